This design comes from an exercise in tuning for small area and a short achievable clock period on the open sky130 flow, not from production work.
At most, simulation tests tie the RTL to the original design; equivalence was not proved.
Runs are listed by start time; runs that overlapped did not see each other's results, and the first one shown may already differ from the original design.
Not every run is shown, and edits may drop behaviour that the tests do not exercise.
For run 2, only the layout was checked, not whether the RTL still works.
The clock port is modelled as an ideal driver; clocking choices that lean on that would not hold on a real chip.
Power is estimated from default activity; no workload was simulated.

--- design.v ---
package cpu8_pkg;
  typedef enum logic [3:0] {
    OP_NOP = 4'h0,
    OP_LDO = 4'h1,
    OP_LDA = 4'h2,
    OP_LDR = 4'h3,
    OP_PRE = 4'h4,
    OP_STO = 4'h5,
    OP_ADD = 4'h6,
    OP_SHL = 4'h7,
    OP_SHR = 4'h8,
    OP_SUB = 4'h9,
    OP_AND = 4'hA,
    OP_OR  = 4'hB,
    OP_JMP = 4'hC,
    OP_JZ  = 4'hD,
    OP_OUT = 4'hE,
    OP_HLT = 4'hF
  } opcode_e;
  typedef enum logic [2:0] {
    ST_IDLE   = 3'd0,
    ST_FETCH  = 3'd1,
    ST_DECODE = 3'd2,
    ST_OPND   = 3'd3,
    ST_EXEC   = 3'd4,
    ST_MEM    = 3'd5,
    ST_WBACK  = 3'd6,
    ST_HALT   = 3'd7
  } ctrl_state_e;
  localparam logic [1:0] FETCH_NONE = 2'b00;
  localparam logic [1:0] FETCH_BYTE = 2'b01;
  localparam logic [1:0] FETCH_OPND = 2'b10;
  localparam int ERR_RW_BOTH = 0;   
  localparam int ERR_DUAL_RD = 1;   
  localparam int ERR_WR_PC   = 2;   
endpackage
module ram_array #(
  parameter int AW = 8,
  parameter int DW = 8
) (
  input  logic          clk,
  input  logic          we,
  input  logic          re,
  input  logic [AW-1:0] addr,
  input  logic [DW-1:0] wdata,
  output logic [DW-1:0] rdata
);
  logic [DW-1:0] mem [2**AW];
  always_ff @(posedge clk) begin
    if (we) mem[addr] <= wdata;
    if (re) rdata <= mem[addr];
  end
endmodule
module mem_responder #(
  parameter int AW = 8,
  parameter int DW = 8
) (
  input  logic          clk,
  input  logic          rst,
  input  logic          rom_ena,
  input  logic          rom_read,
  input  logic          ram_ena,
  input  logic          ram_read,
  input  logic          ram_write,
  input  logic          ad_sel,
  input  logic          PC_en,
  input  logic          pc_in,
  input  logic [1:0]    fetch,
  input  logic [DW-1:0] rom_data,
  input  logic [DW-1:0] wr_data,
  input  logic          err_clr,
  output logic [AW-1:0] rom_addr,
  output logic [3:0]    ins,
  output logic [AW-1:0] pc,
  output logic [DW-1:0] rd_data,
  output logic          rd_valid,
  output logic [2:0]    err
);
  logic          rom_rd, ram_rd, ram_wr;
  logic          ir_load, opnd_load, rom_data_load, ram_data_load;
  logic          ram_we, ram_re;
  logic [2:0]    err_new;
  logic [3:0]    ir;
  logic [AW-1:0] opnd;
  logic [DW-1:0] rom_q;
  logic [DW-1:0] ram_q;
  logic          src_ram;
  assign rom_rd = rom_ena & rom_read;
  assign ram_rd = ram_ena & ram_read;
  assign ram_wr = ram_ena & ram_write;
  assign ir_load       = (fetch == cpu8_pkg::FETCH_BYTE) & rom_rd & ~ad_sel & ~pc_in;
  assign opnd_load     = (fetch == cpu8_pkg::FETCH_OPND) & rom_rd;
  assign rom_data_load = (fetch == cpu8_pkg::FETCH_BYTE) & ad_sel & rom_rd;
  assign ram_data_load = ram_rd & ~rom_rd;
  assign ram_we = ram_wr & ad_sel & ~ram_read & rst;
  assign ram_re = ram_data_load & rst;
  always_comb begin
    err_new              = '0;
    err_new[cpu8_pkg::ERR_RW_BOTH] = ram_ena & ram_read & ram_write;
    err_new[cpu8_pkg::ERR_DUAL_RD] = rom_rd & ram_rd;
    err_new[cpu8_pkg::ERR_WR_PC]   = ram_wr & ~ad_sel;
  end
  assign rom_addr = ad_sel ? opnd : pc;
  assign ins      = ir;
  assign rd_data  = src_ram ? ram_q : rom_q;
  ram_array #(.AW(AW), .DW(DW)) u_ram (
    .clk   (clk),
    .we    (ram_we),
    .re    (ram_re),
    .addr  (opnd),
    .wdata (wr_data),
    .rdata (ram_q)
  );
  always_ff @(posedge clk or negedge rst) begin
    if (!rst) begin
      pc       <= '0;
      ir       <= cpu8_pkg::OP_NOP;
      opnd     <= '0;
      rom_q    <= '0;
      src_ram  <= 1'b0;
      rd_valid <= 1'b0;
      err      <= '0;
    end else begin
      if (PC_en && pc_in && rom_rd) pc <= rom_data[AW-1:0];
      else if (PC_en && !pc_in)     pc <= pc + AW'(1);
      if (ir_load)   ir   <= rom_data[DW-1:DW-4];
      if (opnd_load) opnd <= rom_data[AW-1:0];
      if (rom_data_load) begin
        rom_q   <= rom_data;
        src_ram <= 1'b0;
      end else if (ram_data_load) begin
        src_ram <= 1'b1;
      end
      rd_valid <= rom_data_load | ram_data_load;
      err <= (err & ~{3{err_clr}}) | err_new;
    end
  end
endmodule
--- run.sh ---
#!/bin/bash
# synth_recipe.tcl (not shown) runs the flow's synth.tcl, then flattens the netlist and writes it again
# the make line also repeats each setting of config.mk as NAME=value (left out here)
make -C /OpenROAD-flow-scripts/flow DESIGN_CONFIG=/design/flow/config.mk WORK_HOME=/design/flow/orfs CLKGATE_MAP_FILE= SYNTH_SCRIPT=/design/flow/synth_recipe.tcl finish
--- config.mk ---
export PLATFORM = sky130hd
export DESIGN_NAME = mem_responder
export DESIGN_NICKNAME = mem_responder
export VERILOG_FILES = /design/flow/design.v
export SDC_FILE = /design/flow/constraint.sdc
export NUM_CORES = 4
export LEC_CHECK = 0
export CAP_MARGIN = 20
export CORE_MARGIN = 2
export CORE_UTILIZATION = 40
export SLEW_MARGIN = 20
--- constraint.sdc ---
create_clock -name core_clock -period 5.0 [get_ports {clk}]
set_input_delay 1.0000 -clock core_clock [delete_from_list [all_inputs] [get_ports {clk}]]
set_output_delay 1.0000 -clock core_clock [all_outputs]
set_load 0.01 [all_outputs]
==> impl_metrics.json, run 1 <==
{
  "chipHeight_um": 452,
  "cp-startpoint": "opnd[1]",
  "drtPass1Iterations": 5,
  "die_x_um": 452,
  "synthAdderAreaFrac_pct": 0.0156,
  "cts_setup_buffers": 0,
  "leakagePower_nw": 27.7,
  "avgViaCountPerCell": 5.80,
  "cts_tree": "built",
  "fin_crit_ns": 4.10,
  "r2r_cells": 7,
  "seq_area_frac_synth_pct": 78.1,
  "dieArea_um2": 204000,
  "fin_hold_ws_ns": 0.504,
  "finalClockSkew_ns": 0.0503,
  "period_share_pct": 82.0,
  "initial_utilization_pct": 40.2,
  "synth_fp_nets": 3698,
  "slew_viol_final": 0,
  "finalSetupTns_ns": 0,
  "avgSynthCellArea_um2": 21.8,
  "clk_path_buf_depth": 3,
  "synth.area.mux_share_pct": 14.9,
  "worstMarginPinSlew_ns": 1.15,
  "setup_viol": 0,
  "io_pins": 61,
  "grt_usage_pct": 19.5,
  "clk_pin_slew_ns": 0.06,
  "antenna_found_initial": 7,
  "hp-class": "reg2reg",
  "slew_headroom_pct": 23.5,
  "synth_xor_area_share_pct": 0,
  "place.gp.congestion": 0.820,
  "synthSimpleGateAreaFrac_pct": 1.75,
  "power.total_mw": 40.3,
  "reg2reg_to": "u_ram.rdata[4]",
  "synth-seq-cells": 2089,
  "drive_gt1_share_pct": 25.7,
  "dpl.hpwl_mm": 117,
  "ant_nets": 0,
  "fillCellCount": 16500,
  "rsz0062_at_grt": "no",
  "grt_pass1_wl_mm": 289,
  "min_to": "rom_q[4]",
  "rows": 164,
  "post_cts_resized": 0,
  "status": "complete, no violations",
  "floorplan.core_area_um2": 199000,
  "synthCells": 3668,
  "grt-ovfl-total": 0,
  "worstHoldStart": "rom_q[4]",
  "hold_depth": 1,
  "cts-root-buf": "clkbuf_16",
  "cts-htree-levels": 4,
  "fin_ws_ns": 0.900,
  "cts_hold_buffers": 0,
  "max_freq_mhz": 244,
  "finalNetCount": 3903,
  "crit_type": "reg2out",
  "dp.cells": 6325,
  "drt-total-wl_mm": 199,
  "cellPowerDensity_nw_per_um2": 441,
  "fin_area_um2": 91400,
  "place_area_um2": 84800,
  "ys_warn_count": 2,
  "synth_compound_area_share_pct": 3.80,
  "layoutNonFillerInstCount": 6698,
  "grt_max_degree": 144,
  "drv_cap": 0,
  "ir_drop_mv": 0.308,
  "cp-start-kind": "register",
  "post-place-ws_ns": 0.802,
  "clk-insertion-delay-late_ns": 0.86,
  "syn_area_um2": 80100,
  "regArea_um2": 62600,
  "rr_startpoint": "opnd[1]",
  "cts.sink_count": 2089,
  "num_vias": 38800,
  "grt_pass1_vias": 39600,
  "reg2reg_setup_slack_ns": 0.98,
  "synth.distinct_cells": 40,
  "crit_path_end_kind": "output port",
  "crit_fanout": 50,
  "hold_violations": 0,
  "area_growth_pct": 14.1,
  "first_iter_violations": 5272,
  "wl_per_cell_um": 29.7,
  "drc": 0,
  "utilization_pct": 45.8,
  "numCtsBuffers": 201,
  "port_buffers": 60,
  "crit_arrival_ns": 3.10,
  "multi_input_area_um2": 16500,
  "cp.required_ns": 4.00,
  "synth_comb_area_leader": "multiplexers"
}
metal layers:
metal  up-vias  global-route usage, %  routed length (um)
met5         -                      0                  23
met1     21000                   27.9               83800
li1      15900                      -                   -
met3       273                   3.41               14100
met4         2                   5.19                4560
met2      1612                   31.2               96600
worst max path at each step:
stage / endpoint / cells past startpoint
after floorplan: u_ram.mem[117][0] / 5
after detailed placement: u_ram.mem[67][7] / 5
after global routing: rom_addr[1] / 3
final: rom_addr[1] / 3
after global placement: u_ram.mem[83][5] / 6
after CTS: rom_addr[1] / 3
flip-flops by register name (all words and copies together) (netlist names):
register and flops:
u_ram.mem 2048, opnd 8, pc 8, rom_q 8, u_ram.rdata 8, ir 4, err 3, rd_valid 1
src_ram 1
critical path: stages, from the launching register on:
cell and delay, ns:
dfrtp_4 1.11, buf_12 0.35, mux2_2 0.22, clkdlybuf4s50_1 0.55
Yosys cell counts:
cell         n  area share [%]
nand4b_1     2           0.022
nand3b_1     2           0.019
nor4b_1      2           0.022
buf_1       20           0.094
nand4_1     10           0.078
o22ai_1      9           0.070
mux2_2      35            0.49
buf_4       12            0.11
nand2b_1     4           0.031
nor3_1       2           0.012
o41ai_1     32            0.35
mux2i_1      2           0.025
o221ai_1     1           0.011
clkbuf_1   137            0.64
or2_2        1          0.0078
mux4_2     511              14
o31ai_1      1          0.0094
nor2b_1      7           0.055
a22oi_1    256             2.4
mux4_1       1           0.033
nor4_1       1          0.0078
o21a_1       3           0.028
a31oi_1      1          0.0078
buf_6       17            0.24
and4bb_2     1           0.016
nor2_1     262             1.2
inv_1        4           0.019
a211oi_1     2           0.019
buf_2       46            0.29
nand2_1     37            0.17
buf_8        1           0.019
o32ai_1      1           0.011
a21oi_1    136            0.85
dfrtp_1     33             1.0
ha_1         1           0.016
edfxtp_1  2056              77
and2_1       4           0.031
o21bai_1     1          0.0094
nand3_1      8           0.050
o21ai_0      6           0.037
area by class of cell:
cell class,instances,share of cell area (%)
Antenna cell,2,0.00548
Clock buffer,235,5.64
Clock inverter,135,1.58
Inverter,4,0.0164
Multi-Input combinational cell,1342,18.0
Sequential cell,2089,68.5
Tap cell,2656,3.64
Timing Repair Buffer,235,2.61
cells in the final DEF (no fill, tap or decap), types with 10 or more instances in the layout:
cell type | Yosys | layout
edfxtp_1 | 2056 | 2056
mux4_2 | 511 | 511
nor2_1 | 262 | 261
a22oi_1 | 256 | 256
clkbuf_16 | 0 | 201
buf_4 | 12 | 141
a21oi_1 | 136 | 136
clkinv_1 | 0 | 54
clkdlybuf4s50_1 | 0 | 52
clkinv_2 | 0 | 36
mux2_2 | 35 | 35
clkbuf_1 | 137 | 34
buf_12 | 0 | 33
o41ai_1 | 32 | 32
dfrtp_1 | 33 | 31
nand2_1 | 37 | 21
bufinv_16 | 0 | 20
nand2_2 | 0 | 16
nand4_1 | 10 | 10
power by group:
part / leakage [nW] / switching (mW) / internal (mW)
sequential: 18.9 / 0.166 / 19.3
clock: 3.20 / 6.69 / 8.48
combinational: 5.59 / 3.26 / 2.39
cells by family (layout without fill, tap and decap cells):
kind of cell / count (synthesis) / count (layout)
adders and majority gates: 1 / 1
muxes: 549 / 549
DFF: 2089 / 2089
buffers and inverters: 237 / 609
AOI/OAI and AO/OA: 449 / 449
other: 0 / 2
and+or+nand+nor: 343 / 343
==> run 2: changes to the inputs <==
--- a/design.v
+++ b/design.v
@@ -35,20 +35,33 @@
   localparam int ERR_WR_PC   = 2;   
 endpackage
 module ram_array #(
-  parameter int AW = 8,
   parameter int DW = 8
 ) (
   input  logic          clk,
   input  logic          we,
-  input  logic          re,
-  input  logic [AW-1:0] addr,
+  input  logic [15:0]   hi,
+  input  logic [15:0]   lo,
   input  logic [DW-1:0] wdata,
   output logic [DW-1:0] rdata
 );
-  logic [DW-1:0] mem [2**AW];
-  always_ff @(posedge clk) begin
-    if (we) mem[addr] <= wdata;
-    if (re) rdata <= mem[addr];
+  logic [DW-1:0] row_q [16];
+  for (genvar i = 0; i < 16; i++) begin : g_row
+    logic [DW-1:0] q [16];
+    for (genvar j = 0; j < 16; j++) begin : g_word
+      logic [DW-1:0] w;
+      always_ff @(posedge clk) begin
+        if (we && hi[i] && lo[j]) w <= wdata;
+      end
+      assign q[j] = w;
+    end
+    always_comb begin
+      row_q[i] = '0;
+      for (int j = 0; j < 16; j++) row_q[i] = row_q[i] | (q[j] & {DW{lo[j]}});
+    end
+  end
+  always_comb begin
+    rdata = '0;
+    for (int i = 0; i < 16; i++) rdata = rdata | (row_q[i] & {DW{hi[i]}});
   end
 endmodule
 module mem_responder #(
@@ -78,13 +91,12 @@
 );
   logic          rom_rd, ram_rd, ram_wr;
   logic          ir_load, opnd_load, rom_data_load, ram_data_load;
-  logic          ram_we, ram_re;
+  logic          ram_we;
   logic [2:0]    err_new;
   logic [3:0]    ir;
   logic [AW-1:0] opnd;
-  logic [DW-1:0] rom_q;
-  logic [DW-1:0] ram_q;
-  logic          src_ram;
+  logic [DW-1:0] ram_rdata;
+  logic [15:0]   opnd_lo, opnd_hi;
   assign rom_rd = rom_ena & rom_read;
   assign ram_rd = ram_ena & ram_read;
   assign ram_wr = ram_ena & ram_write;
@@ -93,7 +105,6 @@
   assign rom_data_load = (fetch == cpu8_pkg::FETCH_BYTE) & ad_sel & rom_rd;
   assign ram_data_load = ram_rd & ~rom_rd;
   assign ram_we = ram_wr & ad_sel & ~ram_read & rst;
-  assign ram_re = ram_data_load & rst;
   always_comb begin
     err_new              = '0;
     err_new[cpu8_pkg::ERR_RW_BOTH] = ram_ena & ram_read & ram_write;
@@ -102,35 +113,35 @@
   end
   assign rom_addr = ad_sel ? opnd : pc;
   assign ins      = ir;
-  assign rd_data  = src_ram ? ram_q : rom_q;
-  ram_array #(.AW(AW), .DW(DW)) u_ram (
+  ram_array #(.DW(DW)) u_ram (
     .clk   (clk),
     .we    (ram_we),
-    .re    (ram_re),
-    .addr  (opnd),
+    .hi    (opnd_hi),
+    .lo    (opnd_lo),
     .wdata (wr_data),
-    .rdata (ram_q)
+    .rdata (ram_rdata)
   );
   always_ff @(posedge clk or negedge rst) begin
     if (!rst) begin
       pc       <= '0;
       ir       <= cpu8_pkg::OP_NOP;
       opnd     <= '0;
-      rom_q    <= '0;
-      src_ram  <= 1'b0;
+      opnd_lo  <= 16'd1;
+      opnd_hi  <= 16'd1;
+      rd_data  <= '0;
       rd_valid <= 1'b0;
       err      <= '0;
     end else begin
       if (PC_en && pc_in && rom_rd) pc <= rom_data[AW-1:0];
       else if (PC_en && !pc_in)     pc <= pc + AW'(1);
       if (ir_load)   ir   <= rom_data[DW-1:DW-4];
-      if (opnd_load) opnd <= rom_data[AW-1:0];
-      if (rom_data_load) begin
-        rom_q   <= rom_data;
-        src_ram <= 1'b0;
-      end else if (ram_data_load) begin
-        src_ram <= 1'b1;
+      if (opnd_load) begin
+        opnd    <= rom_data[AW-1:0];
+        opnd_lo <= 16'd1 << rom_data[3:0];
+        opnd_hi <= 16'd1 << rom_data[7:4];
       end
+      if (rom_data_load)      rd_data <= rom_data;
+      else if (ram_data_load) rd_data <= ram_rdata;
       rd_valid <= rom_data_load | ram_data_load;
       err <= (err & ~{3{err_clr}}) | err_new;
     end
--- a/config.mk
+++ b/config.mk
@@ -7,5 +7,8 @@
 export LEC_CHECK = 0
 export CAP_MARGIN = 20
 export CORE_MARGIN = 2
-export CORE_UTILIZATION = 40
+export CORE_UTILIZATION = 60
+export CTS_BUF_LIST = sky130_fd_sc_hd__clkbuf_4 sky130_fd_sc_hd__clkbuf_8
+export CTS_CLUSTER_SIZE = 24
+export PLACE_DENSITY = 0.7
 export SLEW_MARGIN = 20
==> impl_metrics.json, run 2 <==
{
  "synth-seq-cells": 2112,
  "synth_edf_count": 2048,
  "die_x_um": 364,
  "crit_type": "reg2reg",
  "worstMarginPinSlew_ns": 1.17,
  "grtUsageMet3_pct": 6.76,
  "avgSynthCellArea_um2": 18.3,
  "port_buffers": 60,
  "crit_fanout": 50,
  "regArea_um2": 63200,
  "grt_use_met2_pct": 48.8,
  "cts-root-buf": "clkbuf_8",
  "ys.flop_type": "edfxtp_1",
  "clk_path_buf_depth": 4,
  "io_pins": 61,
  "seq_area_frac_synth_pct": 81.1,
  "drive_gt1_share_pct": 13.5,
  "leakagePower_nw": 28.0,
  "area_growth_pct": 10.9,
  "cts_tree": "built",
  "crit_path_end_kind": "register",
  "rsz0062_at_grt": "no",
  "synth_top_cell_by_area": "edfxtp_1",
  "cts_hold_buffers": 0,
  "crit_arrival_ns": 4.60,
  "cp-start-kind": "register",
  "wl_per_cell_um": 33.3,
  "avgViaCountPerCell": 7.15,
  "hp-class": "in2async",
  "grt_usage_pct": 31.8,
  "floorplan.core_area_um2": 129000,
  "drtPass1Iterations": 9,
  "num_vias": 45400,
  "place.gp.congestion": 0.881,
  "rows": 132,
  "dieArea_um2": 133000,
  "ant_nets": 0,
  "ys_async_sr_fraction_pct": 3.03,
  "finalClockSkew_ns": 0.0387,
  "critPathSlowestCell": "dfrtp_4",
  "multi_input_area_um2": 13200,
  "grt-ovfl-total": 0,
  "finalSetupTns_ns": 0,
  "power.total_mw": 35.7,
  "rr_startpoint": "opnd_lo[1]",
  "max_freq_mhz": 267,
  "dp.cells": 5804,
  "synth_area_leaders": "edfxtp_1 79%, a22oi_1 4.2%, a22o_1 3.5%",
  "layoutNonFillerInstCount": 6357,
  "synth.most_common_cell": "edfxtp_1",
  "critPathMaxStageDelay_ns": 0.80,
  "grt_max_degree": 148,
  "status": "complete, no violations",
  "cts_setup_buffers": 0,
  "synth_fp_nets": 4281,
  "cellPowerDensity_nw_per_um2": 414,
  "cts.sink_count": 2112,
  "use_met1_pct": 45.9,
  "drc": 0,
  "grt_pass1_vias": 43500,
  "cts-htree-levels": 5,
  "clk_pin_slew_ns": 0.06,
  "syn_area_um2": 77800,
  "reg.largest.list": "u_ram.g_row.g_word.w: 2048 flops, opnd_hi: 16 flops, opnd_lo: 16 flops",
  "grt-busiest-layer": "met2",
  "cp-startpoint": "opnd_lo[1]",
  "synth.top_cell.area_share_pct": 79.1,
  "fillCellCount": 8522,
  "hold_violations": 0,
  "r2r_cells": 8,
  "final_cell_mix": "2048 x edfxtp_1, 431 x a22oi_1, 348 x clkbuf_8, 311 x a22o_1, 306 x a221oi_1",
  "clk-insertion-delay-late_ns": 1.00,
  "synth.distinct_cells": 39,
  "synthCells": 4251,
  "synthTopCellsByCount": "2048 x edfxtp_1, 431 x a22oi_1, 311 x a22o_1",
  "antenna_found_initial": 6,
  "numCtsBuffers": 332,
  "first_iter_violations": 7529,
  "slew_viol_final": 0,
  "grt_pass1_wl_mm": 304,
  "post_cts_resized": 0,
  "slew_headroom_pct": 22.1,
  "crit_buf_inv": 1,
  "ir_drop_mv": 0.349,
  "chipHeight_um": 364,
  "final_common_cell": "edfxtp_1",
  "fin_hold_ws_ns": 0.181,
  "fin_crit_ns": 3.75,
  "initial_utilization_pct": 60.2,
  "ys_warn_count": 19,
  "dpl.hpwl_mm": 120,
  "cp.required_ns": 5.85,
  "setup_viol": 0,
  "drt-total-wl_mm": 212,
  "regMostFlops": "u_ram.g_row.g_word.w",
  "period_share_pct": 75.0,
  "finalNetCount": 4426,
  "worstPathCellList": "buf_12, a22o_1, a221oi_1, nand4_1, a22oi_1, nand4_1, a2111oi_2, a22oi_1",
  "path_delay_family": "compound AO/OA/AOI/OAI gates",
  "drv_cap": 0,
  "reg2reg_setup_slack_ns": 1.25,
  "largest_reg_flops": 2048,
  "reg2reg_to": "rd_data[7]"
}
## run 2: power by group
part	internal [mW]	switching (mW)	total (mW)
Combinational	0.748	1.59	2.33
Sequential	19.5	0.237	19.7
Clock	7.22	6.47	13.7
Total	27.4	8.29	35.7
## run 2: worst max path at each step
| stage | to | slack (ns) | cells past startpoint |
|---|---|---|---|
| finish | rd_data[7] | 1.25 | 8 |
| global route | rom_addr[1] | 1.23 | 3 |
| CTS | rom_addr[1] | 1.31 | 3 |
| detailed placement | u_ram.g_row[3].g_word[7].w[2] | 1.01 | 6 |
| global placement | u_ram.g_row[3].g_word[7].w[2] | 1.05 | 6 |
| floorplan | rom_addr[0] | 2.29 | 2 |
## run 2: routing by layer
| layer | routed length (um) | share of wire [%] |
|---|---|---|
| met4 | 7010 | 3.3 |
| met3 | 25000 | 12 |
| met1 | 80400 | 38 |
| met2 | 99100 | 47 |
| met5 | 42 | 0.020 |
## run 2: layout make-up
cell class / instances / share of cell area (%)
flip-flops and latches: 2112 / 73.2
multi-input cells: 1796 / 15.3
clock buffers: 417 / 6.09
well taps: 1742 / 2.53
repair buffers: 149 / 1.95
clock inverters: 133 / 0.901
inverters: 5 / 0.0218
diodes: 3 / 0.00870
## run 2: cell families after synthesis
family	after synthesis	share of synthesized area (%)
AO/OA/AOI/OAI	1205	12.4
adder cells (fa/ha/maj)	1	0.0161
buffers and inverters	343	1.92
flip-flops	2112	81.1
multiplexers	21	0.304
AND/OR/NAND/NOR	569	4.23
## run 2: per-stage QoR
step	area [um2]	worst slack [ns]	utilization, %
after detailed placement	80200	1.01	62.1
after global routing	86300	1.23	66.8
after global placement	80200	1.05	62.1
after CTS	86300	1.31	66.8
after floorplan	77800	2.29	-
final	86300	1.25	66.8
==> run 3: changes to the inputs <==
--- a/design.v
+++ b/design.v
@@ -39,30 +39,109 @@
 ) (
   input  logic          clk,
   input  logic          we,
+  input  logic          re,
   input  logic [15:0]   hi,
-  input  logic [15:0]   lo,
+  input  logic [15:0]   lo0,
+  input  logic [15:0]   lo1,
   input  logic [DW-1:0] wdata,
-  output logic [DW-1:0] rdata
-);
-  logic [DW-1:0] row_q [16];
+  output logic [DW-1:0] rdn0,
+  output logic [DW-1:0] rdn1
+);
+  logic [DW-1:0] row_q [32];
   for (genvar i = 0; i < 16; i++) begin : g_row
-    logic [DW-1:0] q [16];
-    for (genvar j = 0; j < 16; j++) begin : g_word
-      logic [DW-1:0] w;
-      always_ff @(posedge clk) begin
-        if (we && hi[i] && lo[j]) w <= wdata;
+    logic [15:0] lo, wl, load, hold;
+    assign lo = (i < 8) ? lo0 : lo1;
+    for (genvar j = 0; j < 16; j++) begin : g_wl
+      ram_and2 u_wl (.a(hi[i]), .b(lo[j]), .y(wl[j]));
+    end
+    assign load = wl & {16{we}};
+    assign hold = ~load;
+    ram_row #(.DW(DW)) u_row (
+      .clk   (clk),
+      .wl    (wl),
+      .load  (load),
+      .hold  (hold),
+      .wdata (wdata),
+      .rq0   (row_q[2*i]),
+      .rq1   (row_q[2*i+1])
+    );
+  end
+  for (genvar b = 0; b < DW; b++) begin : g_bit
+    for (genvar h = 0; h < 2; h++) begin : g_half
+      logic [7:0] n1;
+      logic [1:0] a2;
+      for (genvar m = 0; m < 8; m++) begin : g_n1
+        ram_nor2 u_g (.a(row_q[16*h+2*m][b]), .b(row_q[16*h+2*m+1][b]), .y(n1[m]));
       end
-      assign q[j] = w;
-    end
-    always_comb begin
-      row_q[i] = '0;
-      for (int j = 0; j < 16; j++) row_q[i] = row_q[i] | (q[j] & {DW{lo[j]}});
-    end
-  end
-  always_comb begin
-    rdata = '0;
-    for (int i = 0; i < 16; i++) rdata = rdata | (row_q[i] & {DW{hi[i]}});
-  end
+      ram_nand4 u_a0 (.a(n1[0]), .b(n1[1]), .c(n1[2]), .d(n1[3]), .y(a2[0]));
+      ram_nand4 u_a1 (.a(n1[4]), .b(n1[5]), .c(n1[6]), .d(n1[7]), .y(a2[1]));
+      if (h == 0) begin : g_o0
+        ram_oai21 u_o (.a1(a2[0]), .a2(a2[1]), .b(re), .y(rdn0[b]));
+      end else begin : g_o1
+        ram_oai21 u_o (.a1(a2[0]), .a2(a2[1]), .b(re), .y(rdn1[b]));
+      end
+    end
+  end
+endmodule
+module ram_row #(
+  parameter int DW = 8
+) (
+  input  logic          clk,
+  input  logic [15:0]   wl,
+  input  logic [15:0]   load,
+  input  logic [15:0]   hold,
+  input  logic [DW-1:0] wdata,
+  output logic [DW-1:0] rq0,
+  output logic [DW-1:0] rq1
+);
+  logic [DW-1:0] q [16];
+  for (genvar j = 0; j < 16; j++) begin : g_word
+    always_ff @(posedge clk) begin
+      q[j] <= (q[j] & {DW{hold[j]}}) | (wdata & {DW{load[j]}});
+    end
+  end
+  for (genvar b = 0; b < DW; b++) begin : g_bit
+    logic [7:0] p;
+    for (genvar m = 0; m < 8; m++) begin : g_pair
+      ram_aoi22 u_g (
+        .a1 (q[2*m][b]),   .a2 (wl[2*m]),
+        .b1 (q[2*m+1][b]), .b2 (wl[2*m+1]),
+        .y  (p[m])
+      );
+    end
+    ram_nand4 u_r0 (.a(p[0]), .b(p[1]), .c(p[2]), .d(p[3]), .y(rq0[b]));
+    ram_nand4 u_r1 (.a(p[4]), .b(p[5]), .c(p[6]), .d(p[7]), .y(rq1[b]));
+  end
+endmodule
+module ram_aoi22 (
+  input  logic a1, a2, b1, b2,
+  output logic y
+);
+  assign y = ~((a1 & a2) | (b1 & b2));
+endmodule
+module ram_nand4 (
+  input  logic a, b, c, d,
+  output logic y
+);
+  assign y = ~(a & b & c & d);
+endmodule
+module ram_and2 (
+  input  logic a, b,
+  output logic y
+);
+  assign y = a & b;
+endmodule
+module ram_oai21 (
+  input  logic a1, a2, b,
+  output logic y
+);
+  assign y = ~((a1 | a2) & b);
+endmodule
+module ram_nor2 (
+  input  logic a, b,
+  output logic y
+);
+  assign y = ~(a | b);
 endmodule
 module mem_responder #(
   parameter int AW = 8,
@@ -95,8 +174,8 @@
   logic [2:0]    err_new;
   logic [3:0]    ir;
   logic [AW-1:0] opnd;
-  logic [DW-1:0] ram_rdata;
-  logic [15:0]   opnd_lo, opnd_hi;
+  logic [DW-1:0] ram_rdn0, ram_rdn1;
+  logic [15:0]   opnd_lo0, opnd_lo1, opnd_hi;
   assign rom_rd = rom_ena & rom_read;
   assign ram_rd = ram_ena & ram_read;
   assign ram_wr = ram_ena & ram_write;
@@ -111,23 +190,36 @@
     err_new[cpu8_pkg::ERR_DUAL_RD] = rom_rd & ram_rd;
     err_new[cpu8_pkg::ERR_WR_PC]   = ram_wr & ~ad_sel;
   end
-  assign rom_addr = ad_sel ? opnd : pc;
-  assign ins      = ir;
+  logic [AW-1:0] ra_o, ra_p;
+  logic          ad_sel_n;
+  assign ad_sel_n = ~ad_sel;
+  for (genvar b = 0; b < AW; b++) begin : g_ra
+    mr_nand2 u_o (.a(ad_sel),   .b(opnd[b]), .y(ra_o[b]));
+    mr_nand2 u_p (.a(ad_sel_n), .b(pc[b]),   .y(ra_p[b]));
+    mr_nand2 u_y (.a(ra_o[b]),  .b(ra_p[b]), .y(rom_addr[b]));
+  end
+  assign ins = ir;
   ram_array #(.DW(DW)) u_ram (
     .clk   (clk),
     .we    (ram_we),
+    .re    (ram_data_load),
     .hi    (opnd_hi),
-    .lo    (opnd_lo),
+    .lo0   (opnd_lo0),
+    .lo1   (opnd_lo1),
     .wdata (wr_data),
-    .rdata (ram_rdata)
+    .rdn0  (ram_rdn0),
+    .rdn1  (ram_rdn1)
   );
+  mr_onehot u_lo0 (.clk(clk), .rst(rst), .ld(opnd_load), .nib(rom_data[3:0]), .q(opnd_lo0));
+  mr_onehot u_lo1 (.clk(clk), .rst(rst), .ld(opnd_load), .nib(rom_data[3:0]), .q(opnd_lo1));
+  mr_onehot u_hi  (.clk(clk), .rst(rst), .ld(opnd_load), .nib(rom_data[7:4]), .q(opnd_hi));
+  logic [DW-1:0] rd_keep;
+  assign rd_keep = rom_data_load ? rom_data : (ram_data_load ? '0 : rd_data);
   always_ff @(posedge clk or negedge rst) begin
     if (!rst) begin
       pc       <= '0;
       ir       <= cpu8_pkg::OP_NOP;
       opnd     <= '0;
-      opnd_lo  <= 16'd1;
-      opnd_hi  <= 16'd1;
       rd_data  <= '0;
       rd_valid <= 1'b0;
       err      <= '0;
@@ -135,15 +227,30 @@
       if (PC_en && pc_in && rom_rd) pc <= rom_data[AW-1:0];
       else if (PC_en && !pc_in)     pc <= pc + AW'(1);
       if (ir_load)   ir   <= rom_data[DW-1:DW-4];
-      if (opnd_load) begin
-        opnd    <= rom_data[AW-1:0];
-        opnd_lo <= 16'd1 << rom_data[3:0];
-        opnd_hi <= 16'd1 << rom_data[7:4];
-      end
-      if (rom_data_load)      rd_data <= rom_data;
-      else if (ram_data_load) rd_data <= ram_rdata;
+      if (opnd_load) opnd <= rom_data[AW-1:0];
+      rd_data <= rd_keep | ~(ram_rdn0 & ram_rdn1);
       rd_valid <= rom_data_load | ram_data_load;
       err <= (err & ~{3{err_clr}}) | err_new;
     end
   end
 endmodule
+module mr_onehot (
+  input  logic        clk,
+  input  logic        rst,
+  input  logic        ld,
+  input  logic [3:0]  nib,
+  output logic [15:0] q
+);
+  logic [15:0] r;
+  always_ff @(posedge clk or negedge rst) begin
+    if (!rst)    r <= '0;
+    else if (ld) r <= (16'd1 << nib) ^ 16'd1;
+  end
+  assign q = r ^ 16'd1;
+endmodule
+module mr_nand2 (
+  input  logic a, b,
+  output logic y
+);
+  assign y = ~(a & b);
+endmodule
==> flow/run.sh (new file) <==
#!/bin/bash
# Layout flow: the standard ORFS flow (standard.sh, unchanged synthesis)
# with these changes:
#  - repair may swap a cell for one of another footprint (MATCH_CELL_FOOTPRINT=0),
#  - ports are buffered with buf_4 instead of the resizer's default pick,
#  - after floorplan, combinational cells that synthesis upsized against its
#    own load model are set back to drive 1 (post_fp.tcl); placement and
#    timing repair upsize them again where the placed loads need it.
# make's full output goes to flow_make.log; ORFS's per-step logs stay under
# orfs/logs/.
set -euo pipefail
W=$(cd "$(dirname "$0")/.." && pwd)
cd "$W"
bash standard.sh \
  MATCH_CELL_FOOTPRINT=0 \
  "BUFFER_PORTS_ARGS=-buffer_cell sky130_fd_sc_hd__buf_4" \
  POST_FLOORPLAN_TCL="$W/flow/post_fp.tcl" \
  finish > "$W/flow_make.log" 2>&1
==> flow/post_fp.tcl (new file) <==
# Downsize combinational cells that synthesis upsized against its own load
# model; placement-time repair upsizes again wherever real loads need it.
set n 0
foreach inst [get_cells *] {
  set m [get_property $inst ref_name]
  if {![regexp {^(sky130_fd_sc_hd__)([a-z0-9]+)_([0-9]+)$} $m -> pfx fam drv]} { continue }
  if {$drv <= 1} { continue }
  if {[regexp {^(df|edf|sdf|dl|buf|clkbuf|clkinv|inv|tap|fill|decap|conb|clkdly|dlygate|dlymetal)} $fam]} { continue }
  set new "${pfx}${fam}_1"
  if {[llength [get_lib_cells -quiet */$new]] == 0} { continue }
  replace_cell $inst [lindex [get_lib_cells */$new] 0]
  incr n
}
puts "post_fp: downsized $n cells"
==> standard.sh (new file) <==
#!/bin/bash
# synth_recipe.tcl (not shown) runs the flow's synth.tcl, then flattens the netlist and writes it again
# the make line also repeats each setting of config.mk as NAME=value (left out here)
make -C /OpenROAD-flow-scripts/flow DESIGN_CONFIG=/design/flow/config.mk WORK_HOME=/design/flow/orfs CLKGATE_MAP_FILE= SYNTH_SCRIPT=/design/flow/synth_recipe.tcl "${@:-finish}"
--- a/config.mk
+++ b/config.mk
@@ -8,7 +8,10 @@
 export CAP_MARGIN = 20
 export CORE_MARGIN = 2
 export CORE_UTILIZATION = 60
-export CTS_BUF_LIST = sky130_fd_sc_hd__clkbuf_4 sky130_fd_sc_hd__clkbuf_8
-export CTS_CLUSTER_SIZE = 24
+export CTS_BUF_LIST = sky130_fd_sc_hd__clkbuf_16
+export CTS_CLUSTER_DIAMETER = 80
+export CTS_CLUSTER_SIZE = 30
 export PLACE_DENSITY = 0.7
+export SETUP_SLACK_MARGIN = 2.5
 export SLEW_MARGIN = 20
+export SYNTH_HIERARCHICAL = 1
removed: run.sh
==> impl_metrics.json, run 3 <==
{
  "path_delay_family": "simple AND/OR/NAND/NOR gates",
  "utilization_pct": 58.4,
  "crit_arrival_ns": 3.26,
  "regMostFlops": "u_ram.g_row.u_row.q",
  "slew_headroom_pct": 29.7,
  "worstMarginPinSlew_ns": 1.05,
  "num_vias": 62800,
  "setup_viol": 0,
  "max_freq_mhz": 379,
  "cellPowerDensity_nw_per_um2": 324,
  "crit_type": "reg2reg",
  "cts.sink_count": 2128,
  "clk_path_buf_depth": 3,
  "antenna_found_initial": 18,
  "ys_warn_count": 13,
  "crit_fanout": 10,
  "hold_violations": 0,
  "initial_utilization_pct": 60.4,
  "cts_hold_buffers": 0,
  "floorplan.core_area_um2": 146000,
  "synth_fp_nets": 7567,
  "final_cell_mix": "2048 x a22o_1, 2048 x dfxtp_1, 912 x a22oi_1, 425 x and2_1, 300 x nand4_1",
  "synth-seq-cells": 2128,
  "fin_ws_ns": 2.36,
  "dp.cells": 8670,
  "ir_drop_mv": 0.327,
  "die_x_um": 387,
  "worstPathCellList": "buf_4, buf_4, and2_1, a22oi_1, nand4_1, nor2_1, nand4_1, o21ai_2, nand4_1",
  "drive_gt1_share_pct": 9.55,
  "clk-insertion-delay-late_ns": 0.75,
  "numCtsBuffers": 87,
  "fin_area_um2": 85100,
  "chipHeight_um": 387,
  "grt-ovfl-total": 0,
  "synthTopCellsByCount": "2048 x a22o_1, 2048 x dfxtp_1, 1024 x a22oi_2",
  "crit_path_end_kind": "register",
  "grt_max_degree": 177,
  "io_pins": 61,
  "rows": 140,
  "grt_pass1_wl_mm": 356,
  "drt-total-wl_mm": 242,
  "rsz0062_at_grt": "yes",
  "largest_reg_flops": 2048,
  "slew_viol_final": 0,
  "ant_nets": 0,
  "grt_pass1_vias": 56300,
  "hp-class": "in2async",
  "place.gp.congestion": 1.00,
  "leakagePower_nw": 31.4,
  "status": "complete, no violations",
  "cts_tree": "built",
  "layoutNonFillerInstCount": 8905,
  "ys_async_sr_fraction_pct": 3.76,
  "synth.distinct_cells": 47,
  "period_share_pct": 52.7,
  "worst_path_most_repeated_cell": "nand4_1",
  "syn_area_um2": 88100,
  "critPathSlowestCell": "dfrtp_4",
  "clk_pin_slew_ns": 0.11,
  "post-place-ws_ns": 1.49,
  "drc": 0,
  "synth_top_cell_by_area": "dfxtp_1",
  "seq_area_frac_synth_pct": 48.8,
  "cp-start-kind": "register",
  "grt_usage_pct": 30.0,
  "area_growth_pct": -3.38,
  "avgSynthCellArea_um2": 11.7,
  "dieArea_um2": 150000,
  "synth.top_cell.area_share_pct": 46.6,
  "critPathMaxStageDelay_ns": 0.54,
  "cp.required_ns": 5.62,
  "dpl.hpwl_mm": 146,
  "cts-htree-levels": 3,
  "avgViaCountPerCell": 7.05,
  "crit_buf_inv": 2,
  "synthCells": 7537,
  "place_area_um2": 80200,
  "wl_per_cell_um": 27.2,
  "fin_crit_ns": 2.64,
  "ys.flop_type": "dfxtp_1",
  "synth_area_leaders": "dfxtp_1 47%, a22o_1 20%, a22oi_2 15%",
  "finalClockSkew_ns": 0.0324,
  "first_iter_violations": 8010,
  "drtPass1Iterations": 6,
  "cts-root-buf": "clkbuf_16",
  "finalSetupTns_ns": 0,
  "finalNetCount": 6964,
  "synth_edf_count": 0,
  "port_buffers": 60,
  "drv_cap": 0
}
[run 3: cell types whose count changed after synthesis, sizes merged, moves of 511 or more]
| cell | previous run | this run |
|---|---|---|
| and2 | 2 | 513 |
| buf | 129 | 726 |
| dfxtp | 0 | 2048 |
| edfxtp | 2048 | 0 |
| a22o | 311 | 2048 |
| a22oi | 431 | 1024 |
[run 3: through the flow]
| step | total power [mW] | hold slack, ns |
|---|---|---|
| floorplan | 18.5 | 0.460 |
| finish | 27.6 | 0.0724 |
| global route | 28.4 | 0.0328 |
| global placement | 18.9 | 0.452 |
| CTS | 27.6 | 0.0232 |
| detailed placement | 18.9 | 0.453 |
[run 3: area by class of cell]
class | count | area, um2
Fill cell | 12000 | 60600
Sequential cell | 2128 | 43200
Multi-Input combinational cell | 4512 | 34700
Tap cell | 1917 | 2400
Clock buffer | 89 | 2230
Timing Repair Buffer | 191 | 2100
Clock inverter | 42 | 375
Inverter | 14 | 72.6
Antenna cell | 12 | 30.0
[run 3: Yosys stat by module (local to each module, per instance), excerpt]
module         cell area (um2)  times used
mr_onehot                  833           3
ram_nand4                 6.26         288
ram_oai21                 5.00          16
ram_nor2                  3.75         128
mr_nand2                  3.75          24
mem_responder             1510           1
ram_aoi22                 12.5        1024
ram_and2                  6.26         256
[run 3: where the power goes]
group          switching, mW  internal, mW
clock                   5.38          3.45
combinational          0.849         0.437
sequential             0.292          17.2
[run 3: final timing paths]
path	start	to	slack, ns	depth (start not counted)
max	u_lo1.r[10]	rd_data[7]	2.36	9
min	rst	err[0]	0.07	1
max reg2reg	u_lo1.r[10]	rd_data[7]	2.36	9
min reg2reg	u_ram.g_row[9].u_row.q[3][2]	u_ram.g_row[9].u_row.q[3][2]	0.48	1
max in group asynchronous	rst	u_hi.r[8]	3.57	2
min in group core_clock	err_clr	err[1]	0.45	2
[run 3: logic make-up after synthesis]
logic type | count (synthesis) | share of synthesized area (%)
DFF | 2128 | 48.8
buffers and inverters | 897 | 6.99
adders and majority gates | 1 | 0.0142
and+or+nand+nor | 1332 | 8.29
AOI/OAI and AO/OA | 3163 | 35.7
muxes | 16 | 0.200
[run 3: timing repair]
action	4_1_cts	5_1_grt
endpoints found under the hold margin	0	0
setup endpoints to repair	1058	1509
gates resized for setup	133	297
gates cloned	1	2
pin swaps	15	81
setup buffers	34	55
[run 3: routing by layer]
layer | vias to the layer above | track usage (%) | share of wire (%)
met4 | 6 | 11.1 | 3.8
met5 | - | 0 | 0.018
met1 | 31300 | 44.5 | 45
met2 | 3158 | 43.7 | 43
li1 | 27900 | - | -
met3 | 455 | 4.82 | 8.4
==> run 4: changes to the inputs <==
--- a/design.v
+++ b/design.v
@@ -47,6 +47,8 @@
   output logic [DW-1:0] rdn0,
   output logic [DW-1:0] rdn1
 );
+  logic [DW-1:0] wdata_g;
+  assign wdata_g = wdata & {DW{we}};
   logic [DW-1:0] row_q [32];
   for (genvar i = 0; i < 16; i++) begin : g_row
     logic [15:0] lo, wl, load, hold;
@@ -54,14 +56,14 @@
     for (genvar j = 0; j < 16; j++) begin : g_wl
       ram_and2 u_wl (.a(hi[i]), .b(lo[j]), .y(wl[j]));
     end
-    assign load = wl & {16{we}};
-    assign hold = ~load;
+    assign load = wl;
+    assign hold = ~(wl & {16{we}});
     ram_row #(.DW(DW)) u_row (
       .clk   (clk),
       .wl    (wl),
       .load  (load),
       .hold  (hold),
-      .wdata (wdata),
+      .wdata (wdata_g),
       .rq0   (row_q[2*i]),
       .rq1   (row_q[2*i+1])
     );
@@ -195,10 +197,18 @@
   assign ad_sel_n = ~ad_sel;
   for (genvar b = 0; b < AW; b++) begin : g_ra
     mr_nand2 u_o (.a(ad_sel),   .b(opnd[b]), .y(ra_o[b]));
-    mr_nand2 u_p (.a(ad_sel_n), .b(pc[b]),   .y(ra_p[b]));
+    mr_nand2 u_p (.a(ad_sel_n), .b(pc_a[b]), .y(ra_p[b]));
     mr_nand2 u_y (.a(ra_o[b]),  .b(ra_p[b]), .y(rom_addr[b]));
   end
   assign ins = ir;
+  logic [AW-1:0] pc_next, pc_a;
+  always_comb begin
+    pc_next = pc;
+    if (PC_en && pc_in && rom_rd) pc_next = rom_data[AW-1:0];
+    else if (PC_en && !pc_in)     pc_next = pc + AW'(1);
+  end
+  mr_reg8 u_pc  (.clk(clk), .rst(rst), .d(pc_next), .q(pc));
+  mr_reg8 u_pca (.clk(clk), .rst(rst), .d(pc_next), .q(pc_a));
   ram_array #(.DW(DW)) u_ram (
     .clk   (clk),
     .we    (ram_we),
@@ -217,15 +227,12 @@
   assign rd_keep = rom_data_load ? rom_data : (ram_data_load ? '0 : rd_data);
   always_ff @(posedge clk or negedge rst) begin
     if (!rst) begin
-      pc       <= '0;
       ir       <= cpu8_pkg::OP_NOP;
       opnd     <= '0;
       rd_data  <= '0;
       rd_valid <= 1'b0;
       err      <= '0;
     end else begin
-      if (PC_en && pc_in && rom_rd) pc <= rom_data[AW-1:0];
-      else if (PC_en && !pc_in)     pc <= pc + AW'(1);
       if (ir_load)   ir   <= rom_data[DW-1:DW-4];
       if (opnd_load) opnd <= rom_data[AW-1:0];
       rd_data <= rd_keep | ~(ram_rdn0 & ram_rdn1);
@@ -248,6 +255,17 @@
   end
   assign q = r ^ 16'd1;
 endmodule
+module mr_reg8 (
+  input  logic       clk,
+  input  logic       rst,
+  input  logic [7:0] d,
+  output logic [7:0] q
+);
+  always_ff @(posedge clk or negedge rst) begin
+    if (!rst) q <= '0;
+    else      q <= d;
+  end
+endmodule
 module mr_nand2 (
   input  logic a, b,
   output logic y
--- a/flow/run.sh
+++ b/flow/run.sh
@@ -5,7 +5,10 @@
 #  - ports are buffered with buf_4 instead of the resizer's default pick,
 #  - after floorplan, combinational cells that synthesis upsized against its
 #    own load model are set back to drive 1 (post_fp.tcl); placement and
-#    timing repair upsize them again where the placed loads need it.
+#    timing repair upsize them again where the placed loads need it,
+#  - after CTS, the predecoded RAM address registers get their clock one
+#    buffer level earlier, a useful skew for the RAM's internal read and
+#    write paths (post_cts.tcl), followed by another timing repair.
 # make's full output goes to flow_make.log; ORFS's per-step logs stay under
 # orfs/logs/.
 set -euo pipefail
@@ -15,4 +18,5 @@
   MATCH_CELL_FOOTPRINT=0 \
   "BUFFER_PORTS_ARGS=-buffer_cell sky130_fd_sc_hd__buf_4" \
   POST_FLOORPLAN_TCL="$W/flow/post_fp.tcl" \
+  POST_CTS_TCL="$W/flow/post_cts.tcl" \
   finish > "$W/flow_make.log" 2>&1
==> flow/post_cts.tcl (new file) <==
# Useful skew for the RAM's read and write paths: the predecoded address
# registers (u_lo0, u_lo1, u_hi) launch every path into the RAM words and
# the read data register, and feed nothing else; their own inputs come from
# input ports. Each group gets its own clkbuf_16 tapped from the clock
# root's net, so their clock arrives one buffer level earlier than the rest.
# Then placement is legalized and timing repaired again.
set block [ord::get_db_block]
set root_net ""
foreach inst [$block getInsts] {
  if {[$inst getName] eq "clkbuf_0_clk"} {
    set root_net [[$inst findITerm X] getNet]
  }
}
if {$root_net eq ""} { error "post_cts: clock root buffer not found" }
set master [[ord::get_db] findMaster sky130_fd_sc_hd__clkbuf_16]
foreach grp {u_lo0 u_lo1 u_hi} {
  set flops {}
  foreach inst [$block getInsts] {
    if {[string match "${grp}.r*" [$inst getName]] && [[$inst getMaster] isSequential]} {
      lappend flops $inst
    }
  }
  if {[llength $flops] == 0} { error "post_cts: no registers in $grp" }
  set sx 0; set sy 0
  foreach f $flops { set bb [$f getBBox]; set sx [expr {$sx + [$bb xMin]}]; set sy [expr {$sy + [$bb yMin]}] }
  set cx [expr {int($sx / [llength $flops])}]
  set cy [expr {int($sy / [llength $flops])}]
  set buf [odb::dbInst_create $block $master "clkbuf_early_${grp}"]
  set net [odb::dbNet_create $block "clknet_early_${grp}"]
  $net setSigType CLOCK
  [$buf findITerm A] connect $root_net
  [$buf findITerm X] connect $net
  foreach it [$buf getITerms] {
    if {[[$it getMTerm] getSigType] eq "POWER"} { $it connect [$block findNet VDD] }
    if {[[$it getMTerm] getSigType] eq "GROUND"} { $it connect [$block findNet VSS] }
  }
  foreach f $flops {
    set it [$f findITerm CLK]
    $it disconnect
    $it connect $net
  }
  $buf setLocation $cx $cy
  $buf setPlacementStatus PLACED
  puts "post_cts: [llength $flops] registers of $grp on clknet_early_${grp}"
}
detailed_placement
estimate_parasitics -placement
repair_timing_helper
detailed_placement
check_placement -verbose
--- a/config.mk
+++ b/config.mk
@@ -12,6 +12,6 @@
 export CTS_CLUSTER_DIAMETER = 80
 export CTS_CLUSTER_SIZE = 30
 export PLACE_DENSITY = 0.7
-export SETUP_SLACK_MARGIN = 2.5
+export SETUP_SLACK_MARGIN = 2.65
 export SLEW_MARGIN = 20
 export SYNTH_HIERARCHICAL = 1
==> impl_metrics.json, run 4 <==
{
  "status": "complete, no violations",
  "grt_max_degree": 94,
  "cp.required_ns": 4.00,
  "fillCellCount": 11700,
  "dieArea_um2": 147000,
  "synth_area_leaders": "dfxtp_1 47%, a22o_1 21%, a22oi_2 15%",
  "layoutNonFillerInstCount": 8703,
  "crit_type": "reg2out",
  "initial_utilization_pct": 60.3,
  "finalSetupTns_ns": 0,
  "rows": 139,
  "first_iter_violations": 6915,
  "synth-seq-cells": 2136,
  "fin_crit_ns": 2.46,
  "grt_usage_pct": 30.0,
  "cts_tree": "built",
  "critPathMaxStageDelay_ns": 0.52,
  "die_x_um": 383,
  "fin_hold_ws_ns": 0.0584,
  "p_sw_mw": 6.61,
  "rsz0062_at_grt": "yes",
  "clk_pin_slew_ns": 0.11,
  "syn_area_um2": 86400,
  "largest_reg_flops": 2048,
  "place.gp.congestion": 0.866,
  "drc": 0,
  "cellPowerDensity_nw_per_um2": 333,
  "drv_cap": 0,
  "ys_warn_count": 14,
  "ys_async_sr_fraction_pct": 4.12,
  "cp-start-kind": "register",
  "cell_internal_pwr_mw": 21.6,
  "dpl.hpwl_mm": 135,
  "hp-class": "in2async",
  "switching_share_pct": 23.4,
  "synthTopCellsByCount": "2048 x a22o_1, 2048 x dfxtp_1, 1024 x a22oi_2",
  "regMostFlops": "u_ram.g_row.u_row.q",
  "ir_drop_mv": 0.343,
  "seq_area_frac_synth_pct": 50.0,
  "chipHeight_um": 383,
  "crit_fanout": 2,
  "path_delay_family": "flip-flops",
  "drt-total-wl_mm": 233,
  "port_buffers": 60,
  "num_vias": 60600,
  "p_seq_share_pct": 62.3,
  "crit_arrival_ns": 1.46,
  "io_pins": 61,
  "crit_buf_inv": 1,
  "wl_per_cell_um": 26.8,
  "leakagePower_nw": 31.2,
  "dp.cells": 8410,
  "final_cell_mix": "2048 x a22o_1, 2048 x dfxtp_1, 971 x a22oi_1, 293 x nand4_1, 277 x nand2_1",
  "grt_pass1_vias": 54700,
  "area_growth_pct": -1.74,
  "synth_fp_nets": 7287,
  "cts.sink_count": 2136,
  "setup_viol": 0,
  "crit_path_end_kind": "output port",
  "max_freq_mhz": 406,
  "period_share_pct": 49.3,
  "finalNetCount": 6765,
  "slew_viol_final": 0,
  "clk-insertion-delay-late_ns": 0.80,
  "floorplan.core_area_um2": 143000,
  "comb_power_share_pct": 4.0,
  "grt-ovfl-total": 0,
  "avgViaCountPerCell": 6.96,
  "synth.distinct_cells": 41,
  "drtPass1Iterations": 6,
  "synthCells": 7257,
  "drive_gt1_share_pct": 11.1,
  "power.total_mw": 28.2,
  "worstMarginPinSlew_ns": 0.855,
  "slew_headroom_pct": 43.0,
  "ys.flop_type": "dfxtp_1",
  "synth_top_cell_by_area": "dfxtp_1",
  "pwr-share-clk_pct": 33.7,
  "critPathSlowestCell": "dfrtp_2",
  "worstPathCellList": "buf_6",
  "synth.top_cell.area_share_pct": 47.5,
  "ant_nets": 0,
  "avgSynthCellArea_um2": 11.9,
  "hold_violations": 0,
  "grt_pass1_wl_mm": 346,
  "finalClockSkew_ns": 0.313,
  "synth_edf_count": 0,
  "antenna_found_initial": 17
}
[run 4: cell count changes after synthesis, sizes merged, moves of 7 or more]
| cell | previous run | this run |
|---|---|---|
| nand4 | 300 | 293 |
| nand2 | 297 | 286 |
| dfrtp | 80 | 88 |
| clkbuf | 157 | 131 |
| o21ai | 21 | 29 |
| nand3 | 17 | 10 |
| o2111ai | 0 | 8 |
| and2 | 513 | 266 |
[run 4: stage by stage]
| stage | area [um2] | utilization [%] | setup slack, ns |
|---|---|---|---|
| floorplan | 86500 | - | 2.68 |
| global placement | 79000 | 55.1 | 1.36 |
| detailed placement | 79000 | 55.1 | 1.31 |
| global route | 84900 | 59.2 | 2.49 |
| finish | 84900 | 59.2 | 2.54 |
[run 4: layer usage]
layer | global-route usage [%] | share of wire, %
met1 | 43.4 | 45
met2 | 45.3 | 44
met3 | 4.41 | 7.5
met4 | 11.0 | 3.7
met5 | 0.747 | 0.081
[run 4: cell families (layout without fill, tap and decap cells)]
group / count (synthesis) / in the layout / synth area share (%)
AND/OR/NAND/NOR: 1068 / 1078 / 6.53
buffers and inverters: 869 / 393 / 6.84
multiplexers: 16 / 16 / 0.203
flip-flops: 2136 / 2136 / 50.0
other: 0 / 9 / 0
adder cells (fa/ha/maj): 1 / 1 / 0.0145
XOR/XNOR: 2 / 2 / 0.0203
AO/OA/AOI/OAI: 3165 / 3165 / 36.4
[run 4: cell type report, clock buffers not listed]
class	count	area [um2]	area share [%]
flip-flops and latches	2136	43300	51.0
multi-input cells	4262	33200	39.1
repair buffers	228	2950	3.48
well taps	1903	2380	2.80
clock inverters	54	520	0.613
plain buffers	3	75.1	0.0884
inverters	13	68.8	0.0811
diodes	9	22.5	0.0265
[run 4: worst paths after layout]
kind	to	startpoint	slack [ns]	cells past startpoint
hold reg to reg	u_ram.g_row[6].u_row.q[10][7]	u_ram.g_row[6].u_row.q[10][7]	0.48	1
setup / recovery	ins[1]	ir[1]	2.54	1
setup reg to reg	rd_data[7]	u_hi.r[11]	2.60	8
hold / removal	u_pc.q[0]	rst	0.06	1
min in group core_clock	err[1]	err_clr	0.42	2
max in group asynchronous	u_lo1.r[1]	rst	3.40	2
[run 4: Yosys stat by module (local to each module, per instance), a selection]
module         flops+latches  cells
mr_onehot                 16     74
mr_nand2                   0      1
mem_responder             24    126
ram_oai21                  0      1
mr_reg8                    8      8
ram_aoi22                  0      1
ram_nor2                   0      1
ram_nand4                  0      1
ram_and2                   0      1
[run 4: power by group through the flow]
stage          Clock (mW)  Sequential (mW)  Combinational, mW
5_1_grt              10.2             17.6               1.20
3_3_place_gp            0             18.0              0.751
2_1_floorplan           0             17.8              0.569
6_report             9.52             17.6               1.14
3_5_place_dp            0             18.0              0.776
==> run 5: changes to the inputs <==
--- a/flow/run.sh
+++ b/flow/run.sh
@@ -3,6 +3,8 @@
 # with these changes:
 #  - repair may swap a cell for one of another footprint (MATCH_CELL_FOOTPRINT=0),
 #  - ports are buffered with buf_4 instead of the resizer's default pick,
+#  - CTS uses clkbuf_16 only, clusters of up to 30 sinks within 80 um, and
+#    no dummy loads,
 #  - after floorplan, combinational cells that synthesis upsized against its
 #    own load model are set back to drive 1 (post_fp.tcl); placement and
 #    timing repair upsize them again where the placed loads need it,
@@ -19,4 +21,5 @@
   "BUFFER_PORTS_ARGS=-buffer_cell sky130_fd_sc_hd__buf_4" \
   POST_FLOORPLAN_TCL="$W/flow/post_fp.tcl" \
   POST_CTS_TCL="$W/flow/post_cts.tcl" \
+  "CTS_ARGS=-sink_clustering_enable -repair_clock_nets -sink_clustering_size 30 -sink_clustering_max_diameter 80 -buf_list sky130_fd_sc_hd__clkbuf_16 -dont_use_dummy_load" \
   finish > "$W/flow_make.log" 2>&1
==> config.mk (replaced) <==
export PLATFORM = sky130hd
export DESIGN_NAME = mem_responder
export DESIGN_NICKNAME = mem_responder
export VERILOG_FILES = /design/flow/design.v
export SDC_FILE = /design/flow/constraint.sdc
export NUM_CORES = 4
export LEC_CHECK = 0
export CAP_MARGIN = 20
export CORE_MARGIN = 2
export CORE_UTILIZATION = 68
export PLACE_DENSITY = 0.78
export SETUP_SLACK_MARGIN = 2.65
export SLEW_MARGIN = 20
export SYNTH_HIERARCHICAL = 1
export TNS_END_PERCENT = 0
==> impl_metrics.json, run 5 <==
{
  "fin_area_um2": 83100,
  "cp.required_ns": 4.00,
  "period_share_pct": 50.3,
  "critPathMaxStageDelay_ns": 0.57,
  "grt_pass1_vias": 54600,
  "seq_area_frac_synth_pct": 50.0,
  "leakagePower_nw": 30.5,
  "ant_nets": 0,
  "grt_usage_pct": 32.9,
  "drc": 0,
  "crit_arrival_ns": 1.52,
  "critPathSlowestCell": "dfrtp_1",
  "wl_per_cell_um": 26.7,
  "synthCells": 7257,
  "grt_max_degree": 83,
  "synth_area_leaders": "dfxtp_1 47%, a22o_1 21%, a22oi_2 15%",
  "cts.sink_count": 2136,
  "rsz0062_at_grt": "yes",
  "drv_cap": 0,
  "clk_pin_slew_ns": 0.11,
  "die_x_um": 360,
  "drt-total-wl_mm": 223,
  "crit_fanout": 2,
  "hold_violations": 0,
  "synthTopCellsByCount": "2048 x a22o_1, 2048 x dfxtp_1, 1024 x a22oi_2",
  "drive_gt1_share_pct": 10.3,
  "hp-class": "in2async",
  "cp-start-kind": "register",
  "path_delay_family": "flip-flops",
  "clk-insertion-delay-late_ns": 0.80,
  "rr_startpoint": "u_lo1.r[1]",
  "largest_reg_flops": 2048,
  "synth.distinct_cells": 41,
  "synth.top_cell.area_share_pct": 47.5,
  "crit_buf_inv": 1,
  "drtPass1Iterations": 8,
  "ys_async_sr_fraction_pct": 4.12,
  "syn_area_um2": 86400,
  "dpl.hpwl_mm": 133,
  "synth-seq-cells": 2136,
  "place.gp.congestion": 0.904,
  "port_buffers": 60,
  "reg2reg_setup_slack_ns": 2.54,
  "slew_viol_final": 0,
  "ys_warn_count": 14,
  "grt-ovfl-total": 0,
  "ir_drop_mv": 0.313,
  "synth.area.mux_share_pct": 0.203,
  "slew_headroom_pct": 42.6,
  "antenna_found_initial": 15,
  "rows": 130,
  "synth_comb_area_leader": "compound AO/OA/AOI/OAI gates",
  "fin_crit_ns": 2.52,
  "fin_ws_ns": 2.48,
  "crit_path_end_kind": "output port",
  "place_area_um2": 78700,
  "r2r_cells": 7,
  "grt_pass1_wl_mm": 339,
  "synth_top_cell_by_area": "dfxtp_1",
  "fillCellCount": 9494,
  "finalClockSkew_ns": 0.317,
  "cellPowerDensity_nw_per_um2": 324,
  "area_growth_pct": -3.83,
  "final_cell_mix": "2048 x a22o_1, 2048 x dfxtp_1, 958 x a22oi_1, 293 x nand4_1, 286 x nand2_1",
  "power.total_mw": 26.9,
  "setup_viol": 0,
  "floorplan.core_area_um2": 126000,
  "synthAdderAreaFrac_pct": 0.0145,
  "synth_fp_nets": 7287,
  "crit_type": "reg2out",
  "reg2reg_to": "rd_data[4]",
  "first_iter_violations": 8490,
  "synth_compound_area_share_pct": 36.4,
  "synth_edf_count": 0,
  "finalSetupTns_ns": 0,
  "cts_tree": "built",
  "post-place-ws_ns": 1.37,
  "chipHeight_um": 360,
  "ys.flop_type": "dfxtp_1",
  "max_freq_mhz": 398,
  "dieArea_um2": 130000,
  "regMostFlops": "u_ram.g_row.u_row.q",
  "initial_utilization_pct": 68.6,
  "avgSynthCellArea_um2": 11.9,
  "io_pins": 61,
  "finalNetCount": 6728,
  "status": "complete, no violations",
  "avgViaCountPerCell": 7.26,
  "synth_xor_area_share_pct": 0.0203,
  "worstMarginPinSlew_ns": 0.861,
  "num_vias": 60600,
  "synthSimpleGateAreaFrac_pct": 6.53,
  "worstPathCellList": "buf_4"
}
==> run 5: cell counts after synthesis <==
Identical to the previous run, type by type.
==> run 5: stage by stage <==
step           util [%]  hold slack (ns)  cells
2_1_floorplan         -            0.460   7257
3_3_place_gp       62.5            0.452   8167
3_5_place_dp       62.5            0.453   8167
5_1_grt            66.0           0.0450   8346
6_report           66.0           0.0505   8350
==> run 5: per-module statistics from Yosys, one instance, submodules excluded, a selection <==
module	area, um2	cells inside
ram_nor2	3.75	1
ram_nand4	6.26	1
ram_oai21	5.00	1
mr_onehot	833	74
mr_nand2	3.75	1
ram_and2	6.26	1
ram_aoi22	12.5	1
mem_responder	1260	126
mr_reg8	200	8
==> run 5: where the power goes <==
group / switching, mW / internal (mW) / total (mW)
Combinational: 0.528 / 0.388 / 0.916
Clock: 5.15 / 3.27 / 8.42
Sequential: 0.307 / 17.3 / 17.6
Total: 5.98 / 21.0 / 26.9
==> run 5: worst max path at each step <==
stage	startpoint	to	slack [ns]	cells past startpoint
after global placement	rst	u_ram.g_row[11].u_row.q[10][7]	1.45	7
after floorplan	ad_sel	rom_addr[0]	2.68	4
after global routing	opnd[5]	rom_addr[5]	2.46	3
after detailed placement	rst	u_ram.g_row[14].u_row.q[12][7]	1.37	7
final	ir[0]	ins[0]	2.48	1
==> run 5: cell type report, clock buffers not listed <==
class	count	area [um2]	share of cell area (%)
inverter	13	66.3	0.0798
tap	1650	2060	2.48
buffer	3	75.1	0.0904
sequential	2136	43300	52.1
multi-input combinational	4264	33200	40.0
antenna	4	10.0	0.0120
timing repair buffer	192	2150	2.59
==> run 5: logic make-up after synthesis <==
| group | Yosys count |
|---|---|
| compound gates | 3165 |
| xor+xnor | 2 |
| flops | 2136 |
| fa+ha+maj | 1 |
| simple gates | 1068 |
| mux | 16 |
| buf+inv | 869 |
==> run 5: per-layer routing <==
| metal | global-route usage, % | part of all wire [%] | vias up | wire length (um) |
|---|---|---|---|---|
| met5 | 0 | 0.028 | - | 63 |
| met2 | 49.1 | 43 | 2877 | 97000 |
| met3 | 5.62 | 8.6 | 503 | 19200 |
| li1 | - | - | 27000 | - |
| met4 | 13.4 | 4.5 | 10 | 10100 |
| met1 | 47.3 | 43 | 30200 | 97000 |
==> run 6: changes to the inputs <==
--- a/design.v
+++ b/design.v
@@ -41,8 +41,7 @@
   input  logic          we,
   input  logic          re,
   input  logic [15:0]   hi,
-  input  logic [15:0]   lo0,
-  input  logic [15:0]   lo1,
+  input  logic [15:0]   lo,
   input  logic [DW-1:0] wdata,
   output logic [DW-1:0] rdn0,
   output logic [DW-1:0] rdn1
@@ -51,8 +50,7 @@
   assign wdata_g = wdata & {DW{we}};
   logic [DW-1:0] row_q [32];
   for (genvar i = 0; i < 16; i++) begin : g_row
-    logic [15:0] lo, wl, load, hold;
-    assign lo = (i < 8) ? lo0 : lo1;
+    logic [15:0] wl, load, hold;
     for (genvar j = 0; j < 16; j++) begin : g_wl
       ram_and2 u_wl (.a(hi[i]), .b(lo[j]), .y(wl[j]));
     end
@@ -177,7 +175,7 @@
   logic [3:0]    ir;
   logic [AW-1:0] opnd;
   logic [DW-1:0] ram_rdn0, ram_rdn1;
-  logic [15:0]   opnd_lo0, opnd_lo1, opnd_hi;
+  logic [15:0]   opnd_lo, opnd_hi;
   assign rom_rd = rom_ena & rom_read;
   assign ram_rd = ram_ena & ram_read;
   assign ram_wr = ram_ena & ram_write;
@@ -214,14 +212,12 @@
     .we    (ram_we),
     .re    (ram_data_load),
     .hi    (opnd_hi),
-    .lo0   (opnd_lo0),
-    .lo1   (opnd_lo1),
+    .lo    (opnd_lo),
     .wdata (wr_data),
     .rdn0  (ram_rdn0),
     .rdn1  (ram_rdn1)
   );
-  mr_onehot u_lo0 (.clk(clk), .rst(rst), .ld(opnd_load), .nib(rom_data[3:0]), .q(opnd_lo0));
-  mr_onehot u_lo1 (.clk(clk), .rst(rst), .ld(opnd_load), .nib(rom_data[3:0]), .q(opnd_lo1));
+  mr_onehot u_lo  (.clk(clk), .rst(rst), .ld(opnd_load), .nib(rom_data[3:0]), .q(opnd_lo));
   mr_onehot u_hi  (.clk(clk), .rst(rst), .ld(opnd_load), .nib(rom_data[7:4]), .q(opnd_hi));
   logic [DW-1:0] rd_keep;
   assign rd_keep = rom_data_load ? rom_data : (ram_data_load ? '0 : rd_data);
--- a/flow/post_cts.tcl
+++ b/flow/post_cts.tcl
@@ -1,5 +1,5 @@
 # Useful skew for the RAM's read and write paths: the predecoded address
-# registers (u_lo0, u_lo1, u_hi) launch every path into the RAM words and
+# registers (u_lo, u_hi) launch every path into the RAM words and
 # the read data register, and feed nothing else; their own inputs come from
 # input ports. Each group gets its own clkbuf_16 tapped from the clock
 # root's net, so their clock arrives one buffer level earlier than the rest.
@@ -13,7 +13,7 @@
 }
 if {$root_net eq ""} { error "post_cts: clock root buffer not found" }
 set master [[ord::get_db] findMaster sky130_fd_sc_hd__clkbuf_16]
-foreach grp {u_lo0 u_lo1 u_hi} {
+foreach grp {u_lo u_hi} {
   set flops {}
   foreach inst [$block getInsts] {
     if {[string match "${grp}.r*" [$inst getName]] && [[$inst getMaster] isSequential]} {
==> impl_metrics.json, run 6 <==
{
  "comb_power_share_pct": 3.6,
  "initial_utilization_pct": 68.3,
  "synth_fp_nets": 7213,
  "cell_internal_pwr_mw": 20.6,
  "synthTopCellsByCount": "2048 x a22o_1, 2048 x dfxtp_1, 1024 x a22oi_2",
  "seq_area_frac_synth_pct": 50.0,
  "grt_usage_pct": 32.5,
  "syn_area_um2": 85600,
  "p_seq_share_pct": 65.7,
  "cp.required_ns": 5.63,
  "num_vias": 60200,
  "ys_warn_count": 14,
  "synth.distinct_cells": 41,
  "switching_share_pct": 22.2,
  "grt_pass1_wl_mm": 331,
  "final_cell_mix": "2048 x a22o_1, 2048 x dfxtp_1, 988 x a22oi_1, 292 x nand4_1, 284 x nand2_1",
  "leakagePower_nw": 29.8,
  "rsz0062_at_grt": "yes",
  "antenna_found_initial": 20,
  "layoutNonFillerInstCount": 8268,
  "ys.flop_type": "dfxtp_1",
  "ir_drop_mv": 0.275,
  "regMostFlops": "u_ram.g_row.u_row.q",
  "grt_max_degree": 102,
  "fin_hold_ws_ns": 0.0910,
  "cts.sink_count": 2120,
  "clk-insertion-delay-late_ns": 0.76,
  "pwr-share-clk_pct": 30.7,
  "utilization_pct": 65.2,
  "drv_cap": 0,
  "clk_pin_slew_ns": 0.11,
  "drtPass1Iterations": 8,
  "ys_async_sr_fraction_pct": 3.40,
  "dp.cells": 8121,
  "crit_type": "reg2reg",
  "cellPowerDensity_nw_per_um2": 324,
  "rows": 130,
  "io_pins": 61,
  "hp-class": "in2async",
  "dpl.hpwl_mm": 136,
  "port_buffers": 60,
  "setup_viol": 0,
  "synth.top_cell.area_share_pct": 47.9,
  "max_freq_mhz": 405,
  "slew_headroom_pct": 29.4,
  "grt-ovfl-total": 0,
  "finalClockSkew_ns": 0.314,
  "finalNetCount": 6638,
  "fillCellCount": 9620,
  "cp-start-kind": "register",
  "worstMarginPinSlew_ns": 1.06,
  "fin_crit_ns": 2.47,
  "cts_tree": "built",
  "wl_per_cell_um": 26.6,
  "synthCells": 7183,
  "floorplan.core_area_um2": 125000,
  "crit_fanout": 17,
  "power.total_mw": 26.5,
  "slew_viol_final": 0,
  "period_share_pct": 49.4,
  "first_iter_violations": 8358,
  "drc": 0,
  "largest_reg_flops": 2048,
  "ant_nets": 0,
  "avgSynthCellArea_um2": 11.9,
  "crit_path_end_kind": "register",
  "drive_gt1_share_pct": 8.34,
  "reg.largest.list": "u_ram.g_row.u_row.q: 2048 flops, u_hi.r: 16 flops, u_lo.r: 16 flops",
  "synth_top_cell_by_area": "dfxtp_1",
  "avgViaCountPerCell": 7.29,
  "grt_pass1_vias": 53800,
  "synth-seq-cells": 2120,
  "synth_area_leaders": "dfxtp_1 48%, a22o_1 21%, a22oi_2 15%",
  "hold_violations": 0,
  "synth_edf_count": 0,
  "crit_arrival_ns": 3.10,
  "chipHeight_um": 359,
  "finalSetupTns_ns": 0,
  "drt-total-wl_mm": 220,
  "area_growth_pct": -4.60,
  "place.gp.congestion": 0.889,
  "status": "complete, no violations",
  "die_x_um": 359,
  "p_sw_mw": 5.87,
  "dieArea_um2": 129000
}
run 6: changes by cell type in the layout (fill, tap and decap cells not counted), moves of 10 or more:
| cell | previous run | this run |
|---|---|---|
| buf_6 | 7 | 17 |
| nor2_2 | 59 | 45 |
| and2_1 | 70 | 114 |
| nor2b_1 | 49 | 33 |
| and2_2 | 147 | 107 |
| a22oi_1 | 958 | 988 |
| buf_4 | 128 | 111 |
| a22oi_2 | 66 | 36 |
| and2_4 | 61 | 50 |
| dfrtp_4 | 22 | 9 |
run 6: kinds of logic after synthesis:
group,share of synthesized area (%)
AND/OR/NAND/NOR,6.43
AO/OA/AOI/OAI,36.6
XOR/XNOR,0.0205
flip-flops,50.0
adder cells (fa/ha/maj),0.0146
multiplexers,0.193
buffers and inverters,6.74
run 6: final timing paths:
kind                                                from                       endpoint  slack, ns  cells past startpoint
max reg2reg                                    u_lo.r[7]                     rd_data[6]       2.53                      8
min in group core_clock                          err_clr                         err[1]       0.46                      2
max                                            u_lo.r[7]                     rd_data[6]       2.53                      8
max in group asynchronous                            rst                     u_lo.r[11]       3.44                      2
min reg2reg                u_ram.g_row[9].u_row.q[13][7]  u_ram.g_row[9].u_row.q[13][7]       0.48                      1
min                                                  rst                          ir[1]       0.09                      1
run 6: worst max-delay path, stage by stage, from the launching register on:
cell and delay (ns):
dfrtp_2 0.53, buf_6 0.30, and2_4 0.27, a22oi_1 0.27, nand4_1 0.21, nor2_2 0.22
nand4_1 0.36, o21ai_2 0.32, o2111ai_1 0.13
run 6: routing by layer:
layer / part of all wire (%) / global-route usage, %
met3: 9.4 / 5.06
met1: 44 / 48.8
met2: 44 / 48.5
met5: 0.016 / 0
met4: 3.0 / 9.10
run 6: cell type report, clock buffers not listed:
cell class                 instances  area, um2  area share (%)
multi-input combinational       4219      32600            39.9
antenna                           12       30.0          0.0368
timing repair buffer             171       1920            2.35
buffer                             2       50.0          0.0613
tap                             1650       2060            2.53
inverter                          11       75.1          0.0920
sequential                      2120      42900            52.5
run 6: power groups by stage:
stage	Sequential, mW	Combinational (mW)	Clock [mW]
2_1_floorplan	17.7	0.543	0
3_3_place_gp	17.8	0.798	0
3_5_place_dp	17.8	0.822	0
5_1_grt	17.4	0.999	8.77
6_report	17.4	0.948	8.13
run 6: per-stage QoR:
stage	instance area, um2	setup slack (ns)
after floorplan	85600	2.68
after global placement	78100	1.62
after detailed placement	78100	1.59
after global routing	81600	2.51
final	81600	2.53
run 6: modules after synthesis, one instance, submodules excluded, a selection:
module | area (um2) | flops+latches
ram_nor2 | 3.75 | 0
mr_reg8 | 200 | 8
mr_nand2 | 3.75 | 0
ram_nand4 | 6.26 | 0
ram_and2 | 6.26 | 0
mem_responder | 1260 | 24
mr_onehot | 833 | 16
ram_oai21 | 5.00 | 0
==> run 7: changes to the inputs <==
--- a/flow/post_cts.tcl
+++ b/flow/post_cts.tcl
@@ -1,17 +1,13 @@
 # Useful skew for the RAM's read and write paths: the predecoded address
 # registers (u_lo, u_hi) launch every path into the RAM words and
 # the read data register, and feed nothing else; their own inputs come from
-# input ports. Each group gets its own clkbuf_16 tapped from the clock
-# root's net, so their clock arrives one buffer level earlier than the rest.
+# input ports. Each group gets its own clkbuf_16 driven straight from the
+# clock port (which then feeds 3 cells: the tree's root buffer and these
+# two), so their clock arrives two buffer levels earlier than the rest.
 # Then placement is legalized and timing repaired again.
 set block [ord::get_db_block]
-set root_net ""
-foreach inst [$block getInsts] {
-  if {[$inst getName] eq "clkbuf_0_clk"} {
-    set root_net [[$inst findITerm X] getNet]
-  }
-}
-if {$root_net eq ""} { error "post_cts: clock root buffer not found" }
+set root_net [$block findNet clk]
+if {$root_net eq "NULL" || $root_net eq ""} { error "post_cts: clock port net not found" }
 set master [[ord::get_db] findMaster sky130_fd_sc_hd__clkbuf_16]
 foreach grp {u_lo u_hi} {
   set flops {}
==> impl_metrics.json, run 7 <==
{
  "fin_area_um2": 81600,
  "crit_fanout": 21,
  "utilization_pct": 65.1,
  "initial_utilization_pct": 68.3,
  "port_buffers": 60,
  "synth.area.mux_share_pct": 0.193,
  "synth_fp_nets": 7213,
  "ir_drop_mv": 0.247,
  "wl_per_cell_um": 26.7,
  "synth_top_cell_by_area": "dfxtp_1",
  "path_delay_family": "buffers and inverters",
  "ant_nets": 0,
  "seq_area_frac_synth_pct": 50.0,
  "cts_tree": "built",
  "clk_pin_slew_ns": 0.11,
  "max_freq_mhz": 399,
  "die_x_um": 359,
  "avgSynthCellArea_um2": 11.9,
  "num_vias": 60500,
  "finalNetCount": 6636,
  "synth_area_leaders": "dfxtp_1 48%, a22o_1 21%, a22oi_2 15%",
  "first_iter_violations": 8666,
  "finalClockSkew_ns": 0.592,
  "cp.required_ns": 4.00,
  "setup_viol": 0,
  "synthAdderAreaFrac_pct": 0.0146,
  "synth-seq-cells": 2120,
  "slew_viol_final": 0,
  "clk-insertion-delay-late_ns": 0.73,
  "cp-start-kind": "input pin",
  "drtPass1Iterations": 6,
  "hold_violations": 0,
  "ys_warn_count": 14,
  "worstPathCellList": "buf_12, inv_6, nand2_1, nand2_1, buf_4",
  "rows": 130,
  "period_share_pct": 50.1,
  "largest_reg_flops": 2048,
  "synth_edf_count": 0,
  "syn_area_um2": 85600,
  "synth.top_cell.area_share_pct": 47.9,
  "crit_arrival_ns": 1.50,
  "multi_input_area_um2": 32600,
  "synthCells": 7183,
  "grt_pass1_wl_mm": 331,
  "cellPowerDensity_nw_per_um2": 324,
  "grt_pass1_vias": 53800,
  "slew_headroom_pct": 31.2,
  "antenna_found_initial": 22,
  "grt-ovfl-total": 0,
  "worstMarginPinSlew_ns": 1.03,
  "crit_type": "in2out",
  "dpl.hpwl_mm": 136,
  "ys.flop_type": "dfxtp_1",
  "rsz0062_at_grt": "yes",
  "leakagePower_nw": 29.8,
  "grt_max_degree": 102,
  "io_pins": 61,
  "grt_usage_pct": 32.5,
  "drc": 0,
  "crit_path_end_kind": "output port",
  "area_growth_pct": -4.69,
  "ys_async_sr_fraction_pct": 3.40,
  "drv_cap": 0,
  "finalSetupTns_ns": 0,
  "drive_gt1_share_pct": 8.28,
  "synth_xor_area_share_pct": 0.0205,
  "place_area_um2": 78100,
  "cts.sink_count": 2120,
  "regArea_um2": 42900,
  "fin_crit_ns": 2.50,
  "synth_comb_area_leader": "compound AO/OA/AOI/OAI gates",
  "worst_path_most_repeated_cell": "nand2_1",
  "status": "complete, no violations",
  "chipHeight_um": 359,
  "critPathMaxStageDelay_ns": 0.15,
  "floorplan.core_area_um2": 125000,
  "synthTopCellsByCount": "2048 x a22o_1, 2048 x dfxtp_1, 1024 x a22oi_2",
  "crit_buf_inv": 3,
  "regMostFlops": "u_ram.g_row.u_row.q",
  "reg.largest.list": "u_ram.g_row.u_row.q: 2048 flops, u_hi.r: 16 flops, u_lo.r: 16 flops",
  "synth_compound_area_share_pct": 36.6,
  "final_cell_mix": "2048 x a22o_1, 2048 x dfxtp_1, 989 x a22oi_1, 292 x nand4_1, 286 x nand2_1",
  "critPathSlowestCell": "buf_4",
  "synthSimpleGateAreaFrac_pct": 6.43,
  "dieArea_um2": 129000,
  "hp-class": "in2async",
  "fillCellCount": 9638,
  "drt-total-wl_mm": 221,
  "avgViaCountPerCell": 7.30,
  "place.gp.congestion": 0.889,
  "synth.distinct_cells": 41
}
run 7: cell counts after synthesis:
Identical to the previous run, type by type.
run 7: layer usage:
layer	vias up	share of wire [%]	global-route usage, %	routed length [um]
li1	26700	-	-	-
met3	341	9.4	5.04	20700
met1	30400	44	48.8	97200
met5	-	0.018	0	39
met2	3012	44	48.5	96600
met4	6	2.7	9.18	6060
run 7: cell type report, clock buffers not listed:
cell class | count | share of cell area (%)
Sequential cell | 2120 | 52.6
Tap cell | 1650 | 2.53
Buffer | 2 | 0.0614
Multi-Input combinational cell | 4220 | 39.9
Inverter | 11 | 0.0813
Antenna cell | 25 | 0.0767
Timing Repair Buffer | 168 | 2.23
run 7: kinds of logic (layout without fill, tap and decap cells):
group / after synthesis / after routing
fa+ha+maj: 1 / 1
other cells: 0 / 25
buf+inv: 849 / 264
mux: 15 / 15
simple gates: 1046 / 1052
compound gates: 3150 / 3150
xor+xnor: 2 / 2
flops: 2120 / 2120
run 7: power by group:
group	internal, mW	switching, mW	total [mW]
sequential	17.2	0.239	17.4
clock	3.08	5.04	8.11
combinational	0.362	0.567	0.929
run 7: through the flow:
step / instances / hold slack, ns / total power [mW] / worst slack, ns
global route: 8254 / 0.103 / 27.2 / 2.48
global placement: 8121 / 0.452 / 18.6 / 1.62
finish: 8279 / 0.121 / 26.4 / 2.50
detailed placement: 8121 / 0.453 / 18.6 / 1.59
floorplan: 7183 / 0.460 / 18.2 / 2.68
run 7: worst paths after layout:
kind	startpoint	slack [ns]	endpoint	cells after the start
worst min register to register	u_hi.r[5]	0.40	u_ram.g_row[5].u_row.q[12][6]	3
worst min-delay path	rst	0.12	u_pc.q[2]	1
max in group asynchronous	rst	3.15	u_lo.r[15]	2
worst max-delay path	ad_sel	2.50	rom_addr[1]	5
worst max register to register	u_lo.r[11]	2.82	rd_data[1]	8
min in group core_clock	u_hi.r[5]	0.40	u_ram.g_row[5].u_row.q[12][6]	3
run 7: Yosys stat by module (local to each module, per instance), excerpt:
module | flip-flops and latches | cells
ram_nor2 | 0 | 1
ram_aoi22 | 0 | 1
mr_nand2 | 0 | 1
ram_oai21 | 0 | 1
mr_reg8 | 8 | 8
ram_nand4 | 0 | 1
ram_and2 | 0 | 1
mem_responder | 24 | 126
mr_onehot | 16 | 74
==> run 8: changes to the inputs <==
--- a/design.v
+++ b/design.v
@@ -101,16 +101,31 @@
     end
   end
   for (genvar b = 0; b < DW; b++) begin : g_bit
-    logic [7:0] p;
-    for (genvar m = 0; m < 8; m++) begin : g_pair
-      ram_aoi22 u_g (
-        .a1 (q[2*m][b]),   .a2 (wl[2*m]),
-        .b1 (q[2*m+1][b]), .b2 (wl[2*m+1]),
-        .y  (p[m])
+    for (genvar h = 0; h < 2; h++) begin : g_half
+      logic [2:0] p;
+      ram_aoi222 u_g0 (
+        .a1 (q[8*h+0][b]), .a2 (wl[8*h+0]),
+        .b1 (q[8*h+1][b]), .b2 (wl[8*h+1]),
+        .c1 (q[8*h+2][b]), .c2 (wl[8*h+2]),
+        .y  (p[0])
       );
-    end
-    ram_nand4 u_r0 (.a(p[0]), .b(p[1]), .c(p[2]), .d(p[3]), .y(rq0[b]));
-    ram_nand4 u_r1 (.a(p[4]), .b(p[5]), .c(p[6]), .d(p[7]), .y(rq1[b]));
+      ram_aoi222 u_g1 (
+        .a1 (q[8*h+3][b]), .a2 (wl[8*h+3]),
+        .b1 (q[8*h+4][b]), .b2 (wl[8*h+4]),
+        .c1 (q[8*h+5][b]), .c2 (wl[8*h+5]),
+        .y  (p[1])
+      );
+      ram_aoi22 u_g2 (
+        .a1 (q[8*h+6][b]), .a2 (wl[8*h+6]),
+        .b1 (q[8*h+7][b]), .b2 (wl[8*h+7]),
+        .y  (p[2])
+      );
+      if (h == 0) begin : g_r0
+        ram_nand3 u_r (.a(p[0]), .b(p[1]), .c(p[2]), .y(rq0[b]));
+      end else begin : g_r1
+        ram_nand3 u_r (.a(p[0]), .b(p[1]), .c(p[2]), .y(rq1[b]));
+      end
+    end
   end
 endmodule
 module ram_aoi22 (
@@ -118,6 +133,18 @@
   output logic y
 );
   assign y = ~((a1 & a2) | (b1 & b2));
+endmodule
+module ram_aoi222 (
+  input  logic a1, a2, b1, b2, c1, c2,
+  output logic y
+);
+  assign y = ~((a1 & a2) | (b1 & b2) | (c1 & c2));
+endmodule
+module ram_nand3 (
+  input  logic a, b, c,
+  output logic y
+);
+  assign y = ~(a & b & c);
 endmodule
 module ram_nand4 (
   input  logic a, b, c, d,
--- a/flow/run.sh
+++ b/flow/run.sh
@@ -8,8 +8,8 @@
 #  - after floorplan, combinational cells that synthesis upsized against its
 #    own load model are set back to drive 1 (post_fp.tcl); placement and
 #    timing repair upsize them again where the placed loads need it,
-#  - after CTS, the predecoded RAM address registers get their clock one
-#    buffer level earlier, a useful skew for the RAM's internal read and
+#  - after CTS, the predecoded RAM address registers get their clock from
+#    their own buffers driven by the clock port, a useful skew for the RAM's internal read and
 #    write paths (post_cts.tcl), followed by another timing repair.
 # make's full output goes to flow_make.log; ORFS's per-step logs stay under
 # orfs/logs/.
==> impl_metrics.json, run 8 <==
{
  "status": "complete, no violations",
  "r2r_cells": 7,
  "dr_wl_met3_mm": 22.4,
  "finalNetCount": 6380,
  "synth_top_cell_by_area": "dfxtp_1",
  "hp-class": "reg2reg",
  "synthSimpleGateAreaFrac_pct": 6.41,
  "synth.area.mux_share_pct": 0.205,
  "crit_type": "in2out",
  "drc": 0,
  "syn_area_um2": 80800,
  "grt_pass1_wl_mm": 332,
  "cp-start-kind": "input pin",
  "top_layer": "met5",
  "grt_usage_pct": 34.5,
  "synth.distinct_cells": 42,
  "period_share_pct": 48.8,
  "fillCellCount": 8721,
  "synth_compound_area_share_pct": 33.2,
  "synthCells": 6927,
  "finalSetupTns_ns": 0,
  "synth-seq-cells": 2120,
  "reg2reg_to": "rd_data[1]",
  "hold_violations": 0,
  "critical_path.endpoint": "rom_addr[3]",
  "wl_met2_mm": 95.3,
  "dieArea_um2": 122000,
  "crit_path_end_kind": "output port",
  "synthAdderAreaFrac_pct": 0.0155,
  "power.total_mw": 26.6,
  "slew_viol_final": 0,
  "avgSynthCellArea_um2": 11.7,
  "clk-insertion-delay-late_ns": 0.73,
  "wirelength_met1_mm": 95.2,
  "synth_fp_nets": 6957,
  "max_freq_mhz": 410,
  "final_cell_mix": "2048 x a22o_1, 2048 x dfxtp_1, 512 x a222oi_1, 267 x nand2_1, 264 x nand3_1",
  "dpl.hpwl_mm": 133,
  "ys.flop_type": "dfxtp_1",
  "num_vias": 59700,
  "rr_startpoint": "u_hi.r[14]",
  "leakagePower_nw": 30.0,
  "floorplan.core_area_um2": 118000,
  "fin_crit_ns": 2.44,
  "largest_reg_flops": 2048,
  "cts.sink_count": 2120,
  "ant_nets": 0,
  "grt_pass1_vias": 53400,
  "rows": 126,
  "clk_pin_slew_ns": 0.11,
  "place.gp.congestion": 0.895,
  "wl_per_cell_um": 27.9,
  "cellPowerDensity_nw_per_um2": 330,
  "initial_utilization_pct": 68.5,
  "drive_gt1_share_pct": 7.64,
  "first_iter_violations": 10500,
  "crit_arrival_ns": 1.44,
  "cp-startpoint": "ad_sel",
  "crit_fanout": 8,
  "setup_viol": 0,
  "chipHeight_um": 349,
  "ys_warn_count": 14,
  "die_x_um": 349,
  "synthTopCellsByCount": "2048 x a22o_1, 2048 x dfxtp_1, 512 x a222oi_1",
  "drtPass1Iterations": 11,
  "seq_area_frac_synth_pct": 53.0,
  "ys_async_sr_fraction_pct": 3.40,
  "drt-total-wl_mm": 220,
  "drv_cap": 0,
  "slew_headroom_pct": 34.7,
  "grt_max_degree": 103,
  "cts_tree": "built",
  "synth_comb_area_leader": "compound AO/OA/AOI/OAI gates",
  "avgViaCountPerCell": 7.56,
  "rsz0062_at_grt": "yes",
  "regMostFlops": "u_ram.g_row.u_row.q",
  "worstMarginPinSlew_ns": 0.980,
  "synth_edf_count": 0,
  "synth_area_leaders": "dfxtp_1 51%, a22o_1 22%, a222oi_1 6.3%",
  "grt-ovfl-total": 0,
  "io_pins": 61,
  "port_buffers": 60,
  "reg.largest.list": "u_ram.g_row.u_row.q: 2048 flops, u_hi.r: 16 flops, u_lo.r: 16 flops",
  "synth_xor_area_share_pct": 0.0217,
  "cp.required_ns": 4.00,
  "antenna_found_initial": 16,
  "finalClockSkew_ns": 0.592,
  "ir_drop_mv": 0.305,
  "synth.top_cell.area_share_pct": 50.8,
  "area_growth_pct": -0.435,
  "reg2reg_setup_slack_ns": 2.64
}
-- run 8: cell types whose count changed after synthesis --
cell	previous run	this run
a222oi_1	0	512
a22oi_2	1024	256
nand3_1	10	266
nand4_1	291	35
-- run 8: kinds of logic after synthesis --
| group | count (synthesis) |
|---|---|
| AOI/OAI and AO/OA | 2894 |
| DFF | 2120 |
| and+or+nand+nor | 1046 |
| buffers and inverters | 849 |
| muxes | 15 |
| xor gates and xnor gates | 2 |
| adders and majority gates | 1 |
-- run 8: final cells by class, clock buffers not listed --
type	count	area (um2)	area share, %
diodes	15	37.5	0.0467
repair buffers	162	1930	2.40
plain buffers	2	50.0	0.0622
well taps	1536	1920	2.39
inverters	11	68.8	0.0856
multi-input cells	3968	31400	39.1
flip-flops and latches	2120	42800	53.3
-- run 8: critical path, cell delays in order --
cell and delay [ns]:
buf_16 0.13, inv_16 0.08, nand2_2 0.06, nand2_2 0.06
buf_6 0.10
-- run 8: where the power goes --
group          internal [mW]  switching, mW  total, mW  leakage, nW
Combinational          0.393          0.579      0.972         11.6
Clock                   3.14           5.06       8.20         1.07
Sequential              17.2          0.247       17.4         17.4
Total                   20.7           5.88       26.6         30.0
-- run 8: metrics by stage --
step                instances  utilization (%)  cell area [um2]  setup WS, ns  hold slack (ns)
floorplan                6927                -            80800          2.68            0.439
global route             7884             68.2            80400          2.54            0.274
finish                   7899             68.2            80400          2.56            0.284
global placement         7745             65.2            76900          1.36            0.451
detailed placement       7749             65.3            77000          1.38            0.452
-- run 8: how the worst min path moves through the flow --
stage                     slack (ns)                             to                          start  cells after the start
after global routing            0.27  u_ram.g_row[9].u_row.q[11][6]                     u_lo.r[11]                      2
after detailed placement        0.45  u_ram.g_row[15].u_row.q[3][4]  u_ram.g_row[15].u_row.q[3][4]                      1
final                           0.28  u_ram.g_row[9].u_row.q[11][6]                     u_lo.r[11]                      2
after floorplan                 0.44   u_ram.g_row[0].u_row.q[3][7]   u_ram.g_row[0].u_row.q[3][7]                      1
after global placement          0.45   u_ram.g_row[7].u_row.q[0][3]   u_ram.g_row[7].u_row.q[0][3]                      1
-- run 8: per-layer routing --
layer  up-vias  GRT usage [%]
li1      26200              -
met2      3365           50.6
met1     29800           51.6
met3       374           5.85
met5         -              0
met4        14           11.0
-- run 8: modules after synthesis (local to each module, per instance), excerpt --
module         cell area [um2]  cells
mem_responder             1260    126
mr_onehot                  833     74
mr_reg8                    200      8
ram_aoi22                 12.5      1
ram_aoi222                10.0      1
ram_and2                  6.26      1
ram_nand4                 6.26      1
ram_nand3                 5.00      1
ram_oai21                 5.00      1
mr_nand2                  3.75      1
ram_nor2                  3.75      1
==> run 9: changes to the inputs <==
--- a/design.v
+++ b/design.v
@@ -46,8 +46,6 @@
   output logic [DW-1:0] rdn0,
   output logic [DW-1:0] rdn1
 );
-  logic [DW-1:0] wdata_g;
-  assign wdata_g = wdata & {DW{we}};
   logic [DW-1:0] row_q [32];
   for (genvar i = 0; i < 16; i++) begin : g_row
     logic [15:0] wl, load, hold;
@@ -55,7 +53,13 @@
       ram_and2 u_wl (.a(hi[i]), .b(lo[j]), .y(wl[j]));
     end
     assign load = wl;
-    assign hold = ~(wl & {16{we}});
+    logic hiw;
+    ram_and2 u_hiw (.a(hi[i]), .b(we), .y(hiw));
+    assign hold = ~(lo & {16{hiw}});
+    logic [DW-1:0] wdata_g;
+    for (genvar b = 0; b < DW; b++) begin : g_wd
+      ram_and2 u_wd (.a(wdata[b]), .b(hiw), .y(wdata_g[b]));
+    end
     ram_row #(.DW(DW)) u_row (
       .clk   (clk),
       .wl    (wl),
--- a/flow/run.sh
+++ b/flow/run.sh
@@ -9,8 +9,11 @@
 #    own load model are set back to drive 1 (post_fp.tcl); placement and
 #    timing repair upsize them again where the placed loads need it,
 #  - after CTS, the predecoded RAM address registers get their clock from
-#    their own buffers driven by the clock port, a useful skew for the RAM's internal read and
-#    write paths (post_cts.tcl), followed by another timing repair.
+#    their own buffers driven by the clock port, a useful skew for the
+#    RAM's internal read and write paths (post_cts.tcl), followed by
+#    another timing repair,
+#  - the resizer may not use the low-power clock inverters (clkinvlp) as
+#    data-path inverters in any step that repairs (dont_use.tcl).
 # make's full output goes to flow_make.log; ORFS's per-step logs stay under
 # orfs/logs/.
 set -euo pipefail
@@ -21,5 +24,9 @@
   "BUFFER_PORTS_ARGS=-buffer_cell sky130_fd_sc_hd__buf_4" \
   POST_FLOORPLAN_TCL="$W/flow/post_fp.tcl" \
   POST_CTS_TCL="$W/flow/post_cts.tcl" \
+  PRE_GLOBAL_PLACE_TCL="$W/flow/dont_use.tcl" \
+  PRE_RESIZE_TCL="$W/flow/dont_use.tcl" \
+  PRE_CTS_TCL="$W/flow/dont_use.tcl" \
+  PRE_GLOBAL_ROUTE_TCL="$W/flow/dont_use.tcl" \
   "CTS_ARGS=-sink_clustering_enable -repair_clock_nets -sink_clustering_size 30 -sink_clustering_max_diameter 80 -buf_list sky130_fd_sc_hd__clkbuf_16 -dont_use_dummy_load" \
   finish > "$W/flow_make.log" 2>&1
==> flow/dont_use.tcl (new file) <==
# Keep the resizer off the low-power clock inverters: as data-path
# inverters they are slow, and repair tends to pick them.
set_dont_use [get_lib_cells */sky130_fd_sc_hd__clkinvlp_*]
--- a/flow/post_cts.tcl
+++ b/flow/post_cts.tcl
@@ -1,3 +1,4 @@
+source [file join [file dirname [info script]] dont_use.tcl]
 # Useful skew for the RAM's read and write paths: the predecoded address
 # registers (u_lo, u_hi) launch every path into the RAM words and
 # the read data register, and feed nothing else; their own inputs come from
--- a/config.mk
+++ b/config.mk
@@ -9,7 +9,7 @@
 export CORE_MARGIN = 2
 export CORE_UTILIZATION = 68
 export PLACE_DENSITY = 0.78
-export SETUP_SLACK_MARGIN = 2.65
+export SETUP_SLACK_MARGIN = 2.6
 export SLEW_MARGIN = 20
 export SYNTH_HIERARCHICAL = 1
-export TNS_END_PERCENT = 0
+export TNS_END_PERCENT = 100
==> impl_metrics.json, run 9 <==
{
  "avgSynthCellArea_um2": 11.6,
  "regMostFlops": "u_ram.g_row.u_row.q",
  "grt-ovfl-total": 0,
  "fin_crit_ns": 2.51,
  "ant_nets": 0,
  "hp-class": "reg2reg",
  "slew_viol_final": 0,
  "synth_edf_count": 0,
  "cp.required_ns": 5.54,
  "drive_gt1_share_pct": 10.6,
  "crit_path_end_kind": "register",
  "cellPowerDensity_nw_per_um2": 322,
  "synth_area_leaders": "dfxtp_1 50%, a22o_1 22%, a222oi_1 6.2%",
  "finalClockSkew_ns": 0.584,
  "crit_fanout": 21,
  "place.gp.congestion": 0.906,
  "worstMarginPinSlew_ns": 0.948,
  "area_growth_pct": -0.400,
  "crit_arrival_ns": 3.04,
  "drtPass1Iterations": 12,
  "cts_tree": "built",
  "crit_type": "reg2reg",
  "die_x_um": 352,
  "setup_viol": 0,
  "avgViaCountPerCell": 7.52,
  "cp-start-kind": "register",
  "rsz0062_at_grt": "yes",
  "regArea_um2": 42900,
  "syn_area_um2": 82200,
  "finalNetCount": 6529,
  "utilization_pct": 68.2,
  "power.total_mw": 26.4,
  "port_buffers": 60,
  "cts.sink_count": 2120,
  "grt_pass1_vias": 55300,
  "initial_utilization_pct": 68.5,
  "reg.largest.list": "u_ram.g_row.u_row.q: 2048 flops, u_hi.r: 16 flops, u_lo.r: 16 flops",
  "drc": 0,
  "multi_input_area_um2": 32700,
  "wl_per_cell_um": 28.0,
  "finalSetupTns_ns": 0,
  "clk_pin_slew_ns": 0.08,
  "dpl.hpwl_mm": 136,
  "slew_headroom_pct": 36.8,
  "drt-total-wl_mm": 227,
  "synth.top_cell.area_share_pct": 49.9,
  "ys_warn_count": 14,
  "ir_drop_mv": 0.314,
  "synthCells": 7098,
  "ys_async_sr_fraction_pct": 3.40,
  "synth_fp_nets": 7128,
  "seq_area_frac_synth_pct": 52.1,
  "io_pins": 61,
  "status": "complete, no violations",
  "drv_cap": 0,
  "synth.distinct_cells": 44,
  "leakagePower_nw": 30.7,
  "clk-insertion-delay-late_ns": 0.73,
  "period_share_pct": 50.1,
  "largest_reg_flops": 2048,
  "hold_violations": 0,
  "chipHeight_um": 352,
  "num_vias": 61100,
  "grt_pass1_wl_mm": 337,
  "first_iter_violations": 11400,
  "final_cell_mix": "2048 x a22o_1, 2048 x dfxtp_1, 512 x a222oi_1, 266 x nand2_1, 263 x nand3_1",
  "synth-seq-cells": 2120,
  "floorplan.core_area_um2": 120000,
  "synthTopCellsByCount": "2048 x a22o_1, 2048 x dfxtp_1, 512 x a222oi_1",
  "rows": 127,
  "grt_usage_pct": 34.9,
  "max_freq_mhz": 399,
  "grt_max_degree": 73,
  "fillCellCount": 8822,
  "dieArea_um2": 124000,
  "ys.flop_type": "dfxtp_1",
  "antenna_found_initial": 14,
  "synth_top_cell_by_area": "dfxtp_1"
}
==> run 9: cell count changes after synthesis, sizes merged <==
cell	delta
clkbuf	-1
and2	+136
buf	+36
==> run 9: path summary, 6_finish.rpt <==
path | start | slack (ns) | cells after the start | to
setup / recovery | u_lo.r[14] | 2.49 | 8 | rd_data[7]
min in group asynchronous | rst | 0.52 | 2 | opnd[4]
max in group asynchronous | rst | 3.17 | 2 | u_hi.r[15]
hold reg to reg | u_ram.g_row[0].u_row.q[14][7] | 0.48 | 1 | u_ram.g_row[0].u_row.q[14][7]
setup reg to reg | u_lo.r[14] | 2.49 | 8 | rd_data[7]
hold / removal | u_ram.g_row[0].u_row.q[14][7] | 0.48 | 1 | u_ram.g_row[0].u_row.q[14][7]
==> run 9: kinds of logic (layout without fill, tap and decap cells) <==
family                   count (synthesis)  after routing  synth area share [%]
AND/OR/NAND/NOR                       1182           1184                  7.36
XOR/XNOR                                 2              2                0.0213
flip-flops                            2120           2120                  52.1
adder cells (fa/ha/maj)                  1              1                0.0152
AO/OA/AOI/OAI                         2894           2894                  32.6
multiplexers                            15             15                 0.201
buffers and inverters                  884            281                  7.70
other                                    0             21                     0
==> run 9: routing by layer <==
layer / track usage, % / part of all wire (%)
met2: 49.8 / 43
met5: 0 / 0.014
met3: 7.70 / 12
met4: 13.3 / 3.4
met1: 51.4 / 42
==> run 9: cell type report, clock buffers not listed <==
cell class,instances,area share (%)
buffer,2,0.0611
tap,1612,2.46
antenna,21,0.0642
multi-input combinational,4096,40.0
sequential,2120,52.4
inverter,11,0.113
timing repair buffer,184,2.40
==> run 9: critical path, cell delays in order, from the launching register on <==
cell and delay [ns]:
dfrtp_4 0.63, buf_12 0.24, and2_1 0.35, a22oi_1 0.38, nand3_1 0.13, nor2_1 0.24, nand4_1 0.38, o21ai_2 0.36
o2111ai_1 0.15
==> run 9: metrics by stage <==
stage	std cells	hold WS [ns]	setup slack, ns	area, um2
3_3_place_gp	7934	0.451	1.27	77500
3_5_place_dp	7934	0.452	1.24	77500
5_1_grt	8114	0.489	2.53	81800
2_1_floorplan	7098	0.439	2.47	84000
6_report	8130	0.478	2.49	81900
==> run 9: per-module statistics from Yosys, one instance, submodules excluded, a selection <==
module,cells,flops+latches
ram_and2,1,0
ram_aoi222,1,0
ram_nand4,1,0
mr_nand2,1,0
ram_nand3,1,0
ram_oai21,1,0
mem_responder,126,24
==> run 9: where the power goes <==
part	total [mW]	internal, mW	switching (mW)
registers	17.2	17.0	0.200
clock network	8.18	3.11	5.07
logic	0.973	0.369	0.604
==> run 10: changes to the inputs <==
--- a/design.v
+++ b/design.v
@@ -46,6 +46,8 @@
   output logic [DW-1:0] rdn0,
   output logic [DW-1:0] rdn1
 );
+  logic [DW-1:0] wdata_g;
+  assign wdata_g = wdata & {DW{we}};
   logic [DW-1:0] row_q [32];
   for (genvar i = 0; i < 16; i++) begin : g_row
     logic [15:0] wl, load, hold;
@@ -53,13 +55,7 @@
       ram_and2 u_wl (.a(hi[i]), .b(lo[j]), .y(wl[j]));
     end
     assign load = wl;
-    logic hiw;
-    ram_and2 u_hiw (.a(hi[i]), .b(we), .y(hiw));
-    assign hold = ~(lo & {16{hiw}});
-    logic [DW-1:0] wdata_g;
-    for (genvar b = 0; b < DW; b++) begin : g_wd
-      ram_and2 u_wd (.a(wdata[b]), .b(hiw), .y(wdata_g[b]));
-    end
+    assign hold = ~(wl & {16{we}});
     ram_row #(.DW(DW)) u_row (
       .clk   (clk),
       .wl    (wl),
==> impl_metrics.json, run 10 <==
{
  "status": "complete, no violations",
  "wl_per_cell_um": 27.8,
  "crit_path_end_kind": "output port",
  "avgSynthCellArea_um2": 11.7,
  "io_pins": 61,
  "floorplan.core_area_um2": 118000,
  "rows": 126,
  "crit_fanout": 8,
  "synth_fp_nets": 6957,
  "synth_top_cell_by_area": "dfxtp_1",
  "dpl.hpwl_mm": 130,
  "drt-total-wl_mm": 221,
  "fin_crit_ns": 2.46,
  "grt_pass1_wl_mm": 332,
  "grt_pass1_vias": 54100,
  "synth_area_leaders": "dfxtp_1 51%, a22o_1 22%, a222oi_1 6.3%",
  "finalClockSkew_ns": 0.585,
  "period_share_pct": 49.1,
  "drv_cap": 0,
  "ir_drop_mv": 0.334,
  "initial_utilization_pct": 68.5,
  "synth_edf_count": 0,
  "top_layer": "met5",
  "dieArea_um2": 122000,
  "setup_viol": 0,
  "synthTopCellsByCount": "2048 x a22o_1, 2048 x dfxtp_1, 512 x a222oi_1",
  "hold_violations": 0,
  "cp.required_ns": 4.00,
  "clk-insertion-delay-late_ns": 0.73,
  "avgViaCountPerCell": 7.55,
  "worstMarginPinSlew_ns": 1.00,
  "cts_tree": "built",
  "hp-class": "reg2reg",
  "first_iter_violations": 11400,
  "port_buffers": 60,
  "antenna_found_initial": 17,
  "power.total_mw": 26.6,
  "regMostFlops": "u_ram.g_row.u_row.q",
  "drc": 0,
  "dp.cells": 7745,
  "final_cell_mix": "2048 x a22o_1, 2048 x dfxtp_1, 512 x a222oi_1, 266 x nand3_1, 266 x nand2_1",
  "grt-ovfl-total": 0,
  "finalNetCount": 6408,
  "utilization_pct": 68.5,
  "die_x_um": 349,
  "crit_type": "in2out",
  "ys.flop_type": "dfxtp_1",
  "grt_usage_pct": 34.5,
  "cellPowerDensity_nw_per_um2": 329,
  "num_vias": 59800,
  "drive_gt1_share_pct": 8.38,
  "grt_max_degree": 105,
  "synthCells": 6927,
  "dr_wl_met3_mm": 22.7,
  "drtPass1Iterations": 13,
  "ys_warn_count": 14,
  "clk_pin_slew_ns": 0.11,
  "largest_reg_flops": 2048,
  "leakagePower_nw": 30.2,
  "cts.sink_count": 2120,
  "fin_area_um2": 80700,
  "slew_headroom_pct": 33.3,
  "wirelength_met1_mm": 94.0,
  "ys_async_sr_fraction_pct": 3.40,
  "place.gp.congestion": 0.921,
  "seq_area_frac_synth_pct": 53.0,
  "finalSetupTns_ns": 0,
  "slew_viol_final": 0,
  "synth.distinct_cells": 42,
  "area_growth_pct": -0.0279,
  "post-place-ws_ns": 1.27,
  "synth.top_cell.area_share_pct": 50.8,
  "place_area_um2": 76900,
  "wl_met2_mm": 96.2,
  "chipHeight_um": 349,
  "crit_arrival_ns": 1.46,
  "layoutNonFillerInstCount": 7927,
  "ant_nets": 0,
  "cp-start-kind": "input pin",
  "rsz0062_at_grt": "yes",
  "syn_area_um2": 80800,
  "max_freq_mhz": 407,
  "reg.largest.list": "u_ram.g_row.u_row.q: 2048 flops, u_hi.r: 16 flops, u_lo.r: 16 flops",
  "fin_hold_ws_ns": 0.424,
  "fin_ws_ns": 2.54,
  "synth-seq-cells": 2120
}
[run 10: changes by cell type after synthesis, sizes merged]
cell / before / now
and2: 402 / 266
buf: 743 / 707
clkbuf: 130 / 131
[run 10: routing by layer]
layer  up-vias  global-route usage [%]
met5         -                       0
met4         8                    12.0
met3       414                    5.70
met2      3231                    51.1
met1     29900                    51.0
li1      26300                       -
[run 10: cells by family after synthesis]
kind of cell             after synthesis  share of synthesized area [%]
flip-flops                          2120                           53.0
AND/OR/NAND/NOR                     1046                           6.41
adder cells (fa/ha/maj)                1                         0.0155
multiplexers                          15                          0.205
XOR/XNOR                               2                         0.0217
buffers and inverters                849                           7.14
AO/OA/AOI/OAI                       2894                           33.2
[run 10: final cells by class, clock buffers not listed]
type	instances	area [um2]
sequential	2120	42900
fill	8700	37200
multi-input combinational	3970	31500
timing repair buffer	188	2150
tap	1536	1920
inverter	11	80.1
buffer	2	50.0
antenna	15	37.5
[run 10: final timing paths]
path	startpoint	to	slack, ns	cells past startpoint
worst max-delay path	ad_sel	rom_addr[6]	2.54	5
worst min-delay path	u_lo.r[4]	u_ram.g_row[3].u_row.q[4][4]	0.42	2
worst max register to register	u_lo.r[6]	rd_data[1]	2.69	8
worst min register to register	u_lo.r[4]	u_ram.g_row[3].u_row.q[4][4]	0.42	2
max in group asynchronous	rst	u_lo.r[13]	3.07	2
min in group asynchronous	rst	err[1]	0.59	2
[run 10: worst max-delay path: stages]
cell	delay [ns]
buf_16	0.12
clkinv_16	0.09
nand2_4	0.08
nand2_4	0.05
buf_6	0.11
[run 10: where the power goes]
group / total (mW) / internal, mW / switching (mW)
logic: 0.984 / 0.396 / 0.588
registers: 17.4 / 17.2 / 0.252
clock network: 8.17 / 3.14 / 5.03
total: 26.6 / 20.7 / 5.87
[run 10: modules after synthesis (local to each module, per instance), excerpt]
module | cells inside | copies in the design
mem_responder | 126 | 1
mr_nand2 | 1 | 24
mr_onehot | 74 | 2
mr_reg8 | 8 | 2
ram_and2 | 1 | 256
ram_aoi22 | 1 | 256
ram_aoi222 | 1 | 512
ram_nand3 | 1 | 256
ram_nand4 | 1 | 32
ram_nor2 | 1 | 128
ram_oai21 | 1 | 16
==> run 11: changes to the inputs <==
--- a/config.mk
+++ b/config.mk
@@ -9,7 +9,7 @@
 export CORE_MARGIN = 2
 export CORE_UTILIZATION = 68
 export PLACE_DENSITY = 0.78
-export SETUP_SLACK_MARGIN = 2.6
+export SETUP_SLACK_MARGIN = 2.65
 export SLEW_MARGIN = 20
 export SYNTH_HIERARCHICAL = 1
-export TNS_END_PERCENT = 100
+export TNS_END_PERCENT = 0
==> impl_metrics.json, run 11 <==
{
  "fillCellCount": 8728,
  "setup_viol": 0,
  "ys_async_sr_fraction_pct": 3.40,
  "period_share_pct": 48.8,
  "rsz0062_at_grt": "yes",
  "cell_internal_pwr_mw": 20.7,
  "worstPathCellList": "buf_16, inv_16, nand2_2, nand2_2, buf_6",
  "finalSetupTns_ns": 0,
  "num_vias": 59600,
  "worstMarginPinSlew_ns": 0.988,
  "area_growth_pct": -0.488,
  "port_buffers": 60,
  "fin_crit_ns": 2.44,
  "finalNetCount": 6380,
  "drtPass1Iterations": 12,
  "initial_utilization_pct": 68.5,
  "dieArea_um2": 122000,
  "layoutNonFillerInstCount": 7895,
  "p_seq_share_pct": 65.5,
  "avgViaCountPerCell": 7.55,
  "hold_violations": 0,
  "worst_path_most_repeated_cell": "nand2_2",
  "grt_pass1_vias": 53400,
  "synth_top_cell_by_area": "dfxtp_1",
  "syn_area_um2": 80800,
  "cp.required_ns": 4.00,
  "avgSynthCellArea_um2": 11.7,
  "synthCells": 6927,
  "first_iter_violations": 10600,
  "dpl.hpwl_mm": 133,
  "pwr-share-clk_pct": 30.8,
  "ys.flop_type": "dfxtp_1",
  "drt-total-wl_mm": 220,
  "largest_reg_flops": 2048,
  "grt-ovfl-total": 0,
  "slew_headroom_pct": 34.1,
  "drv_cap": 0,
  "crit_type": "in2out",
  "final_cell_mix": "2048 x a22o_1, 2048 x dfxtp_1, 512 x a222oi_1, 267 x nand2_1, 264 x nand3_1",
  "crit_path_end_kind": "output port",
  "max_freq_mhz": 410,
  "dp.cells": 7749,
  "drc": 0,
  "rows": 126,
  "cts_tree": "built",
  "cellPowerDensity_nw_per_um2": 330,
  "comb_power_share_pct": 3.6,
  "fin_hold_ws_ns": 0.284,
  "crit_arrival_ns": 1.44,
  "synth-seq-cells": 2120,
  "critPathSlowestCell": "buf_16",
  "synth_fp_nets": 6957,
  "wl_per_cell_um": 27.9,
  "synthTopCellsByCount": "2048 x a22o_1, 2048 x dfxtp_1, 512 x a222oi_1",
  "ant_nets": 0,
  "power.total_mw": 26.6,
  "synth_area_leaders": "dfxtp_1 51%, a22o_1 22%, a222oi_1 6.3%",
  "synth.distinct_cells": 42,
  "seq_area_frac_synth_pct": 53.0,
  "reg2reg_setup_slack_ns": 2.69,
  "status": "complete, no violations",
  "cts.sink_count": 2120,
  "reg.largest.list": "u_ram.g_row.u_row.q: 2048 flops, u_hi.r: 16 flops, u_lo.r: 16 flops",
  "leakagePower_nw": 30.0,
  "multi_input_area_um2": 31400,
  "ir_drop_mv": 0.306,
  "drive_gt1_share_pct": 7.61,
  "io_pins": 61,
  "path_delay_family": "buffers and inverters",
  "synth_edf_count": 0,
  "slew_viol_final": 0,
  "synth.top_cell.area_share_pct": 50.8,
  "regArea_um2": 42800,
  "crit_fanout": 8,
  "clk_pin_slew_ns": 0.11,
  "switching_share_pct": 22.1,
  "grt_usage_pct": 34.5,
  "grt_max_degree": 103,
  "floorplan.core_area_um2": 118000,
  "place.gp.congestion": 0.895,
  "crit_buf_inv": 3,
  "antenna_found_initial": 14,
  "finalClockSkew_ns": 0.590,
  "p_sw_mw": 5.87,
  "clk-insertion-delay-late_ns": 0.73,
  "hp-class": "reg2reg",
  "ys_warn_count": 14,
  "chipHeight_um": 349,
  "critPathMaxStageDelay_ns": 0.13,
  "regMostFlops": "u_ram.g_row.u_row.q",
  "grt_pass1_wl_mm": 332,
  "cp-start-kind": "input pin",
  "die_x_um": 349
}
-- run 11: per-module statistics from Yosys (local to each module, per instance), a selection --
module / copies in the design / flip-flops and latches / cell area (um2) / cells inside
ram_nand4: 32 / 0 / 6.26 / 1
ram_nor2: 128 / 0 / 3.75 / 1
ram_oai21: 16 / 0 / 5.00 / 1
ram_and2: 256 / 0 / 6.26 / 1
mr_onehot: 2 / 16 / 833 / 74
mem_responder: 1 / 24 / 1260 / 126
-- run 11: final cells by class, clock buffers not listed --
class | instances | area share [%]
buffer | 2 | 0.0623
antenna | 11 | 0.0343
sequential | 2120 | 53.3
tap | 1536 | 2.39
timing repair buffer | 162 | 2.37
multi-input combinational | 3968 | 39.1
inverter | 11 | 0.0810
-- run 11: cell families after synthesis --
kind of cell,Yosys count,synth area share (%)
xor gates and xnor gates,2,0.0217
muxes,15,0.205
DFF,2120,53.0
and+or+nand+nor,1046,6.41
AOI/OAI and AO/OA,2894,33.2
buffers and inverters,849,7.14
adders and majority gates,1,0.0155
-- run 11: power by group through the flow --
stage	Combinational (mW)	Clock (mW)	Sequential (mW)
floorplan	0.523	0	17.7
global route	1.01	8.84	17.4
finish	0.966	8.19	17.4
detailed placement	0.820	0	17.8
global placement	0.769	0	17.8
-- run 11: final timing paths --
check,start,endpoint,depth (start not counted)
setup / recovery,ad_sel,rom_addr[3],5
hold / removal,u_lo.r[11],u_ram.g_row[9].u_row.q[11][6],2
setup reg to reg,u_lo.r[1],rd_data[7],8
hold reg to reg,u_lo.r[11],u_ram.g_row[9].u_row.q[11][6],2
max in group asynchronous,rst,u_lo.r[12],2
min in group asynchronous,rst,u_pc.q[1],2
-- run 11: per-stage QoR --
stage | utilization [%] | setup slack, ns | area, um2
final | 68.2 | 2.56 | 80400
after global routing | 68.1 | 2.54 | 80300
after detailed placement | 65.3 | 1.38 | 77000
after global placement | 65.2 | 1.36 | 76900
after floorplan | - | 2.68 | 80800
-- run 11: metal layers --
layer	track usage (%)	share of wire [%]	vias to the layer above
met5	0	0.031	-
met4	10.7	3.3	10
met3	5.82	10	375
met2	50.6	44	3311
met1	51.7	43	29700
li1	-	-	26200
-- run 11: worst reg2reg max path, cell delays in order (launching register included) --
cell and delay, ns:
dfrtp_2 0.52, buf_4 0.32, and2_2 0.36, a222oi_1 0.28
nand3_1 0.13, nor2_1 0.28, nand4_1 0.38, o21ai_2 0.34
o2111ai_1 0.15

[separate check: timing with driven ports]
In the flow no input, the clock included, has a driving cell. The finished layouts below were timed again as built, in two steps. Step 1 (the two cells are an assumption about what drives the block):
set clk [get_ports {clk}]
set_driving_cell -lib_cell sky130_fd_sc_hd__clkbuf_16 $clk
set_driving_cell -lib_cell sky130_fd_sc_hd__buf_2 [delete_from_list [all_inputs] $clk]
Step 2, shift: input delay + t, output delay - t, t = (earliest + latest rising clock arrival at the registers) / 2. This alone moves slack from input paths to output paths. a / b / c = ideal ports / drivers / drivers and shift; a / b = the first two.
| run | shift t [ns] | slack for setup (ns) | worst hold slack (ns) | latest minus earliest clock arrival (ns) | slew at the worst register clock pin (ns) | cell pins on the clock port's net |
|---|---|---|---|---|---|---|
| run 1 | 0.915 | 0.900 / 0.818 / 0.749 | 0.504 / 0.504 / 0.504 | 0.056 / 0.056 | 0.07 / 0.07 | 1 |
| run 2 | 1.056 | 1.250 / 1.250 / 0.953 | 0.181 / 0.135 / 0.495 | 0.057 / 0.057 | 0.07 / 0.07 | 1 |
| run 3 | 0.804 | 2.363 / 2.363 / 1.788 | 0.072 / 0.023 / 0.479 | 0.035 / 0.034 | 0.12 / 0.12 | 1 |
| run 4 | 0.721 | 2.537 / 2.319 / 1.885 | 0.058 / 0.024 / 0.478 | 0.314 / 0.314 | 0.12 / 0.12 | 1 |
| run 5 | 0.730 | 2.485 / 2.400 / 1.910 | 0.050 / 0.005 / 0.473 | 0.319 / 0.320 | 0.12 / 0.12 | 1 |
| run 6 | 0.685 | 2.530 / 2.280 / 1.825 | 0.091 / 0.039 / 0.478 | 0.314 / 0.314 | 0.12 / 0.12 | 1 |
| run 7 | 0.541 | 2.496 / 2.431 / 2.093 | 0.121 / 0.042 / 0.404 | 0.592 / 0.592 | 0.12 / 0.12 | 3 |
| run 8 | 0.539 | 2.561 / 2.327 / 1.880 | 0.284 / 0.284 / 0.284 | 0.592 / 0.593 | 0.12 / 0.12 | 3 |
| run 9 | 0.549 | 2.494 / 2.341 / 2.023 | 0.478 / 0.433 / 0.478 | 0.585 / 0.585 | 0.12 / 0.12 | 3 |
| run 10 | 0.527 | 2.543 / 2.274 / 1.853 | 0.424 / 0.410 / 0.424 | 0.586 / 0.586 | 0.12 / 0.12 | 3 |
| run 11 | 0.539 | 2.562 / 2.326 / 1.896 | 0.284 / 0.284 / 0.284 | 0.590 / 0.590 | 0.12 / 0.12 | 3 |
Clock arrivals are far apart in 8 of these runs, so t is only a midpoint there and step 2 fits no single register. For run 6, which loses most, drivers alone change the setup slack by -0.250 ns; drivers and shift together by -0.705 ns.
